From an optimization exercise on the open Yosys and OpenROAD flow, aimed at small area; shortcuts taken in it are not production practice. At most, simulation tests tie the RTL to the original design; equivalence was not proved. Order is by start time. A run may have started before the one above it ended, and the first run may already hold edits. Not every run is shown, and edits may drop behaviour that the tests do not exercise. No functional check of the RTL was part of run 1. Power and IR drop assume default switching activity.

### flow/config.mk
export PLATFORM = sky130hd
export DESIGN_NAME = mips_id_top
export DESIGN_NICKNAME = mips_id_top
export VERILOG_FILES = /design/flow/design.v
export SDC_FILE = /design/flow/constraint.sdc
export NUM_CORES = 4
export LEC_CHECK = 0
export CAP_MARGIN = 20
export CORE_MARGIN = 2
export CORE_UTILIZATION = 40
export SLEW_MARGIN = 20
### flow/constraint.sdc
create_clock -name core_clock -period 3.5 [get_ports {clk}]
set_input_delay 0.7000 -clock core_clock [delete_from_list [all_inputs] [get_ports {clk}]]
set_output_delay 0.7000 -clock core_clock [all_outputs]
set_load 0.01 [all_outputs]
### flow/design.v
`timescale 1ns/1ps
`default_nettype none
package id_pkg;
    localparam int REG_W      = 32;
    localparam int REG_ADDR_W = 5;
    localparam int ALUOP_W    = 8;   
    localparam int ALUSEL_W   = 3;
    localparam logic [REG_ADDR_W-1:0] LINK_REG = 5'd31;   
    localparam logic [5:0] OP_SPECIAL = 6'h00;
    localparam logic [5:0] OP_J       = 6'h02;
    localparam logic [5:0] OP_JAL     = 6'h03;
    localparam logic [5:0] OP_BEQ     = 6'h04;
    localparam logic [5:0] OP_BNE     = 6'h05;
    localparam logic [5:0] OP_BLEZ    = 6'h06;
    localparam logic [5:0] OP_BGTZ    = 6'h07;
    localparam logic [5:0] OP_ADDI    = 6'h08;
    localparam logic [5:0] OP_ADDIU   = 6'h09;
    localparam logic [5:0] OP_SLTI    = 6'h0a;
    localparam logic [5:0] OP_SLTIU   = 6'h0b;
    localparam logic [5:0] OP_ANDI    = 6'h0c;
    localparam logic [5:0] OP_ORI     = 6'h0d;
    localparam logic [5:0] OP_XORI    = 6'h0e;
    localparam logic [5:0] OP_LUI     = 6'h0f;
    localparam logic [5:0] FN_SLL  = 6'h00;
    localparam logic [5:0] FN_SRL  = 6'h02;
    localparam logic [5:0] FN_SRA  = 6'h03;
    localparam logic [5:0] FN_SLLV = 6'h04;
    localparam logic [5:0] FN_SRLV = 6'h06;
    localparam logic [5:0] FN_SRAV = 6'h07;
    localparam logic [5:0] FN_JR   = 6'h08;
    localparam logic [5:0] FN_JALR = 6'h09;
    localparam logic [5:0] FN_ADD  = 6'h20;
    localparam logic [5:0] FN_ADDU = 6'h21;
    localparam logic [5:0] FN_SUB  = 6'h22;
    localparam logic [5:0] FN_SUBU = 6'h23;
    localparam logic [5:0] FN_AND  = 6'h24;
    localparam logic [5:0] FN_OR   = 6'h25;
    localparam logic [5:0] FN_XOR  = 6'h26;
    localparam logic [5:0] FN_NOR  = 6'h27;
    localparam logic [5:0] FN_SLT  = 6'h2a;
    localparam logic [5:0] FN_SLTU = 6'h2b;
    localparam logic [ALUSEL_W-1:0] SEL_NOP    = 3'd0;
    localparam logic [ALUSEL_W-1:0] SEL_LOGIC  = 3'd1;
    localparam logic [ALUSEL_W-1:0] SEL_SHIFT  = 3'd2;
    localparam logic [ALUSEL_W-1:0] SEL_ARITH  = 3'd3;
    localparam logic [ALUSEL_W-1:0] SEL_JUMP   = 3'd4;
    localparam logic [ALUSEL_W-1:0] SEL_BRANCH = 3'd5;
endpackage
`default_nettype wire
`timescale 1ns/1ps
`default_nettype none
module inst_classify (
    input  logic [31:0] inst_i,
    output logic [7:0]  aluop_o,
    output logic [2:0]  alusel_o,
    output logic        reg1_read_o,
    output logic        reg2_read_o,
    output logic        need_sa_o,     
    output logic [4:0]  shamt_o,
    output logic [31:0] imm_o,         
    output logic [4:0]  wd_o,
    output logic        wreg_o,
    output logic        is_jump_o,
    output logic        is_branch_o
);
    logic [5:0] op;
    logic [5:0] fn;
    logic [4:0] f_rt;
    logic [4:0] f_rd;
    logic [4:0] f_sa;
    logic [15:0] f_imm16;
    logic [25:0] f_index26;
    logic       is_nop;
    logic       r_type;
    logic       i_type;
    logic       j_type;
    logic       is_logic;
    logic       is_shift;
    logic       is_arith;
    logic       is_jump;
    logic       is_branch;
    logic       is_jr;
    logic       is_jal;
    logic       is_beq_bne;
    logic       wreg_pre;
    logic [4:0] dest;
    assign op        = inst_i[31:26];
    assign fn        = inst_i[5:0];
    assign f_rt      = inst_i[20:16];
    assign f_rd      = inst_i[15:11];
    assign f_sa      = inst_i[10:6];
    assign f_imm16   = inst_i[15:0];
    assign f_index26 = inst_i[25:0];
    assign is_nop    = (inst_i == '0);   
    always_comb begin
        r_type    = 1'b0;
        i_type    = 1'b0;
        j_type    = 1'b0;
        is_logic  = 1'b0;
        is_shift  = 1'b0;
        is_arith  = 1'b0;
        is_jump   = 1'b0;
        is_branch = 1'b0;
        if (op == id_pkg::OP_SPECIAL && !is_nop) begin
            r_type = 1'b1;
            case (fn)
                id_pkg::FN_AND, id_pkg::FN_OR, id_pkg::FN_XOR, id_pkg::FN_NOR:                      is_logic = 1'b1;
                id_pkg::FN_SLL, id_pkg::FN_SRL, id_pkg::FN_SRA, id_pkg::FN_SLLV, id_pkg::FN_SRLV, id_pkg::FN_SRAV: is_shift = 1'b1;
                id_pkg::FN_ADD, id_pkg::FN_ADDU, id_pkg::FN_SUB, id_pkg::FN_SUBU, id_pkg::FN_SLT, id_pkg::FN_SLTU: is_arith = 1'b1;
                id_pkg::FN_JR, id_pkg::FN_JALR:                                     is_jump  = 1'b1;
                default:                                            r_type   = 1'b0;
            endcase
        end else begin
            case (op)
                id_pkg::OP_ANDI, id_pkg::OP_ORI, id_pkg::OP_XORI, id_pkg::OP_LUI: begin
                    i_type   = 1'b1;
                    is_logic = 1'b1;
                end
                id_pkg::OP_ADDI, id_pkg::OP_ADDIU, id_pkg::OP_SLTI, id_pkg::OP_SLTIU: begin
                    i_type   = 1'b1;
                    is_arith = 1'b1;
                end
                id_pkg::OP_BEQ, id_pkg::OP_BNE, id_pkg::OP_BLEZ, id_pkg::OP_BGTZ: begin
                    i_type    = 1'b1;
                    is_branch = 1'b1;
                end
                id_pkg::OP_J, id_pkg::OP_JAL: begin
                    j_type  = 1'b1;
                    is_jump = 1'b1;
                end
                default: ;   
            endcase
        end
    end
    assign is_jr      = r_type && fn == id_pkg::FN_JR;
    assign is_jal     = j_type && op == id_pkg::OP_JAL;
    assign is_beq_bne = i_type && (op == id_pkg::OP_BEQ || op == id_pkg::OP_BNE);
    always_comb begin
        if (r_type) begin
            dest = f_rd;
        end else if (is_jal) begin
            dest = id_pkg::LINK_REG;
        end else if (i_type) begin
            dest = f_rt;
        end else begin
            dest = '0;
        end
    end
    assign wreg_pre = (r_type && !is_jr) || (i_type && !is_branch) || is_jal;
    always_comb begin
        if (is_logic) begin
            alusel_o = id_pkg::SEL_LOGIC;
        end else if (is_shift) begin
            alusel_o = id_pkg::SEL_SHIFT;
        end else if (is_arith) begin
            alusel_o = id_pkg::SEL_ARITH;
        end else if (is_jump) begin
            alusel_o = id_pkg::SEL_JUMP;
        end else if (is_branch) begin
            alusel_o = id_pkg::SEL_BRANCH;
        end else begin
            alusel_o = id_pkg::SEL_NOP;
        end
    end
    assign aluop_o = r_type            ? {2'b01, fn} :
                     (i_type || j_type) ? {2'b00, op} : '0;
    assign reg1_read_o = r_type || i_type;
    assign reg2_read_o = r_type || is_beq_bne;
    assign need_sa_o   = r_type && (fn == id_pkg::FN_SLL || fn == id_pkg::FN_SRL || fn == id_pkg::FN_SRA);
    assign shamt_o     = r_type ? f_sa : '0;
    assign imm_o = i_type ? {16'h0, f_imm16} :
                   j_type ? {6'h0, f_index26} : '0;
    assign wd_o        = dest;
    assign wreg_o      = wreg_pre && dest != '0;   
    assign is_jump_o   = is_jump;
    assign is_branch_o = is_branch;
endmodule
`default_nettype wire
`timescale 1ns/1ps
`default_nettype none
module operand_select (
    input  logic [7:0]  aluop_i,
    input  logic [2:0]  alusel_i,
    input  logic        reg1_read_i,
    input  logic        reg2_read_i,
    input  logic        need_sa_i,
    input  logic [4:0]  shamt_i,
    input  logic [31:0] imm_i,
    input  logic [4:0]  wd_i,
    input  logic        wreg_i,
    input  logic        is_jump_i,
    input  logic        is_branch_i,
    input  logic [31:0] rf_data1_i,
    input  logic [31:0] rf_data2_i,
    input  logic        oitf_match_i,   
    output logic [7:0]  aluop_o,
    output logic [2:0]  alusel_o,
    output logic [31:0] reg1_o,
    output logic [31:0] reg2_o,
    output logic [4:0]  wd_o,
    output logic        wreg_o,        
    output logic [31:0] offset_o,
    output logic        pc_flush_o
);
    logic        nop_sel;
    logic [31:0] reg1_pre;
    logic [31:0] reg2_pre;
    assign nop_sel = (alusel_i == id_pkg::SEL_NOP);
    always_comb begin
        if (need_sa_i) begin
            reg1_pre = {27'h0, shamt_i};
        end else if (reg1_read_i) begin
            reg1_pre = rf_data1_i;
        end else begin
            reg1_pre = imm_i;
        end
    end
    assign reg2_pre = reg2_read_i ? rf_data2_i : imm_i;
    assign reg1_o = nop_sel ? '0 : reg1_pre;
    assign reg2_o = nop_sel ? '0 : reg2_pre;
    assign aluop_o    = aluop_i;
    assign alusel_o   = alusel_i;
    assign wd_o       = wd_i;
    assign wreg_o     = wreg_i && !oitf_match_i;
    assign offset_o   = is_branch_i ? imm_i : '0;   
    assign pc_flush_o = is_jump_i || is_branch_i;
endmodule
`default_nettype wire
`timescale 1ns/1ps
`default_nettype none
module regfile (
    input  logic        clk,
    input  logic        rst_n_i,
    input  logic [4:0]  raddr1_i,
    input  logic [4:0]  raddr2_i,
    output logic [31:0] rdata1_o,
    output logic [31:0] rdata2_o,
    input  logic        we_i,
    input  logic [4:0]  waddr_i,
    input  logic [31:0] wdata_i
);
    localparam int NUM_REGS = 32;
    logic [31:0] regs [NUM_REGS];
    always_ff @(posedge clk) begin
        if (!rst_n_i) begin
            for (int i = 0; i < NUM_REGS; i++) begin
                regs[i] <= '0;
            end
        end else if (we_i && waddr_i != '0) begin   
            regs[waddr_i] <= wdata_i;
        end
    end
    assign rdata1_o = regs[raddr1_i];
    assign rdata2_o = regs[raddr2_i];
endmodule
`default_nettype wire
`timescale 1ns/1ps
`default_nettype none
module id_ex_reg (
    input  logic        clk,
    input  logic        rst_n_i,
    input  logic        stall_i,
    input  logic [31:0] pc_i,
    input  logic [7:0]  aluop_i,
    input  logic [2:0]  alusel_i,
    input  logic [31:0] reg1_i,
    input  logic [31:0] reg2_i,
    input  logic [4:0]  wd_i,
    input  logic        wreg_i,
    input  logic [31:0] offset_i,
    input  logic        pc_flush_i,
    output logic [31:0] ex_pc_o,
    output logic [7:0]  ex_aluop_o,
    output logic [2:0]  ex_alusel_o,
    output logic [31:0] ex_reg1_o,
    output logic [31:0] ex_reg2_o,
    output logic [4:0]  ex_wd_o,
    output logic        ex_wreg_o,
    output logic [31:0] ex_offset_o,
    output logic        ex_pc_flush_o
);
    always_ff @(posedge clk) begin
        if (!rst_n_i) begin
            ex_pc_o       <= '0;
            ex_aluop_o    <= '0;
            ex_alusel_o   <= id_pkg::SEL_NOP;
            ex_reg1_o     <= '0;
            ex_reg2_o     <= '0;
            ex_wd_o       <= '0;
            ex_wreg_o     <= 1'b0;
            ex_offset_o   <= '0;
            ex_pc_flush_o <= 1'b0;
        end else if (!stall_i) begin   
            ex_pc_o       <= pc_i;
            ex_aluop_o    <= aluop_i;
            ex_alusel_o   <= alusel_i;
            ex_reg1_o     <= reg1_i;
            ex_reg2_o     <= reg2_i;
            ex_wd_o       <= wd_i;
            ex_wreg_o     <= wreg_i;
            ex_offset_o   <= offset_i;
            ex_pc_flush_o <= pc_flush_i;
        end
    end
endmodule
`default_nettype wire
`timescale 1ns/1ps
`default_nettype none
module mips_id_top (
    input  logic        clk,
    input  logic        rst_n_i,
    input  logic [31:0] inst_i,
    input  logic [31:0] pc_i,
    input  logic        stall_i,
    input  logic        oitf_match_i,
    input  logic        wb_we_i,
    input  logic [4:0]  wb_addr_i,
    input  logic [31:0] wb_data_i,
    output logic [31:0] ex_pc_o,
    output logic [7:0]  ex_aluop_o,
    output logic [2:0]  ex_alusel_o,
    output logic [31:0] ex_reg1_o,
    output logic [31:0] ex_reg2_o,
    output logic [4:0]  ex_wd_o,
    output logic        ex_wreg_o,
    output logic [31:0] ex_offset_o,
    output logic        ex_pc_flush_o
);
    logic [31:0] rf_data1;
    logic [31:0] rf_data2;
    logic [7:0]  dec_aluop;
    logic [2:0]  dec_alusel;
    logic        dec_reg1_read;
    logic        dec_reg2_read;
    logic        dec_need_sa;
    logic [4:0]  dec_shamt;
    logic [31:0] dec_imm;
    logic [4:0]  dec_wd;
    logic        dec_wreg;
    logic        dec_is_jump;
    logic        dec_is_branch;
    logic [7:0]  ex_aluop;
    logic [2:0]  ex_alusel;
    logic [31:0] ex_reg1;
    logic [31:0] ex_reg2;
    logic [4:0]  ex_wd;
    logic        ex_wreg;
    logic [31:0] ex_offset;
    logic        ex_pc_flush;
    inst_classify inst_classify_inst (
        .inst_i      (inst_i),
        .aluop_o     (dec_aluop),
        .alusel_o    (dec_alusel),
        .reg1_read_o (dec_reg1_read),
        .reg2_read_o (dec_reg2_read),
        .need_sa_o   (dec_need_sa),
        .shamt_o     (dec_shamt),
        .imm_o       (dec_imm),
        .wd_o        (dec_wd),
        .wreg_o      (dec_wreg),
        .is_jump_o   (dec_is_jump),
        .is_branch_o (dec_is_branch)
    );
    regfile regfile_inst (
        .clk      (clk),
        .rst_n_i  (rst_n_i),
        .raddr1_i (inst_i[25:21]),
        .raddr2_i (inst_i[20:16]),
        .rdata1_o (rf_data1),
        .rdata2_o (rf_data2),
        .we_i     (wb_we_i),
        .waddr_i  (wb_addr_i),
        .wdata_i  (wb_data_i)
    );
    operand_select operand_select_inst (
        .aluop_i      (dec_aluop),
        .alusel_i     (dec_alusel),
        .reg1_read_i  (dec_reg1_read),
        .reg2_read_i  (dec_reg2_read),
        .need_sa_i    (dec_need_sa),
        .shamt_i      (dec_shamt),
        .imm_i        (dec_imm),
        .wd_i         (dec_wd),
        .wreg_i       (dec_wreg),
        .is_jump_i    (dec_is_jump),
        .is_branch_i  (dec_is_branch),
        .rf_data1_i   (rf_data1),
        .rf_data2_i   (rf_data2),
        .oitf_match_i (oitf_match_i),
        .aluop_o      (ex_aluop),
        .alusel_o     (ex_alusel),
        .reg1_o       (ex_reg1),
        .reg2_o       (ex_reg2),
        .wd_o         (ex_wd),
        .wreg_o       (ex_wreg),
        .offset_o     (ex_offset),
        .pc_flush_o   (ex_pc_flush)
    );
    id_ex_reg id_ex_reg_inst (
        .clk           (clk),
        .rst_n_i       (rst_n_i),
        .stall_i       (stall_i),
        .pc_i          (pc_i),
        .aluop_i       (ex_aluop),
        .alusel_i      (ex_alusel),
        .reg1_i        (ex_reg1),
        .reg2_i        (ex_reg2),
        .wd_i          (ex_wd),
        .wreg_i        (ex_wreg),
        .offset_i      (ex_offset),
        .pc_flush_i    (ex_pc_flush),
        .ex_pc_o       (ex_pc_o),
        .ex_aluop_o    (ex_aluop_o),
        .ex_alusel_o   (ex_alusel_o),
        .ex_reg1_o     (ex_reg1_o),
        .ex_reg2_o     (ex_reg2_o),
        .ex_wd_o       (ex_wd_o),
        .ex_wreg_o     (ex_wreg_o),
        .ex_offset_o   (ex_offset_o),
        .ex_pc_flush_o (ex_pc_flush_o)
    );
endmodule
`default_nettype wire
### flow/run.sh
#!/bin/bash
# synth_recipe.tcl (not shown) runs the flow's synth.tcl, then flattens the netlist and writes it again
# the make line also repeats each setting of config.mk as NAME=value (left out here)
make -C /OpenROAD-flow-scripts/flow DESIGN_CONFIG=/design/flow/config.mk WORK_HOME=/design/flow/orfs CLKGATE_MAP_FILE= SYNTH_SCRIPT=/design/flow/synth_recipe.tcl finish
==> results by group, run 1 <==
Run status
  • Outcome: timing/DRC/antenna clean

Die
  • Die area: 0.152 sq mm
  • Core Box Area: 0.148 sq mm
  • Die extent in y: 390 um
  • Starting Density: 40.3%
  • Cell row count: 141
  • Ports: 252
  • Die W: 390 um

Worst hold path
  • Tightest Hold Check Type: reg2reg
  • Worst Hold Depth: 2

Setup path
  • Crit-path slowest cell: clkdlybuf4s50_1
  • Critical path peak fanout: 3
  • Critical path, cell by cell: clkdlybuf4s50_1
  • Crit path largest cell delay: 0.70 ns
  • Worst path buffer plus inverter count: 1
  • CP Capture Type: output port
  • FF-to-FF path depth: 6
  • Crit start category: flop
  • Req. time, crit path: 2.80 ns
  • Critical path arrival: 2.05 ns
  • Critical setup path kind: reg2out
  • Crit-path leading delay family: buffers and inverters
  • Levels on crit path: 1

Synth
  • Cell variety after synth: 59
  • Seq/Total Area, Yosys: 56.3%
  • Cells taking the most area after synthesis: edfxtp_1, mux4_2, and2_1, dfxtp_1, mux2i_1
  • Post-synthesis cell count: 3866
  • Avg Inst Size Synth: 15.4 sq um
  • Asr flop ratio synth: 0%
  • Synth top area share: 51.6%
  • Synth Register Bits: 1163
  • Netlist Area Pre-Place: 0.0596 sq mm
  • Post-synth EDFFs: 1024
  • Main synth FF type: edfxtp_1
  • Yosys top cell by area: edfxtp_1
  • Yosys warns: 4

Flow run
  • MaxCap Viol Count: 0

Clock tree
  • Hold Buf Count CTS: 0
  • Clock Sinks: 1163
  • Setup repair bufs after CTS: 0
  • Worst skew pair latency: 0.78 ns
  • Cts repair resizes: 0
  • Clock-pin transition on the worst setup and hold timing paths: 0.06 ns
  • CTS Buf Count: 121
  • CTS max path bufs: 3
  • CTS H-tree depth: 3
  • Root Buffer: clkbuf_16
  • CTS tree: done

Global route
  • Initial antenna violation count: 21
  • Total grt overflow: 0
  • First-pass GRT wire length: 290000 um
  • Largest net degree at the start of global routing: 76
  • Total Routing Usage GR: 27.2%
  • Vias in the first global route: 37500

Cells and area
  • Cell Count, Final, Fillers Out: 6175
  • Design area: 0.0703 sq mm
  • Share of cells above drive strength 1: 27.1%
  • Register area: 0.0335 sq mm
  • Commonest non-fill, non-tap cells in the layout: edfxtp_1, and2_1, mux4_2, clkdlybuf4s50_1, buf_4
  • Area growth syn-to-layout: 18.0%
  • Post-layout util: 47.6%
  • Commonest non-fill, non-tap cell in the layout: edfxtp_1
  • FILL cells: 12500
  • Multi-input gate area: 0.0247 sq mm
  • Nets: 4234

Timing
  • Final setup fails: 0
  • Worst slew pin tran: 1.06 ns
  • Tcrit/Tclk final: 78.5%
  • Fin worst setup slack: 0.752 ns
  • Minimum hold slack: 0.453 ns
  • Relative slew margins: 29.4%
  • RSZ-0062 raised after global routing: no
  • Max-slew violations: 0
  • Setup TNS: 0 ns
  • Tmin final: 2.75 ns
  • Final hold viol count: 0
  • Layout Skew: 0.0354 ns
  • Max Fclk: 364 MHz

Drt
  • DRT Pass-1 Iters: 5
  • Routed Antenna Nets: 0
  • Total number of vias: 38000
  • Initial DRC Count: 5538
  • Drt wl/cell: 33.8 um
  • WL final: 209000 um
  • Residual DRC count: 0
  • Vias/cell: 6.15

Power and ir drop
  • Clock share of power: 39.7%
  • Flop pwr share: 48.2%
  • Sw Ratio: 24.7%
  • P per Cell Area: 477 mW/mm^2
  • Internal Pwr Total: 25.2 mW
  • Comb pwr share: 12.1%
  • Power Total: 33.5 mW
  • Sw Pwr: 8.28 mW
  • Peak supply drop: 432 uV
  • Lkg Pwr: 24.2 nW

Placement
  • GP Congestion: 0.872
  • Dpl hpwl: 131000 um
  • PortBufs: 244
  • Pre-CTS setup slack: 0.235 ns
  • Area after DPL: 0.0662 sq mm
  • Post-Place Cells: 5934
flip-flops by register name (all words and copies together), names as in the netlist:
register                      cells
regfile_inst.regs              1024
id_ex_reg_inst.ex_wd_o            5
id_ex_reg_inst.ex_alusel_o        3
id_ex_reg_inst.ex_aluop_o         7
id_ex_reg_inst.ex_offset_o       26
id_ex_reg_inst.ex_pc_o           32
id_ex_reg_inst.ex_reg2_o         32
id_ex_reg_inst.ex_pc_flush_o      1
id_ex_reg_inst.ex_wreg_o          1
id_ex_reg_inst.ex_reg1_o         32
layout make-up:
class | count | share of cell area, %
Multi-Input combinational cell | 2318 | 35.2
Sequential cell | 1163 | 47.7
Timing Repair Buffer | 514 | 7.81
Inverter | 10 | 0.0569
Clock buffer | 170 | 5.00
Antenna cell | 9 | 0.0320
Tap cell | 1930 | 3.43
Clock inverter | 61 | 0.788
per-layer routing:
| layer | up-vias | wire length (um) | track usage, % | part of all wire [%] |
|---|---|---|---|---|
| met4 | 6 | 7190 | 9.13 | 3.4 |
| met3 | 350 | 22400 | 6.22 | 11 |
| met1 | 19900 | 81100 | 37.0 | 39 |
| met5 | - | 45 | 0 | 0.022 |
| met2 | 2332 | 97900 | 43.3 | 47 |
| li1 | 15400 | - | - | - |
logic make-up (layout without fill, tap and decap cells):
kind of cell	Yosys count	after routing	share of synthesized area [%]
AOI/OAI and AO/OA	272	272	3.01
buffers and inverters	423	755	3.45
DFF	1163	1163	56.3
muxes	741	741	24.7
other	1	48	0.00629
and+or+nand+nor	1266	1266	12.5
worst paths after layout:
check / startpoint / end / slack [ns]
hold reg to reg: id_ex_reg_inst.ex_reg2_o[28]$_SDFFE_PN0N_ / id_ex_reg_inst.ex_reg2_o[28]$_SDFFE_PN0N_ / 0.45
setup / recovery: id_ex_reg_inst.ex_reg1_o[24]$_SDFFE_PN0N_ / ex_reg1_o[24] / 0.75
hold / removal: id_ex_reg_inst.ex_reg2_o[28]$_SDFFE_PN0N_ / id_ex_reg_inst.ex_reg2_o[28]$_SDFFE_PN0N_ / 0.45
setup reg to reg: regfile_inst.regs[22][3]$_SDFFCE_PN0P_ / id_ex_reg_inst.ex_reg1_o[3]$_SDFFE_PN0N_ / 1.12
power by group through the flow:
stage	sequential, mW	combinational [mW]	clock, mW
5_1_grt	16.2	4.20	13.9
4_1_cts	16.2	4.04	13.4
3_3_place_gp	16.4	4.01	0
2_1_floorplan	16.4	2.37	0
3_5_place_dp	16.4	4.02	0
6_report	16.2	4.06	13.3
cells in the mapped netlist, types with 2 or more instances:
cell type	number
a211oi_1	8
a21oi_1	14
a221oi_1	17
a222oi_1	5
a22o_1	3
a22oi_1	76
a311oi_1	2
a31oi_1	7
and2_1	995
and3_1	13
buf_1	21
buf_2	59
buf_4	37
buf_6	34
clkbuf_1	262
dfxtp_1	139
edfxtp_1	1024
inv_1	8
inv_2	2
mux2i_1	155
mux4_2	585
nand2_1	64
nand2b_1	7
nand3_1	12
nand3b_1	3
nand4_1	6
nand4b_1	2
nor2_1	118
nor2b_1	10
nor3_1	13
nor3b_1	3
nor4_1	5
nor4b_1	2
o2111ai_1	2
o211ai_1	4
o21ai_0	46
o21ai_1	56
o22ai_1	13
o31ai_1	7
or2_2	4
or3_1	4
or3b_2	2
==> inputs of run 2 (changes only) <==
==> flow/design.v (replaced) <==
`timescale 1ns/1ps
`default_nettype none
package id_pkg;
    localparam int REG_W      = 32;
    localparam int REG_ADDR_W = 5;
    localparam int ALUOP_W    = 8;   
    localparam int ALUSEL_W   = 3;
    localparam logic [REG_ADDR_W-1:0] LINK_REG = 5'd31;   
    localparam logic [5:0] OP_SPECIAL = 6'h00;
    localparam logic [5:0] OP_J       = 6'h02;
    localparam logic [5:0] OP_JAL     = 6'h03;
    localparam logic [5:0] OP_BEQ     = 6'h04;
    localparam logic [5:0] OP_BNE     = 6'h05;
    localparam logic [5:0] OP_BLEZ    = 6'h06;
    localparam logic [5:0] OP_BGTZ    = 6'h07;
    localparam logic [5:0] OP_ADDI    = 6'h08;
    localparam logic [5:0] OP_ADDIU   = 6'h09;
    localparam logic [5:0] OP_SLTI    = 6'h0a;
    localparam logic [5:0] OP_SLTIU   = 6'h0b;
    localparam logic [5:0] OP_ANDI    = 6'h0c;
    localparam logic [5:0] OP_ORI     = 6'h0d;
    localparam logic [5:0] OP_XORI    = 6'h0e;
    localparam logic [5:0] OP_LUI     = 6'h0f;
    localparam logic [5:0] FN_SLL  = 6'h00;
    localparam logic [5:0] FN_SRL  = 6'h02;
    localparam logic [5:0] FN_SRA  = 6'h03;
    localparam logic [5:0] FN_SLLV = 6'h04;
    localparam logic [5:0] FN_SRLV = 6'h06;
    localparam logic [5:0] FN_SRAV = 6'h07;
    localparam logic [5:0] FN_JR   = 6'h08;
    localparam logic [5:0] FN_JALR = 6'h09;
    localparam logic [5:0] FN_ADD  = 6'h20;
    localparam logic [5:0] FN_ADDU = 6'h21;
    localparam logic [5:0] FN_SUB  = 6'h22;
    localparam logic [5:0] FN_SUBU = 6'h23;
    localparam logic [5:0] FN_AND  = 6'h24;
    localparam logic [5:0] FN_OR   = 6'h25;
    localparam logic [5:0] FN_XOR  = 6'h26;
    localparam logic [5:0] FN_NOR  = 6'h27;
    localparam logic [5:0] FN_SLT  = 6'h2a;
    localparam logic [5:0] FN_SLTU = 6'h2b;
    localparam logic [ALUSEL_W-1:0] SEL_NOP    = 3'd0;
    localparam logic [ALUSEL_W-1:0] SEL_LOGIC  = 3'd1;
    localparam logic [ALUSEL_W-1:0] SEL_SHIFT  = 3'd2;
    localparam logic [ALUSEL_W-1:0] SEL_ARITH  = 3'd3;
    localparam logic [ALUSEL_W-1:0] SEL_JUMP   = 3'd4;
    localparam logic [ALUSEL_W-1:0] SEL_BRANCH = 3'd5;
endpackage
`default_nettype wire
`timescale 1ns/1ps
`default_nettype none
module inst_classify (
    input  logic [31:0] inst_i,
    output logic [7:0]  aluop_o,
    output logic [2:0]  alusel_o,
    output logic        rs_reg_o,      
    output logic        rt_reg_o,      
    output logic        need_sa_o,     
    output logic        imm1_o,        
    output logic        imm2_16_o,     
    output logic        imm2_26_o,     
    output logic [4:0]  wd_o,
    output logic        wreg_o,        
    output logic        is_branch_o,
    output logic        pc_flush_o
);
    logic [5:0] op;
    logic [5:0] fn;
    logic       is_nop;
    logic       r_type;
    logic       i_type;
    logic       j_type;
    logic       is_logic;
    logic       is_shift;
    logic       is_arith;
    logic       is_jump;
    logic       is_branch;
    logic       is_jr;
    logic       is_jal;
    logic       is_beq_bne;
    logic       wreg_pre;
    logic [4:0] dest;
    assign op     = inst_i[31:26];
    assign fn     = inst_i[5:0];
    assign is_nop = (inst_i == '0);
    always_comb begin
        r_type    = 1'b0;
        i_type    = 1'b0;
        j_type    = 1'b0;
        is_logic  = 1'b0;
        is_shift  = 1'b0;
        is_arith  = 1'b0;
        is_jump   = 1'b0;
        is_branch = 1'b0;
        if (op == id_pkg::OP_SPECIAL) begin
            if (!is_nop) begin
                r_type = 1'b1;
                case (fn)
                    id_pkg::FN_AND, id_pkg::FN_OR, id_pkg::FN_XOR, id_pkg::FN_NOR:                      is_logic = 1'b1;
                    id_pkg::FN_SLL, id_pkg::FN_SRL, id_pkg::FN_SRA, id_pkg::FN_SLLV, id_pkg::FN_SRLV, id_pkg::FN_SRAV: is_shift = 1'b1;
                    id_pkg::FN_ADD, id_pkg::FN_ADDU, id_pkg::FN_SUB, id_pkg::FN_SUBU, id_pkg::FN_SLT, id_pkg::FN_SLTU: is_arith = 1'b1;
                    id_pkg::FN_JR, id_pkg::FN_JALR:                                     is_jump  = 1'b1;
                    default:                                            r_type   = 1'b0;
                endcase
            end
        end else begin
            case (op)
                id_pkg::OP_ANDI, id_pkg::OP_ORI, id_pkg::OP_XORI, id_pkg::OP_LUI: begin
                    i_type   = 1'b1;
                    is_logic = 1'b1;
                end
                id_pkg::OP_ADDI, id_pkg::OP_ADDIU, id_pkg::OP_SLTI, id_pkg::OP_SLTIU: begin
                    i_type   = 1'b1;
                    is_arith = 1'b1;
                end
                id_pkg::OP_BEQ, id_pkg::OP_BNE, id_pkg::OP_BLEZ, id_pkg::OP_BGTZ: begin
                    i_type    = 1'b1;
                    is_branch = 1'b1;
                end
                id_pkg::OP_J, id_pkg::OP_JAL: begin
                    j_type  = 1'b1;
                    is_jump = 1'b1;
                end
                default: ;
            endcase
        end
    end
    assign is_jr      = r_type && fn == id_pkg::FN_JR;
    assign is_jal     = j_type && op == id_pkg::OP_JAL;
    assign is_beq_bne = i_type && (op == id_pkg::OP_BEQ || op == id_pkg::OP_BNE);
    always_comb begin
        if (r_type) begin
            dest = inst_i[15:11];
        end else if (is_jal) begin
            dest = id_pkg::LINK_REG;
        end else if (i_type) begin
            dest = inst_i[20:16];
        end else begin
            dest = '0;
        end
    end
    assign wreg_pre = (r_type && !is_jr) || (i_type && !is_branch) || is_jal;
    always_comb begin
        if (is_logic) begin
            alusel_o = id_pkg::SEL_LOGIC;
        end else if (is_shift) begin
            alusel_o = id_pkg::SEL_SHIFT;
        end else if (is_arith) begin
            alusel_o = id_pkg::SEL_ARITH;
        end else if (is_jump) begin
            alusel_o = id_pkg::SEL_JUMP;
        end else if (is_branch) begin
            alusel_o = id_pkg::SEL_BRANCH;
        end else begin
            alusel_o = id_pkg::SEL_NOP;
        end
    end
    assign aluop_o = r_type            ? {2'b01, fn} :
                     (i_type || j_type) ? {2'b00, op} : '0;
    assign need_sa_o = r_type && (fn == id_pkg::FN_SLL || fn == id_pkg::FN_SRL || fn == id_pkg::FN_SRA);
    assign rs_reg_o  = (r_type || i_type) && !need_sa_o;
    assign rt_reg_o  = r_type || is_beq_bne;
    assign imm1_o    = j_type;
    assign imm2_16_o = i_type && !is_beq_bne;
    assign imm2_26_o = j_type;
    assign wd_o        = dest;
    assign wreg_o      = wreg_pre && dest != '0;
    assign is_branch_o = is_branch;
    assign pc_flush_o  = is_jump || is_branch;
endmodule
`default_nettype wire
`timescale 1ns/1ps
`default_nettype none
module rd_bit (
    input  logic [30:0] sel_i,
    input  logic [30:0] d_i,
    input  logic        hold_i,
    input  logic        q_i,
    input  logic        ext_i,
    output logic        y_o
);
    assign y_o = |(sel_i & d_i) | (hold_i & q_i) | ext_i;
endmodule
`default_nettype wire
`timescale 1ns/1ps
`default_nettype none
module rf_row (
    input  logic        clk,
    input  logic        wr_i,
    input  logic        keep_i,
    input  logic [31:0] wdata_i,
    output logic [31:0] q_o
);
    always_ff @(posedge clk) begin
        q_o <= (wdata_i & {32{wr_i}}) | (q_o & {32{keep_i}});
    end
endmodule
module regfile (
    input  logic          clk,
    input  logic          rst_n_i,
    input  logic          we_i,
    input  logic [4:0]    waddr_i,
    input  logic [31:0]   wdata_i,
    output logic [991:0]  rows_o     
);
    for (genvar r = 1; r < 32; r++) begin : g_row
        logic hit;
        assign hit = we_i && waddr_i == r[4:0];
        rf_row u_row (
            .clk     (clk),
            .wr_i    (rst_n_i && hit),
            .keep_i  (rst_n_i && !hit),
            .wdata_i (wdata_i),
            .q_o     (rows_o[32*(r-1) +: 32])
        );
    end
endmodule
`default_nettype wire
`timescale 1ns/1ps
`default_nettype none
module id_ex_reg #(
    parameter int W = 1
) (
    input  logic         clk,
    input  logic         ld_i,
    input  logic         hold_i,
    input  logic [W-1:0] d_i,
    output logic [W-1:0] q_o
);
    always_ff @(posedge clk) begin
        q_o <= (d_i & {W{ld_i}}) | (q_o & {W{hold_i}});
    end
endmodule
`default_nettype wire
`timescale 1ns/1ps
`default_nettype none
module mips_id_top (
    input  logic        clk,
    input  logic        rst_n_i,
    input  logic [31:0] inst_i,
    input  logic [31:0] pc_i,
    input  logic        stall_i,
    input  logic        oitf_match_i,
    input  logic        wb_we_i,
    input  logic [4:0]  wb_addr_i,
    input  logic [31:0] wb_data_i,
    output logic [31:0] ex_pc_o,
    output logic [7:0]  ex_aluop_o,
    output logic [2:0]  ex_alusel_o,
    output logic [31:0] ex_reg1_o,
    output logic [31:0] ex_reg2_o,
    output logic [4:0]  ex_wd_o,
    output logic        ex_wreg_o,
    output logic [31:0] ex_offset_o,
    output logic        ex_pc_flush_o
);
    logic ld;
    logic hold;
    assign ld   = rst_n_i && !stall_i;
    assign hold = rst_n_i && stall_i;
    logic [7:0]  dec_aluop;
    logic [2:0]  dec_alusel;
    logic        dec_rs_reg;
    logic        dec_rt_reg;
    logic        dec_need_sa;
    logic        dec_imm1;
    logic        dec_imm2_16;
    logic        dec_imm2_26;
    logic [4:0]  dec_wd;
    logic        dec_wreg;
    logic        dec_is_branch;
    logic        dec_pc_flush;
    inst_classify inst_classify_inst (
        .inst_i      (inst_i),
        .aluop_o     (dec_aluop),
        .alusel_o    (dec_alusel),
        .rs_reg_o    (dec_rs_reg),
        .rt_reg_o    (dec_rt_reg),
        .need_sa_o   (dec_need_sa),
        .imm1_o      (dec_imm1),
        .imm2_16_o   (dec_imm2_16),
        .imm2_26_o   (dec_imm2_26),
        .wd_o        (dec_wd),
        .wreg_o      (dec_wreg),
        .is_branch_o (dec_is_branch),
        .pc_flush_o  (dec_pc_flush)
    );
    logic [991:0] rows;
    regfile regfile_inst (
        .clk     (clk),
        .rst_n_i (rst_n_i),
        .we_i    (wb_we_i),
        .waddr_i (wb_addr_i),
        .wdata_i (wb_data_i),
        .rows_o  (rows)
    );
    logic        a1;
    logic        a2;
    logic [30:0] rsel1;
    logic [30:0] rsel2;
    assign a1 = ld && dec_rs_reg;
    assign a2 = ld && dec_rt_reg;
    for (genvar r = 1; r < 32; r++) begin : g_sel
        assign rsel1[r-1] = a1 && inst_i[25:21] == r[4:0];
        assign rsel2[r-1] = a2 && inst_i[20:16] == r[4:0];
    end
    logic [31:0] ext1;
    logic [31:0] ext2;
    assign ext1 = ({6'h0, inst_i[25:0]} & {32{ld && dec_imm1}}) |
                  ({27'h0, inst_i[10:6]} & {32{ld && dec_need_sa}});
    assign ext2 = ({6'h0, inst_i[25:0]} & {32{ld && dec_imm2_26}}) |
                  ({16'h0, inst_i[15:0]} & {32{ld && dec_imm2_16}});
    logic [31:0] reg1_d;
    logic [31:0] reg2_d;
    for (genvar b = 0; b < 32; b++) begin : g_op
        logic [30:0] col;
        for (genvar r = 1; r < 32; r++) begin : g_col
            assign col[r-1] = rows[32*(r-1) + b];
        end
        rd_bit u_rd1 (
            .sel_i  (rsel1),
            .d_i    (col),
            .hold_i (hold),
            .q_i    (ex_reg1_o[b]),
            .ext_i  (ext1[b]),
            .y_o    (reg1_d[b])
        );
        rd_bit u_rd2 (
            .sel_i  (rsel2),
            .d_i    (col),
            .hold_i (hold),
            .q_i    (ex_reg2_o[b]),
            .ext_i  (ext2[b]),
            .y_o    (reg2_d[b])
        );
    end
    always_ff @(posedge clk) begin
        ex_reg1_o <= reg1_d;
        ex_reg2_o <= reg2_d;
    end
    assign ex_aluop_o[7]      = 1'b0;
    assign ex_offset_o[31:16] = '0;
    id_ex_reg #(.W(32)) pc_reg     (.clk(clk), .ld_i(ld), .hold_i(hold), .d_i(pc_i),                    .q_o(ex_pc_o));
    id_ex_reg #(.W(7))  aluop_reg  (.clk(clk), .ld_i(ld), .hold_i(hold), .d_i(dec_aluop[6:0]),          .q_o(ex_aluop_o[6:0]));
    id_ex_reg #(.W(3))  alusel_reg (.clk(clk), .ld_i(ld), .hold_i(hold), .d_i(dec_alusel),              .q_o(ex_alusel_o));
    id_ex_reg #(.W(5))  wd_reg     (.clk(clk), .ld_i(ld), .hold_i(hold), .d_i(dec_wd),                  .q_o(ex_wd_o));
    id_ex_reg #(.W(1))  wreg_reg   (.clk(clk), .ld_i(ld), .hold_i(hold), .d_i(dec_wreg && !oitf_match_i), .q_o(ex_wreg_o));
    id_ex_reg #(.W(16)) offset_reg (.clk(clk), .ld_i(ld), .hold_i(hold), .d_i(inst_i[15:0] & {16{dec_is_branch}}), .q_o(ex_offset_o[15:0]));
    id_ex_reg #(.W(1))  flush_reg  (.clk(clk), .ld_i(ld), .hold_i(hold), .d_i(dec_pc_flush),            .q_o(ex_pc_flush_o));
endmodule
`default_nettype wire
--- a/flow/config.mk
+++ b/flow/config.mk
@@ -10,2 +10,4 @@
 export CORE_UTILIZATION = 40
 export SLEW_MARGIN = 20
+export SYNTH_HIERARCHICAL = 1
+export SYNTH_MINIMUM_KEEP_SIZE = 0
==> run 2 against run 1 <==
Now fails the layout checks on negative setup slack; design area shrank 12%; clock-buffer cell count decreased by 14; first-iteration DRC count increased by 59%; critical endpoint is now ex_reg2_o[8]$_DFF_P_; largest cell class is now multi-input combinational cells; highest routed layer unchanged.
==> results by group, run 2 <==
Setup path
  • Critical path arrival: 4.18 ns (was 2.05 ns)
  • Worst path buffer plus inverter count: 5 (was 1)
  • Req. time, crit path: 4.14 ns (was 2.80 ns)
  • Most used cell, CP: buf_4
  • CP Capture Type: flop (was output port)
  • Crit-path slowest cell: nor3_4 (was clkdlybuf4s50_1)
  • Crit start category: input port (was flop)
  • Crit-path leading delay family: simple AND/OR/NAND/NOR gates (was buffers and inverters)
  • Critical path, cell by cell: clkdlybuf4s50_1 -> nor2_4 -> nand3_4 -> or3_4 -> buf_6 -> o31ai_4 -> nand4b_4 -> buf_12 -> nor3_4 -> buf_4 -> a22oi_1 -> nand4_1 -> nor4_2 -> buf_4 -> nand2_1 (was clkdlybuf4s50_1)
  • Setup slack, reg-to-reg: 1.84 ns (was 1.12 ns)
  • Critical path peak fanout: 8 (was 3)
  • Crit path largest cell delay: 0.60 ns (was 0.70 ns)
  • Critical setup path kind: in2reg (was reg2out)

Synth
  • Post-synthesis cell count: 4162 (was 3866)
  • Yosys warns: 15 (was 4)
  • Netlist Area Pre-Place: 0.0466 sq mm (was 0.0596 sq mm)
  • Avg Inst Size Synth: 11.2 sq um (was 15.4 sq um)

Cells and area
  • FILL cells: 9934 (was 12500)
  • Area growth syn-to-layout: 33.5% (was 18.0%)
  • Design area: 0.0622 sq mm (was 0.0703 sq mm)
  • Max reg flops: 992 (was 1024)
  • Nets: 5147 (was 4234)
  • Share of cells above drive strength 1: 25.6% (was 27.1%)
  • Commonest non-fill, non-tap cell in the layout: dfxtp_1 (was edfxtp_1)
  • Reg with most FFs: regfile_inst.g_row.u_row.q_o (was regfile_inst.regs)
  • Commonest non-fill, non-tap cells in the layout: dfxtp_1, a22o_1, a22oi_1, buf_4, clkdlybuf4s50_1 (was edfxtp_1, and2_1, mux4_2, clkdlybuf4s50_1, buf_4)

Timing
  • Relative slew margins: 19.8% (was 29.4%)
  • Minimum hold slack: 0.467 ns (was 0.453 ns)
  • Final setup fails: 5 (was 0)
  • Tmin final: 3.54 ns (was 2.75 ns)
  • Layout Skew: 0.0270 ns (was 0.0354 ns)
  • Worst slew pin tran: 1.20 ns (was 1.06 ns)
  • Setup TNS: -0.102 ns (was 0 ns)
  • Final hold viol count: 0 (unchanged)
  • Tcrit/Tclk final: 101% (was 78.5%)
  • Max Fclk: 283 MHz (was 364 MHz)
  • RSZ-0062 raised after global routing: yes (was no)
  • Max-slew violations: 0 (unchanged)
  • Fin worst setup slack: -0.0353 ns (was 0.752 ns)

Drt
  • WL final: 225000 um (was 209000 um)
  • Vias/cell: 7.09 (was 6.15)
  • Residual DRC count: 0 (unchanged)
  • Drt wl/cell: 33.8 um (about the same)
  • DRT Pass-1 Iters: 14 (was 5)
  • Total number of vias: 47200 (was 38000)
  • Routed Antenna Nets: 0 (unchanged)
  • Initial DRC Count: 8792 (was 5538)

Power and ir drop
  • Clock share of power: 46.7% (was 39.7%)
  • Lkg Pwr: 24.0 nW (was 24.2 nW)
  • Sw Ratio: 24.2% (was 24.7%)
  • Flop pwr share: 47.3% (was 48.2%)
  • Comb pwr share: 6.0% (was 12.1%)
  • Internal Pwr Total: 20.8 mW (was 25.2 mW)
  • P per Cell Area: 441 mW/mm^2 (was 477 mW/mm^2)
  • Peak supply drop: 392 uV (was 432 uV)
  • Sw Pwr: 6.64 mW (was 8.28 mW)

Clock tree
  • Hold Buf Count CTS: 0 (unchanged)
  • CTS H-tree depth: 3 (unchanged)
  • CTS max path bufs: 3 (unchanged)
  • Worst skew pair latency: 0.73 ns (was 0.78 ns)
  • CTS tree: done (unchanged)
  • CTS Buf Count: 114 (was 121)
  • Root Buffer: clkbuf_16 (unchanged)
  • Clock Sinks: 1121 (was 1163)
  • Clock-pin transition on the worst setup and hold timing paths: 0.06 ns (about the same)

Placement
  • Dpl hpwl: 143000 um (was 131000 um)
  • GP Congestion: 0.972 (was 0.872)
  • Area after DPL: 0.0558 sq mm (was 0.0662 sq mm)
  • PortBufs: 234 (was 244)

Die
  • Cell row count: 125 (was 141)
  • Die area: 0.119 sq mm (was 0.152 sq mm)
  • Core Box Area: 0.116 sq mm (was 0.148 sq mm)
  • Die extent in y: 345 um (was 390 um)
  • Ports: 252 (unchanged)
  • Die W: 345 um (was 390 um)
  • Starting Density: 40.2% (was 40.3%)

Global route
  • Largest net degree at the start of global routing: 66 (was 76)
  • Initial antenna violation count: 5 (was 21)
  • First-pass GRT wire length: 317000 um (was 290000 um)
  • Total grt overflow: 0 (unchanged)
  • Total Routing Usage GR: 35.6% (was 27.2%)
  • Vias in the first global route: 44100 (was 37500)

Run status
  • Outcome: finished with violations (was timing/DRC/antenna clean)
  • Layout check failures: negative setup slack

Worst hold path
  • Tightest Hold Check Type: reg2reg (unchanged)

Flow run
  • MaxCap Viol Count: 0 (unchanged)
-- run 2: layout make-up --
cell class	instances	area, sq um	share of cell area [%]
multi-input combinational	2806	23300	37.5
tap	1524	1910	3.06
clock buffer	156	3240	5.21
sequential	1121	22400	36.1
timing repair buffer	992	10600	17.1
antenna	3	7.51	0.0121
clock inverter	50	607	0.975
inverter	6	27.5	0.0442
-- run 2: per-layer routing --
layer / up-vias / track usage [%] / wire length [um]
li1: 19300 / - / -
met1: 23000 / 46.9 / 85400
met2: 4090 / 50.4 / 91700
met3: 811 / 10.0 / 30000
met4: 4 / 23.9 / 17800
met5: - / 0 / 29
-- run 2: timing repair --
| item | in CTS | in global routing |
|---|---|---|
| setup buffers | 122 | 36 |
| pin swaps | 70 | 92 |
| setup endpoints to repair | 64 | 64 |
| cloned | 4 | 4 |
| resized for setup | 39 | 151 |
-- run 2: stage by stage --
stage / utilization, % / std cells / worst slack, ns / power [mW]
after CTS: 52.9 / 6627 / -0.0223 / 27.4
after detailed placement: 48.2 / 6297 / -1.50 / 14.8
after global routing: 53.7 / 6656 / -0.0816 / 28.0
final: 53.7 / 6658 / -0.0353 / 27.5
after floorplan: - / 4190 / -0.0890 / 13.9
after global placement: 48.0 / 6286 / -1.62 / 14.8
-- run 2: worst register-to-register path, stage by stage, from the launching register on --
cell and delay (ns):
dfxtp_1 0.42, a22oi_1 0.23, nand4_1 0.38, nor4_2 0.37, nand2_1 0.09
-- run 2: final timing paths --
kind	startpoint	endpoint	depth (start not counted)
worst max-delay path	inst_i[31]	ex_reg2_o[8]$_DFF_P_	15
worst min-delay path	pc_reg.q_o[8]$_DFF_P_	pc_reg.q_o[8]$_DFF_P_	1
worst max register to register	ex_reg1_o[27]$_DFF_P_	ex_reg1_o[27]$_DFF_P_	4
worst min register to register	pc_reg.q_o[8]$_DFF_P_	pc_reg.q_o[8]$_DFF_P_	1
-- run 2: power groups by stage --
stage | sequential, mW | combinational (mW) | clock [mW]
after floorplan | 13.3 | 0.632 | 0
after global placement | 13.3 | 1.53 | 0
after detailed placement | 13.3 | 1.54 | 0
after CTS | 13.0 | 1.56 | 12.8
after global routing | 13.0 | 1.67 | 13.3
final | 13.0 | 1.64 | 12.8
==> inputs of run 3 (changes only) <==
--- a/flow/design.v
+++ b/flow/design.v
@@ -159,6 +159,20 @@
                      (i_type || j_type) ? {2'b00, op} : '0;
     assign need_sa_o = r_type && (fn == id_pkg::FN_SLL || fn == id_pkg::FN_SRL || fn == id_pkg::FN_SRA);
-    assign rs_reg_o  = (r_type || i_type) && !need_sa_o;
-    assign rt_reg_o  = r_type || is_beq_bne;
+    logic fn_r;      
+    logic fn_sa;     
+    always_comb begin
+        case (fn)
+            id_pkg::FN_AND, id_pkg::FN_OR, id_pkg::FN_XOR, id_pkg::FN_NOR,
+            id_pkg::FN_SLL, id_pkg::FN_SRL, id_pkg::FN_SRA, id_pkg::FN_SLLV, id_pkg::FN_SRLV, id_pkg::FN_SRAV,
+            id_pkg::FN_ADD, id_pkg::FN_ADDU, id_pkg::FN_SUB, id_pkg::FN_SUBU, id_pkg::FN_SLT, id_pkg::FN_SLTU,
+            id_pkg::FN_JR, id_pkg::FN_JALR: fn_r = 1'b1;
+            default:                        fn_r = 1'b0;
+        endcase
+    end
+    assign fn_sa = fn == id_pkg::FN_SLL || fn == id_pkg::FN_SRL || fn == id_pkg::FN_SRA;
+    assign rs_reg_o = (op == id_pkg::OP_SPECIAL) ? (fn_r && !fn_sa)
+                                                 : (op[5:4] == 2'b00 && op[3:2] != 2'b00);
+    assign rt_reg_o = (op == id_pkg::OP_SPECIAL) ? fn_r
+                                                 : (op == id_pkg::OP_BEQ || op == id_pkg::OP_BNE);
     assign imm1_o    = j_type;
     assign imm2_16_o = i_type && !is_beq_bne;
@@ -172,13 +186,76 @@
 `timescale 1ns/1ps
 `default_nettype none
+module aoi222 (
+    input  logic [2:0] a_i,
+    input  logic [2:0] b_i,
+    output logic       y_o
+);
+    assign y_o = !(|(a_i & b_i));
+endmodule
+module aoi22 (
+    input  logic [1:0] a_i,
+    input  logic [1:0] b_i,
+    output logic       y_o
+);
+    assign y_o = !(|(a_i & b_i));
+endmodule
+module oai31 (
+    input  logic [2:0] a_i,
+    input  logic       b_i,
+    output logic       y_o
+);
+    assign y_o = !((|a_i) && b_i);
+endmodule
+module nand_n #(
+    parameter int N = 2
+) (
+    input  logic [N-1:0] a_i,
+    output logic         y_o
+);
+    assign y_o = !(&a_i);
+endmodule
+module rd_tail (
+    input  logic [2:0] m_i,
+    input  logic       qual_i,
+    input  logic       hold_i,
+    input  logic       q_i,
+    input  logic       ext_sel_i,
+    input  logic       ext_d_i,
+    output logic       y_o
+);
+    assign y_o = ((|m_i) && qual_i) || (hold_i && q_i) || (ext_sel_i && ext_d_i);
+endmodule
 module rd_bit (
     input  logic [30:0] sel_i,
     input  logic [30:0] d_i,
+    input  logic        qual_i,
     input  logic        hold_i,
     input  logic        q_i,
-    input  logic        ext_i,
+    input  logic        ext_sel_i,
+    input  logic        ext_d_i,
     output logic        y_o
 );
-    assign y_o = |(sel_i & d_i) | (hold_i & q_i) | ext_i;
+    logic [10:0] n;      
+    logic [2:0]  m;      
+    for (genvar g = 0; g < 10; g++) begin : g_aoi
+        aoi222 u_aoi (
+            .a_i (sel_i[3*g +: 3]),
+            .b_i (d_i[3*g +: 3]),
+            .y_o (n[g])
+        );
+    end
+    nand_n #(.N(2)) u_n10 (.a_i({sel_i[30], d_i[30]}), .y_o(n[10]));
+    nand_n #(.N(4)) u_m0 (.a_i(n[3:0]),  .y_o(m[0]));
+    nand_n #(.N(4)) u_m1 (.a_i(n[7:4]),  .y_o(m[1]));
+    nand_n #(.N(3)) u_m2 (.a_i(n[10:8]), .y_o(m[2]));
+    rd_tail u_tail (
+        .m_i       (m),
+        .qual_i    (qual_i),
+        .hold_i    (hold_i),
+        .q_i       (q_i),
+        .ext_sel_i (ext_sel_i),
+        .ext_d_i   (ext_d_i),
+        .y_o       (y_o)
+    );
 endmodule
 `default_nettype wire
@@ -302,13 +379,33 @@
     assign a2 = ld && dec_rt_reg;
     for (genvar r = 1; r < 32; r++) begin : g_sel
-        assign rsel1[r-1] = a1 && inst_i[25:21] == r[4:0];
-        assign rsel2[r-1] = a2 && inst_i[20:16] == r[4:0];
+        assign rsel1[r-1] = inst_i[25:21] == r[4:0];
+        assign rsel2[r-1] = inst_i[20:16] == r[4:0];
+    end
+    logic [31:0] ext1_sel;
+    logic [31:0] ext1_d;
+    logic [31:0] ext2_sel;
+    logic [31:0] ext2_d;
+    for (genvar b = 0; b < 32; b++) begin : g_ext
+        if (b < 5) begin : g_lo
+            assign ext1_sel[b] = ld && (dec_need_sa || dec_imm1);
+            assign ext1_d[b]   = dec_need_sa ? inst_i[6+b] : inst_i[b];
+        end else if (b < 26) begin : g_mid
+            assign ext1_sel[b] = ld && dec_imm1;
+            assign ext1_d[b]   = inst_i[b];
+        end else begin : g_hi
+            assign ext1_sel[b] = 1'b0;
+            assign ext1_d[b]   = 1'b0;
+        end
+        if (b < 16) begin : g_lo2
+            assign ext2_sel[b] = ld && (dec_imm2_16 || dec_imm2_26);
+            assign ext2_d[b]   = inst_i[b];
+        end else if (b < 26) begin : g_mid2
+            assign ext2_sel[b] = ld && dec_imm2_26;
+            assign ext2_d[b]   = inst_i[b];
+        end else begin : g_hi2
+            assign ext2_sel[b] = 1'b0;
+            assign ext2_d[b]   = 1'b0;
+        end
     end
-    logic [31:0] ext1;
-    logic [31:0] ext2;
-    assign ext1 = ({6'h0, inst_i[25:0]} & {32{ld && dec_imm1}}) |
-                  ({27'h0, inst_i[10:6]} & {32{ld && dec_need_sa}});
-    assign ext2 = ({6'h0, inst_i[25:0]} & {32{ld && dec_imm2_26}}) |
-                  ({16'h0, inst_i[15:0]} & {32{ld && dec_imm2_16}});
     logic [31:0] reg1_d;
     logic [31:0] reg2_d;
@@ -319,18 +416,22 @@
         end
         rd_bit u_rd1 (
-            .sel_i  (rsel1),
-            .d_i    (col),
-            .hold_i (hold),
-            .q_i    (ex_reg1_o[b]),
-            .ext_i  (ext1[b]),
-            .y_o    (reg1_d[b])
+            .sel_i     (rsel1),
+            .d_i       (col),
+            .qual_i    (a1),
+            .hold_i    (hold),
+            .q_i       (ex_reg1_o[b]),
+            .ext_sel_i (ext1_sel[b]),
+            .ext_d_i   (ext1_d[b]),
+            .y_o       (reg1_d[b])
         );
         rd_bit u_rd2 (
-            .sel_i  (rsel2),
-            .d_i    (col),
-            .hold_i (hold),
-            .q_i    (ex_reg2_o[b]),
-            .ext_i  (ext2[b]),
-            .y_o    (reg2_d[b])
+            .sel_i     (rsel2),
+            .d_i       (col),
+            .qual_i    (a2),
+            .hold_i    (hold),
+            .q_i       (ex_reg2_o[b]),
+            .ext_sel_i (ext2_sel[b]),
+            .ext_d_i   (ext2_d[b]),
+            .y_o       (reg2_d[b])
         );
     end
==> flow/flow/run.sh (new file) <==
#!/bin/bash
# The standard layout (standard.sh), with one change: the port buffers
# that global placement inserts are buf_2 cells instead of the default pick.
# Each step's full output goes to ORFS's own logs under orfs/logs; make's
# output goes to standard.log in this folder.
set -euo pipefail
bash standard.sh "BUFFER_PORTS_ARGS=-buffer_cell sky130_fd_sc_hd__buf_2" finish > standard.log 2>&1
==> flow/standard.sh (new file) <==
#!/bin/bash
# synth_recipe.tcl (not shown) runs the flow's synth.tcl, then flattens the netlist and writes it again
# the make line also repeats each setting of config.mk as NAME=value (left out here)
make -C /OpenROAD-flow-scripts/flow DESIGN_CONFIG=/design/flow/config.mk WORK_HOME=/design/flow/orfs CLKGATE_MAP_FILE= SYNTH_SCRIPT=/design/flow/synth_recipe.tcl "${@:-finish}"
--- a/flow/config.mk
+++ b/flow/config.mk
@@ -8,5 +8,7 @@
 export CAP_MARGIN = 20
 export CORE_MARGIN = 2
-export CORE_UTILIZATION = 40
+export CORE_UTILIZATION = 50
+export CTS_CLUSTER_DIAMETER = 100
+export CTS_CLUSTER_SIZE = 30
 export SLEW_MARGIN = 20
 export SYNTH_HIERARCHICAL = 1
removed: flow/run.sh
==> run 3 against run 2 <==
The run now finishes clean; clock skew is 0.013 ns higher; setup slack better by 0.68 ns; synthesized area down 3.6%; sequential power hardly changed; clock power fell by 48%; utilization rose by 1.8 points; clock-buffer cell count fell by 106; combinational power down 9%.
==> results by group, run 3 <==
Timing
  • Setup TNS: 0 ns (was -0.102 ns)
  • Max-slew violations: 0 (unchanged)
  • Final hold viol count: 0 (unchanged)
  • RSZ-0062 raised after global routing: no (was yes)
  • Tcrit/Tclk final: 81.5% (was 101%)
  • Minimum hold slack: 0.249 ns (was 0.467 ns)
  • Max Fclk: 351 MHz (was 283 MHz)
  • Fin worst setup slack: 0.648 ns (was -0.0353 ns)
  • Relative slew margins: 18.8% (was 19.8%)
  • Tmin final: 2.85 ns (was 3.54 ns)
  • Final setup fails: 0 (was 5)
  • Worst slew pin tran: 1.21 ns (was 1.20 ns)
  • Layout Skew: 0.0404 ns (was 0.0270 ns)

Global route
  • GRT met3 Usage: 13.5% (was 10.0%)
  • Largest net degree at the start of global routing: 79 (was 66)
  • Vias in the first global route: 41300 (was 44100)
  • Met2 Use GR: 58.2% (was 50.4%)
  • Total Routing Usage GR: 41.7% (was 35.6%)
  • First-pass GRT wire length: 290000 um (was 317000 um)
  • Total grt overflow: 0 (unchanged)
  • Gr busiest metal: met2 (unchanged)
  • GR Layer Usage met1: 53.9% (was 46.9%)
  • Initial antenna violation count: 3 (was 5)

Cells and area
  • Area growth syn-to-layout: 9.53% (was 33.5%)
  • FILL cells: 7642 (was 9934)
  • Post-layout util: 55.5% (was 53.7%)
  • Reg with most FFs: regfile_inst.g_row.u_row.q_o (unchanged)
  • Share of cells above drive strength 1: 16.5% (was 25.6%)
  • Commonest non-fill, non-tap cell in the layout: dfxtp_1 (unchanged)
  • Design area: 0.0492 sq mm (was 0.0622 sq mm)
  • Cell Count, Final, Fillers Out: 5234 (was 6658)
  • Nets: 4162 (was 5147)
  • Max reg flops: 992 (unchanged)
  • Commonest non-fill, non-tap cells in the layout: dfxtp_1, a22o_1, a222oi_1, buf_2, buf_4 (was dfxtp_1, a22o_1, a22oi_1, buf_4, clkdlybuf4s50_1)

Drt
  • DRT Pass-1 Iters: 14 (unchanged)
  • WL final: 203000 um (was 225000 um)
  • Drt wl/cell: 38.8 um (was 33.8 um)
  • Initial DRC Count: 12000 (was 8792)
  • Total number of vias: 43100 (was 47200)
  • Routed Antenna Nets: 0 (unchanged)
  • Residual DRC count: 0 (unchanged)
  • Vias/cell: 8.24 (was 7.09)

Clock tree
  • Cts repair resizes: 0 (was 39)
  • Setup repair bufs after CTS: 0 (was 122)
  • Root Buffer: clkbuf_16 (unchanged)
  • CTS max path bufs: 3 (unchanged)
  • Clock-pin transition on the worst setup and hold timing paths: 0.12 ns (was 0.06 ns)
  • Hold Buf Count CTS: 0 (unchanged)
  • Clock Sinks: 1121 (unchanged)
  • CTS Buf Count: 44 (was 114)
  • Worst skew pair latency: 0.67 ns (was 0.73 ns)
  • CTS tree: done (unchanged)
  • CTS H-tree depth: 2 (was 3)

Run status
  • Outcome: timing/DRC/antenna clean (was finished with violations)

Synth
  • Avg Inst Size Synth: 11.9 sq um (was 11.2 sq um)
  • Yosys warns: 15 (unchanged)
  • Post-synthesis cell count: 3784 (was 4162)
  • Netlist Area Pre-Place: 0.0449 sq mm (was 0.0466 sq mm)

Die
  • Core Box Area: 0.0886 sq mm (was 0.116 sq mm)
  • Cell row count: 109 (was 125)
  • Starting Density: 50.7% (was 40.2%)
  • Die area: 0.0922 sq mm (was 0.119 sq mm)
  • Die W: 304 um (was 345 um)
  • Die extent in y: 304 um (was 345 um)
  • Ports: 252 (unchanged)

Setup path
  • Crit start category: input port (unchanged)
  • Worst r2r dst: ex_reg2_o[20]$_DFF_P_ (was ex_reg1_o[27]$_DFF_P_)
  • CP Capture Type: flop (unchanged)
  • Req. time, crit path: 4.02 ns (was 4.14 ns)
  • Critical setup path kind: in2reg (unchanged)
  • Reg-to-Reg Start: regfile_inst.g_row[16].u_row.q_o[20]$_DFF_P_ (was ex_reg1_o[27]$_DFF_P_)
  • Critical path arrival: 3.37 ns (was 4.18 ns)
  • Critical path peak fanout: 19 (was 8)
  • FF-to-FF path depth: 4 (unchanged)
  • Setup slack, reg-to-reg: 1.46 ns (was 1.84 ns)

Power and ir drop
  • P per Cell Area: 430 mW/mm^2 (was 441 mW/mm^2)
  • Power Total: 21.1 mW (was 27.5 mW)
  • Lkg Pwr: 18.6 nW (was 24.0 nW)
  • Peak supply drop: 334 uV (was 392 uV)

Worst hold path
  • Worst Hold Depth: 2 (was 1)
  • Worst hold start: pc_i[5] (was pc_reg.q_o[8]$_DFF_P_)
  • Tightest Hold Check Type: in2reg (was reg2reg)
  • Hold EP: pc_reg.q_o[5]$_DFF_P_ (was pc_reg.q_o[8]$_DFF_P_)

Placement
  • Dpl hpwl: 123000 um (was 143000 um)
  • Post-Place Cells: 5175 (was 6297)
  • GP Congestion: 0.964 (was 0.972)
  • PortBufs: 234 (unchanged)
  • Pre-CTS setup slack: 0.114 ns (was -1.50 ns)
  • Area after DPL: 0.0479 sq mm (was 0.0558 sq mm)

Flow run
  • MaxCap Viol Count: 0 (unchanged)
run 3: power breakdown:
| part | switching, mW | internal (mW) | total, mW |
|---|---|---|---|
| Clock | 4.17 | 2.47 | 6.64 |
| Sequential | 0.111 | 12.9 | 13.0 |
| Combinational | 1.18 | 0.323 | 1.50 |
| Total | 5.46 | 15.7 | 21.1 |
run 3: critical path: stages:
cell and delay, ns:
buf_2 0.18, nand2b_1 0.50, nor2_4 0.13, buf_12 0.22, buf_4 0.16, a222oi_1 0.29, nand4_1 0.34, o31ai_1 0.71
nand2_1 0.12
run 3: final cells by class:
class	count	area (sq um)	area share (%)
flip-flops and latches	1121	22400	45.6
multi-input cells	2454	20700	42.1
repair buffers	431	3330	6.76
well taps	1165	1460	2.96
clock buffers	50	1180	2.41
clock inverters	7	65.1	0.132
inverters	4	17.5	0.0356
diodes	2	5.00	0.0102
run 3: per-layer routing:
layer	vias to the layer above	part of all wire, %
met1	20900	36
met3	755	16
met2	4306	40
met4	6	8.0
met5	-	0.062
li1	17200	-
run 3: how the worst max path moves through the flow:
stage | from | endpoint | slack (ns)
floorplan | rst_n_i | offset_reg.q_o[13]$_DFF_P_ | 0.68
global placement | inst_i[17] | ex_reg2_o[20]$_DFF_P_ | 0.16
detailed placement | inst_i[17] | ex_reg2_o[20]$_DFF_P_ | 0.11
CTS | inst_i[17] | ex_reg2_o[20]$_DFF_P_ | 0.80
finish | inst_i[17] | ex_reg2_o[20]$_DFF_P_ | 0.65
global route | inst_i[17] | ex_reg2_o[20]$_DFF_P_ | 0.67
==> inputs of run 4 (changes only) <==
==> flow/run.sh (new file) <==
#!/bin/bash
# synth_recipe.tcl (not shown) runs the flow's synth.tcl, then flattens the netlist and writes it again
# the make line also repeats each setting of config.mk as NAME=value (left out here)
make -C /OpenROAD-flow-scripts/flow DESIGN_CONFIG=/design/flow/config.mk WORK_HOME=/design/flow/orfs CLKGATE_MAP_FILE= SYNTH_SCRIPT=/design/flow/synth_recipe.tcl finish
--- a/flow/config.mk
+++ b/flow/config.mk
@@ -8,5 +8,5 @@
 export CAP_MARGIN = 20
 export CORE_MARGIN = 2
-export CORE_UTILIZATION = 50
+export CORE_UTILIZATION = 45
 export CTS_CLUSTER_DIAMETER = 100
 export CTS_CLUSTER_SIZE = 30
removed: flow/flow/run.sh
removed: flow/standard.sh
==> run 4 against run 3 <==
Sequential share of layout area down 3.1 points; combinational power up 16%; clock skew down 0.0093 ns; sequential cell count unchanged; power up 2.3%; die area up 11%; setup slack worse by 0.41 ns; register-to-register slack better by 0.14 ns; sequential power about the same; synthesized cell count unchanged; fmax down 13%; global-route usage down 4.8 points; largest power group unchanged; highest routed layer is now met4.
==> results by group, run 4 <==
Power and ir drop
  • Flop pwr share: 60.1% (was 61.5%)
  • Peak supply drop: 400 uV (was 334 uV)
  • Comb pwr share: 8.1% (was 7.1%)
  • Sw Ratio: 25.7% (was 25.8%)
  • Power Total: 21.6 mW (was 21.1 mW)
  • Lkg Pwr: 19.6 nW (was 18.6 nW)
  • Internal Pwr Total: 16.1 mW (was 15.7 mW)
  • Sw Pwr: 5.55 mW (was 5.46 mW)
  • Clock share of power: 31.9% (was 31.4%)
  • P per Cell Area: 410 mW/mm^2 (was 430 mW/mm^2)

Timing
  • RSZ-0062 raised after global routing: no (unchanged)
  • Fin worst setup slack: 0.236 ns (was 0.648 ns)
  • Tcrit/Tclk final: 93.3% (was 81.5%)
  • Max-slew violations: 0 (unchanged)
  • Max Fclk: 306 MHz (was 351 MHz)
  • Minimum hold slack: 0.479 ns (was 0.249 ns)
  • Worst slew pin tran: 1.28 ns (was 1.21 ns)
  • Final hold viol count: 0 (unchanged)
  • Setup TNS: 0 ns (unchanged)
  • Final setup fails: 0 (unchanged)
  • Relative slew margins: 14.4% (was 18.8%)
  • Layout Skew: 0.0311 ns (was 0.0404 ns)
  • Tmin final: 3.26 ns (was 2.85 ns)

Cells and area
  • Reg with most FFs: regfile_inst.g_row.u_row.q_o (unchanged)
  • Design area: 0.0527 sq mm (was 0.0492 sq mm)
  • Max reg flops: 992 (unchanged)
  • Post-layout util: 53.4% (was 55.5%)
  • Commonest non-fill, non-tap cell in the layout: dfxtp_1 (unchanged)
  • Cell Count, Final, Fillers Out: 5565 (was 5234)
  • Share of cells above drive strength 1: 15.4% (was 16.5%)
  • Area growth syn-to-layout: 17.4% (was 9.53%)
  • Nets: 4371 (was 4162)
  • Commonest non-fill, non-tap cells in the layout: dfxtp_1, a22o_1, a222oi_1, buf_4, clkdlybuf4s50_1 (was dfxtp_1, a22o_1, a222oi_1, buf_2, buf_4)

Global route
  • Largest net degree at the start of global routing: 44 (was 79)
  • Vias in the first global route: 40200 (was 41300)
  • Total Routing Usage GR: 36.8% (was 41.7%)
  • Total grt overflow: 0 (unchanged)
  • First-pass GRT wire length: 283000 um (was 290000 um)
  • Initial antenna violation count: 1 (was 3)

Clock tree
  • CTS max path bufs: 3 (unchanged)
  • Worst skew pair latency: 0.69 ns (was 0.67 ns)
  • CTS tree: done (unchanged)
  • Clock Sinks: 1121 (unchanged)
  • CTS H-tree depth: 2 (unchanged)
  • CTS Buf Count: 45 (was 44)
  • Hold Buf Count CTS: 0 (unchanged)
  • Cts repair resizes: 0 (unchanged)
  • Setup repair bufs after CTS: 0 (unchanged)
  • Root Buffer: clkbuf_16 (unchanged)
  • Clock-pin transition on the worst setup and hold timing paths: 0.12 ns (about the same)

Setup path
  • CP Capture Type: flop (unchanged)
  • Req. time, crit path: 4.14 ns (was 4.02 ns)
  • Crit start category: input port (unchanged)
  • Crit path largest cell delay: 0.88 ns (was 0.71 ns)
  • Critical path, cell by cell: clkdlybuf4s50_1 -> or3b_1 -> buf_4 -> nor2_4 -> a222oi_1 -> nand4_1 -> buf_4 -> o31ai_1 -> buf_4 -> nand2_1 (was buf_2 -> nand2b_1 -> nor2_4 -> buf_12 -> buf_4 -> a222oi_1 -> nand4_1 -> o31ai_1 -> nand2_1)
  • Setup slack, reg-to-reg: 1.60 ns (was 1.46 ns)
  • Most used cell, CP: buf_4
  • Critical setup path kind: in2reg (unchanged)
  • Critical path peak fanout: 30 (was 19)
  • Crit-path slowest cell: nor2_4 (was o31ai_1)
  • Critical path arrival: 3.90 ns (was 3.37 ns)

Placement
  • Pre-CTS setup slack: -0.375 ns (was 0.114 ns)
  • PortBufs: 234 (unchanged)
  • Area after DPL: 0.0512 sq mm (was 0.0479 sq mm)
  • Post-Place Cells: 5496 (was 5175)
  • GP Congestion: 0.942 (was 0.964)
  • Dpl hpwl: 121000 um (was 123000 um)

Drt
  • WL final: 199000 um (was 203000 um)
  • Routed Antenna Nets: 0 (unchanged)
  • Initial DRC Count: 10700 (was 12000)
  • Vias/cell: 7.71 (was 8.24)
  • Total number of vias: 42900 (was 43100)
  • Residual DRC count: 0 (unchanged)
  • DRT Pass-1 Iters: 13 (was 14)
  • Drt wl/cell: 35.8 um (was 38.8 um)

Die
  • Starting Density: 45.5% (was 50.7%)
  • Die W: 320 um (was 304 um)
  • Die area: 0.102 sq mm (was 0.0922 sq mm)
  • Cell row count: 115 (was 109)
  • Ports: 252 (unchanged)
  • Core Box Area: 0.0987 sq mm (was 0.0886 sq mm)
  • Die extent in y: 320 um (was 304 um)

Synth
  • Netlist Area Pre-Place: 0.0449 sq mm (unchanged)
  • Avg Inst Size Synth: 11.9 sq um (unchanged)
  • Post-synthesis cell count: 3784 (unchanged)
  • Yosys warns: 15 (unchanged)

Flow run
  • MaxCap Viol Count: 0 (unchanged)

Run status
  • Outcome: timing/DRC/antenna clean (unchanged)

Worst hold path
  • Tightest Hold Check Type: reg2reg (was in2reg)
run 4: power by group through the flow:
stage	Combinational [mW]	Clock, mW	Sequential (mW)
3_5_place_dp	1.67	0	13.3
3_3_place_gp	1.66	0	13.3
6_report	1.74	6.89	13.0
5_1_grt	1.77	7.33	13.0
4_1_cts	1.67	6.93	13.0
2_1_floorplan	0.644	0	13.3
run 4: worst paths after layout:
check                                                from                endpoint  cells past startpoint
max                                            inst_i[21]   ex_reg1_o[29]$_DFF_P_                     10
min                                pc_reg.q_o[17]$_DFF_P_  pc_reg.q_o[17]$_DFF_P_                      1
max reg2reg  regfile_inst.g_row[13].u_row.q_o[29]$_DFF_P_   ex_reg1_o[29]$_DFF_P_                      6
min reg2reg                        pc_reg.q_o[17]$_DFF_P_  pc_reg.q_o[17]$_DFF_P_                      1
run 4: worst max-delay path, delay by kind of cell:
| family | cells | cell delay [ns] |
|---|---|---|
| buffers and inverters | 4 | 1.21 |
| and+or+nand+nor | 4 | 1.75 |
| AOI/OAI and AO/OA | 2 | 0.21 |
run 4: per-layer routing:
layer,global-route usage [%],up-vias,wire [um]
li1,-,17600,-
met1,50.5,20800,77000
met2,51.3,3828,79700
met3,10.5,649,28900
met4,21.5,0,13400
met5,0.0946,-,0
run 4: area by class of cell:
type | instances | area [sq um]
inverters | 4 | 17.5
clock inverters | 12 | 189
fillers | 8551 | 46000
repair buffers | 639 | 6510
multi-input cells | 2454 | 20800
flip-flops and latches | 1121 | 22400
well taps | 1287 | 1610
clock buffers | 47 | 1140
diodes | 1 | 2.50
==> inputs of run 5 (changes only) <==
--- a/flow/design.v
+++ b/flow/design.v
@@ -215,5 +215,7 @@
     assign y_o = !(&a_i);
 endmodule
-module rd_tail (
+module rd_tail #(
+    parameter bit EXT = 1'b1
+) (
     input  logic [2:0] m_i,
     input  logic       qual_i,
@@ -224,7 +226,13 @@
     output logic       y_o
 );
-    assign y_o = ((|m_i) && qual_i) || (hold_i && q_i) || (ext_sel_i && ext_d_i);
+    if (EXT) begin : g_ext
+        assign y_o = ((|m_i) && qual_i) || (hold_i && q_i) || (ext_sel_i && ext_d_i);
+    end else begin : g_no_ext
+        assign y_o = ((|m_i) && qual_i) || (hold_i && q_i);
+    end
 endmodule
-module rd_bit (
+module rd_bit #(
+    parameter bit EXT = 1'b1    
+) (
     input  logic [30:0] sel_i,
     input  logic [30:0] d_i,
@@ -249,5 +257,5 @@
     nand_n #(.N(4)) u_m1 (.a_i(n[7:4]),  .y_o(m[1]));
     nand_n #(.N(3)) u_m2 (.a_i(n[10:8]), .y_o(m[2]));
-    rd_tail u_tail (
+    rd_tail #(.EXT(EXT)) u_tail (
         .m_i       (m),
         .qual_i    (qual_i),
@@ -415,5 +423,5 @@
             assign col[r-1] = rows[32*(r-1) + b];
         end
-        rd_bit u_rd1 (
+        rd_bit #(.EXT(b < 26)) u_rd1 (
             .sel_i     (rsel1),
             .d_i       (col),
@@ -425,5 +433,5 @@
             .y_o       (reg1_d[b])
         );
-        rd_bit u_rd2 (
+        rd_bit #(.EXT(b < 26)) u_rd2 (
             .sel_i     (rsel2),
             .d_i       (col),
==> flow/flow/run.sh (new file) <==
#!/bin/bash
# The standard layout (standard.sh), with one change: the port buffers
# that global placement inserts are buf_2 cells instead of the default pick.
# Each step's full output goes to ORFS's own logs under orfs/logs; make's
# output goes to standard.log in this folder.
set -euo pipefail
bash standard.sh "BUFFER_PORTS_ARGS=-buffer_cell sky130_fd_sc_hd__buf_2" finish > standard.log 2>&1
==> flow/standard.sh (new file) <==
#!/bin/bash
# synth_recipe.tcl (not shown) runs the flow's synth.tcl, then flattens the netlist and writes it again
# the make line also repeats each setting of config.mk as NAME=value (left out here)
make -C /OpenROAD-flow-scripts/flow DESIGN_CONFIG=/design/flow/config.mk WORK_HOME=/design/flow/orfs CLKGATE_MAP_FILE= SYNTH_SCRIPT=/design/flow/synth_recipe.tcl "${@:-finish}"
--- a/flow/config.mk
+++ b/flow/config.mk
@@ -7,4 +7,5 @@
 export LEC_CHECK = 0
 export CAP_MARGIN = 20
+export CELL_PAD_IN_SITES_DETAIL_PLACEMENT = 1
 export CORE_MARGIN = 2
 export CORE_UTILIZATION = 45
removed: flow/run.sh
==> run 5 against run 4 <==
Clock power shrank 6.0%; power shrank 3.0%; synthesized cell count is the same; utilization shrank 3.3 points; register-to-register slack lost 0.11 ns; clock-buffer cell count is the same; non-clock buffer count shrank 177; design area shrank 6.3%; die area is essentially flat; critical path type unchanged.
==> results by group, run 5 <==
Die
  • Cell row count: 115 (unchanged)
  • Die area: 0.102 sq mm (about the same)
  • Ports: 252 (unchanged)
  • Starting Density: 45.5% (about the same)
  • Die extent in y: 320 um (about the same)
  • Die W: 320 um (about the same)
  • Core Box Area: 0.0986 sq mm (was 0.0987 sq mm)

Clock tree
  • CTS Buf Count: 43 (was 45)
  • Clock Sinks: 1121 (unchanged)
  • Clock-pin transition on the worst setup and hold timing paths: 0.12 ns (about the same)
  • CTS tree: done (unchanged)
  • Cts repair resizes: 0 (unchanged)
  • CTS H-tree depth: 2 (unchanged)
  • Hold Buf Count CTS: 0 (unchanged)
  • Setup repair bufs after CTS: 0 (unchanged)
  • Root Buffer: clkbuf_16 (unchanged)
  • CTS max path bufs: 3 (unchanged)
  • Worst skew pair latency: 0.65 ns (was 0.69 ns)

Timing
  • Max Fclk: 291 MHz (was 306 MHz)
  • Layout Skew: 0.0212 ns (was 0.0311 ns)
  • Final hold viol count: 0 (unchanged)
  • Tmin final: 3.44 ns (was 3.26 ns)
  • Setup TNS: 0 ns (unchanged)
  • Max-slew violations: 0 (unchanged)
  • Relative slew margins: 12.5% (was 14.4%)
  • RSZ-0062 raised after global routing: no (unchanged)
  • Worst slew pin tran: 1.31 ns (was 1.28 ns)
  • Tcrit/Tclk final: 98.2% (was 93.3%)
  • Final setup fails: 0 (unchanged)

Power and ir drop
  • Comb pwr share: 7.2% (was 8.1%)
  • Sw Ratio: 25.8% (was 25.7%)
  • Internal Pwr Total: 15.5 mW (was 16.1 mW)
  • Power Total: 21.0 mW (was 21.6 mW)
  • Flop pwr share: 61.9% (was 60.1%)
  • Lkg Pwr: 18.7 nW (was 19.6 nW)
  • P per Cell Area: 424 mW/mm^2 (was 410 mW/mm^2)
  • Peak supply drop: 374 uV (was 400 uV)
  • Sw Pwr: 5.42 mW (was 5.55 mW)
  • Clock share of power: 30.9% (was 31.9%)

Run status
  • Outcome: timing/DRC/antenna clean (unchanged)

Cells and area
  • Reg with most FFs: regfile_inst.g_row.u_row.q_o (unchanged)
  • Max reg flops: 992 (unchanged)
  • Post-layout util: 50.1% (was 53.4%)
  • FILL cells: 10400 (was 8551)
  • Nets: 4168 (was 4371)
  • Cell Count, Final, Fillers Out: 5354 (was 5565)
  • Share of cells above drive strength 1: 17.4% (was 15.4%)
  • Multi-input gate area: 0.0207 sq mm (was 0.0208 sq mm)
  • Ant diodes: 0 (was 1)
  • Commonest non-fill, non-tap cell in the layout: dfxtp_1 (unchanged)
  • Register area: 0.0224 sq mm (unchanged)
  • Commonest non-fill, non-tap cells in the layout: dfxtp_1, a22o_1, a222oi_1, buf_2, buf_4 (was dfxtp_1, a22o_1, a222oi_1, buf_4, clkdlybuf4s50_1)
  • Area growth syn-to-layout: 10.1% (was 17.4%)

Setup path
  • Worst Setup SP: inst_i[3] (was inst_i[21])
  • CP Capture Type: flop (unchanged)
  • Critical path arrival: 3.97 ns (was 3.90 ns)
  • Worst r2r dst: ex_reg1_o[19]$_DFF_P_ (was ex_reg1_o[29]$_DFF_P_)
  • Critical path peak fanout: 12 (was 30)
  • Critical path endpoint: ex_reg1_o[0]$_DFF_P_ (was ex_reg1_o[29]$_DFF_P_)
  • Setup slack, reg-to-reg: 1.49 ns (was 1.60 ns)
  • Crit start category: input port (unchanged)
  • Req. time, crit path: 4.03 ns (was 4.14 ns)
  • Reg-to-Reg Start: regfile_inst.g_row[4].u_row.q_o[19]$_DFF_P_ (was regfile_inst.g_row[13].u_row.q_o[29]$_DFF_P_)
  • Critical setup path kind: in2reg (unchanged)
  • FF-to-FF path depth: 5 (was 6)

Synth
  • Netlist Area Pre-Place: 0.0449 sq mm (about the same)
  • Post-synthesis cell count: 3784 (unchanged)
  • Yosys warns: 15 (unchanged)
  • Avg Inst Size Synth: 11.9 sq um (about the same)

Drt
  • WL final: 207000 um (was 199000 um)
  • Residual DRC count: 0 (unchanged)
  • Total number of vias: 43100 (was 42900)
  • DRT Pass-1 Iters: 13 (unchanged)
  • Routed Antenna Nets: 0 (unchanged)
  • Drt wl/cell: 38.7 um (was 35.8 um)
  • Vias/cell: 8.05 (was 7.71)
  • Initial DRC Count: 10500 (was 10700)

Global route
  • Total Routing Usage GR: 38.7% (was 36.8%)
  • Initial antenna violation count: 9 (was 1)
  • First-pass GRT wire length: 296000 um (was 283000 um)
  • Vias in the first global route: 42100 (was 40200)
  • Largest net degree at the start of global routing: 82 (was 44)
  • Total grt overflow: 0 (unchanged)

Placement
  • Dpl hpwl: 123000 um (was 121000 um)
  • Post-Place Cells: 5293 (was 5496)
  • GP Congestion: 0.900 (was 0.942)
  • PortBufs: 234 (unchanged)

Flow run
  • MaxCap Viol Count: 0 (unchanged)

Worst hold path
  • Tightest Hold Check Type: in2reg (was reg2reg)
run 5: cell count changes in the layout (fill, tap and decap cells not counted), sizes merged:
cell / before / now
clkinvlp: 2 / 1
bufinv: 3 / 0
buf: 405 / 462
clkinv: 5 / 2
inv: 6 / 4
nand2: 142 / 154
conb: 42 / 18
a22oi: 65 / 53
clkdlybuf4s50: 234 / 0
diode: 1 / 0
run 5: final cells by class:
cell class | instances | area share (%)
clock buffers | 47 | 2.30
well taps | 1287 | 3.26
multi-input cells | 2430 | 41.9
flip-flops and latches | 1121 | 45.4
inverters | 4 | 0.0355
clock inverters | 3 | 0.0481
repair buffers | 462 | 6.99
run 5: worst max-delay path, stage by stage:
cell	delay [ns]
buf_2	0.20
nor4_4	0.62
nand4_1	0.54
or4_1	0.79
nand2_8	0.10
nor2_1	0.18
o21a_1	0.36
a22oi_1	0.38
nand2_1	0.08
run 5: stage by stage:
| step | worst slack, ns | hold WS [ns] | instance area [sq um] |
|---|---|---|---|
| 2_1_floorplan | 0.690 | 0.460 | 44900 |
| 3_3_place_gp | -0.486 | 0.432 | 47900 |
| 3_5_place_dp | -0.513 | 0.433 | 47900 |
| 4_1_cts | 0.149 | 0.261 | 49100 |
| 5_1_grt | 0.185 | 0.276 | 49400 |
| 6_report | 0.0629 | 0.276 | 49400 |
run 5: per-layer routing:
layer	global-route usage, %	wire, um	vias to the layer above
li1	-	-	17200
met1	51.6	77700	21500
met2	54.2	84500	3800
met3	11.8	30500	650
met4	24.4	14200	6
met5	0	40	-
run 5: how the worst min path moves through the flow:
stage	from	endpoint	cells after the start
6_report	pc_i[29]	pc_reg.q_o[29]$_DFF_P_	2
5_1_grt	pc_i[28]	pc_reg.q_o[28]$_DFF_P_	2
4_1_cts	pc_i[29]	pc_reg.q_o[29]$_DFF_P_	2
3_5_place_dp	ex_reg2_o[27]$_DFF_P_	ex_reg2_o[27]$_DFF_P_	2
3_3_place_gp	ex_reg2_o[30]$_DFF_P_	ex_reg2_o[30]$_DFF_P_	2
2_1_floorplan	regfile_inst.g_row[10].u_row.q_o[0]$_DFF_P_	regfile_inst.g_row[10].u_row.q_o[0]$_DFF_P_	1
run 5: power by group through the flow:
stage               Clock [mW]  Combinational, mW  Sequential (mW)
detailed placement           0               1.43             13.2
finish                    6.48               1.52             13.0
CTS                       6.49               1.43             13.0
global route              6.90               1.53             13.0
floorplan                    0              0.632             13.2
global placement             0               1.41             13.2
==> inputs of run 6 (changes only) <==
==> flow/flow/run.sh (replaced) <==
#!/bin/bash
# The standard layout (standard.sh), with two changes: the port buffers
# that global placement inserts are buf_2 cells instead of the default pick,
# and after global routing the non-critical gates are downsized
# (RECOVER_POWER, ORFS's repair_timing -recover_power).
# Each step's full output goes to ORFS's own logs under orfs/logs; make's
# output goes to standard.log in this folder.
set -euo pipefail
bash standard.sh "BUFFER_PORTS_ARGS=-buffer_cell sky130_fd_sc_hd__buf_2" "RECOVER_POWER=100" finish > standard.log 2>&1
--- a/flow/config.mk
+++ b/flow/config.mk
@@ -7,7 +7,6 @@
 export LEC_CHECK = 0
 export CAP_MARGIN = 20
-export CELL_PAD_IN_SITES_DETAIL_PLACEMENT = 1
 export CORE_MARGIN = 2
-export CORE_UTILIZATION = 45
+export CORE_UTILIZATION = 50
 export CTS_CLUSTER_DIAMETER = 100
 export CTS_CLUSTER_SIZE = 30
==> run 6 against run 5 <==
The layout now fails its checks (max-capacitance violations, max-slew violations, negative setup slack); setup slack lost 0.082 ns; synthesized cell count stayed put; register-to-register slack got worse by 0.13 ns; non-clock buffer count is 39 higher; combinational power barely moved; power is 0.75% higher; clock-buffer cell count down 2; utilization grew 5.2 points; final cell count fell by 1.5%; global-route usage grew 5.2 points.
==> results by group, run 6 <==
Run status
  • Outcome: finished with violations (was timing/DRC/antenna clean)
  • Layout check failures: max-capacitance violations, max-slew violations, negative setup slack

Clock tree
  • Clock Sinks: 1121 (unchanged)
  • Cts repair resizes: 0 (unchanged)
  • Setup repair bufs after CTS: 0 (unchanged)
  • Hold Buf Count CTS: 0 (unchanged)
  • CTS Buf Count: 44 (was 43)
  • CTS max path bufs: 3 (unchanged)
  • CTS tree: done (unchanged)
  • Root Buffer: clkbuf_16 (unchanged)
  • CTS H-tree depth: 2 (unchanged)
  • Clock-pin transition on the worst setup and hold timing paths: 0.11 ns (was 0.12 ns)
  • Worst skew pair latency: 0.67 ns (was 0.65 ns)

Timing
  • Relative slew margins: -17.5% (was 12.5%)
  • Layout Skew: 0.0350 ns (was 0.0212 ns)
  • RSZ-0062 raised after global routing: no (unchanged)
  • Final hold viol count: 0 (unchanged)
  • Final setup fails: 14 (was 0)
  • Worst slew pin tran: 1.76 ns (was 1.31 ns)
  • Tmin final: 3.52 ns (was 3.44 ns)
  • Setup TNS: -0.0779 ns (was 0 ns)
  • Max-slew violations: 24 (was 0)
  • Max Fclk: 284 MHz (was 291 MHz)
  • Fin worst setup slack: -0.0194 ns (was 0.0629 ns)
  • Tcrit/Tclk final: 101% (was 98.2%)

Drt
  • WL final: 213000 um (was 207000 um)
  • Initial DRC Count: 12000 (was 10500)
  • Drt wl/cell: 40.3 um (was 38.7 um)
  • Total number of vias: 43500 (was 43100)
  • Residual DRC count: 0 (unchanged)
  • Vias/cell: 8.26 (was 8.05)
  • Routed Antenna Nets: 0 (unchanged)
  • DRT Pass-1 Iters: 14 (was 13)

Setup path
  • CP Capture Type: flop (unchanged)
  • Crit start category: input port (unchanged)
  • Crit-path slowest cell: clkbuf_1 (was or4_1)
  • Req. time, crit path: 4.09 ns (was 4.03 ns)
  • Critical path, cell by cell: clkbuf_1 -> or3b_1 -> nor3_4 -> clkbuf_2 -> a22o_1 (was buf_2 -> nor4_4 -> nand4_1 -> or4_1 -> nand2_8 -> nor2_1 -> o21a_1 -> a22oi_1 -> nand2_1)
  • Critical setup path kind: in2reg (unchanged)
  • Critical path arrival: 4.11 ns (was 3.97 ns)
  • Crit path largest cell delay: 1.24 ns (was 0.79 ns)
  • Critical path peak fanout: 32 (was 12)

Global route
  • Initial antenna violation count: 6 (was 9)
  • Total grt overflow: 0 (unchanged)
  • Total Routing Usage GR: 43.9% (was 38.7%)
  • First-pass GRT wire length: 295000 um (was 296000 um)
  • Vias in the first global route: 41400 (was 42100)
  • Largest net degree at the start of global routing: 54 (was 82)

Cells and area
  • Cell Count, Final, Fillers Out: 5274 (was 5354)
  • Reg with most FFs: regfile_inst.g_row.u_row.q_o (unchanged)
  • Commonest non-fill, non-tap cell in the layout: dfxtp_1 (unchanged)
  • Share of cells above drive strength 1: 14.3% (was 17.4%)
  • Commonest non-fill, non-tap cells in the layout: dfxtp_1, a22o_1, a222oi_1, buf_4, nand2_1 (was dfxtp_1, a22o_1, a222oi_1, buf_2, buf_4)
  • Max reg flops: 992 (unchanged)
  • Area growth syn-to-layout: 9.33% (was 10.1%)
  • Nets: 4208 (was 4168)

Die
  • Die W: 304 um (was 320 um)
  • Ports: 252 (unchanged)
  • Die extent in y: 304 um (was 320 um)
  • Starting Density: 50.6% (was 45.5%)
  • Core Box Area: 0.0886 sq mm (was 0.0986 sq mm)
  • Die area: 0.0921 sq mm (was 0.102 sq mm)
  • Cell row count: 109 (was 115)

Placement
  • Post-Place Cells: 5219 (was 5293)
  • GP Congestion: 0.953 (was 0.900)
  • Dpl hpwl: 130000 um (was 123000 um)
  • PortBufs: 234 (unchanged)

Power and ir drop
  • Peak supply drop: 430 uV (was 374 uV)
  • P per Cell Area: 431 mW/mm^2 (was 424 mW/mm^2)
  • Internal Pwr Total: 15.6 mW (was 15.5 mW)
  • Sw Ratio: 26.0% (was 25.8%)
  • Lkg Pwr: 18.2 nW (was 18.7 nW)
  • Sw Pwr: 5.49 mW (was 5.42 mW)
  • Flop pwr share: 61.4% (was 61.9%)
  • Comb pwr share: 7.2% (about the same)
  • Power Total: 21.1 mW (was 21.0 mW)
  • Clock share of power: 31.4% (was 30.9%)

Synth
  • Avg Inst Size Synth: 11.9 sq um (unchanged)
  • Netlist Area Pre-Place: 0.0449 sq mm (unchanged)
  • Yosys warns: 15 (unchanged)
  • Post-synthesis cell count: 3784 (unchanged)

Worst hold path
  • Tightest Hold Check Type: in2reg (unchanged)

Flow run
  • MaxCap Viol Count: 1 (was 0)
## run 6: power by group through the flow
stage	clock network, mW	logic, mW	registers [mW]
5_1_grt	7.05	1.52	13.0
3_5_place_dp	0	1.46	13.2
6_report	6.63	1.52	13.0
2_1_floorplan	0	0.632	13.2
4_1_cts	6.63	1.46	13.0
3_3_place_gp	0	1.43	13.2
## run 6: path summary, 6_finish.rpt
path | to | slack [ns] | cells past startpoint | startpoint
min reg2reg | ex_reg1_o[29]$_DFF_P_ | 0.45 | 2 | ex_reg1_o[29]$_DFF_P_
min | pc_reg.q_o[8]$_DFF_P_ | 0.25 | 2 | pc_i[8]
max reg2reg | ex_reg1_o[0]$_DFF_P_ | 1.36 | 5 | regfile_inst.g_row[13].u_row.q_o[0]$_DFF_P_
max | regfile_inst.g_row[2].u_row.q_o[14]$_DFF_P_ | -0.02 | 5 | rst_n_i
## run 6: per-layer routing
metal / vias up / part of all wire (%) / global-route usage (%)
met3: 772 / 16 / 15.7
met5: - / 0.016 / 0
met2: 4251 / 41 / 62.2
li1: 17200 / - / -
met4: 6 / 7.9 / 31.0
met1: 21300 / 35 / 55.4
## run 6: stage by stage
stage	hold WS (ns)	area (sq um)	utilization [%]	setup slack, ns
6_report	0.252	49100	55.3	-0.0194
5_1_grt	0.251	49100	55.3	0.0473
4_1_cts	0.240	49500	55.9	0.418
3_5_place_dp	0.433	48300	54.5	-0.276
3_3_place_gp	0.426	48300	54.4	-0.313
2_1_floorplan	0.460	44900	-	0.690
## run 6: layout make-up
class                           instances  area, sq um
Fill cell                            7682        39600
Timing Repair Buffer                  501         3370
Clock inverter                          7         92.6
Multi-Input combinational cell       2430        20500
Sequential cell                      1121        22400
Clock buffer                           45         1130
Tap cell                             1165         1460
Antenna cell                            1         2.50
Inverter                                4         15.0
## run 6: worst max-delay path: cells and delay by family
family	cells	cell delay [ns]
AOI/OAI and AO/OA	1	0.30
buffers and inverters	2	2.20
and+or+nand+nor	2	0.88
==> inputs of run 7 (changes only) <==
==> flow/flow/run.sh (replaced) <==
#!/bin/bash
# The standard layout (standard.sh), with one change: the port buffers
# that global placement inserts are buf_2 cells instead of the default pick.
# Each step's full output goes to ORFS's own logs under orfs/logs; make's
# output goes to standard.log in this folder.
set -euo pipefail
bash standard.sh "BUFFER_PORTS_ARGS=-buffer_cell sky130_fd_sc_hd__buf_2" finish > standard.log 2>&1
--- a/flow/config.mk
+++ b/flow/config.mk
@@ -8,7 +8,7 @@
 export CAP_MARGIN = 20
 export CORE_MARGIN = 2
-export CORE_UTILIZATION = 50
+export CORE_UTILIZATION = 55
 export CTS_CLUSTER_DIAMETER = 100
-export CTS_CLUSTER_SIZE = 30
+export CTS_CLUSTER_SIZE = 24
 export SLEW_MARGIN = 20
 export SYNTH_HIERARCHICAL = 1
==> run 7 against run 6 <==
The layout fails its checks (negative setup slack); final cell count down 3.0%; combinational power down 3%; die area down 9.0%; first-iteration DRC count down 3.4%; critical path depth up 4; largest power group unchanged.
==> results by group, run 7 <==
Drt
  • Residual DRC count: 0 (unchanged)
  • Total number of vias: 43000 (was 43500)
  • WL final: 197000 um (was 213000 um)
  • Routed Antenna Nets: 0 (unchanged)
  • Initial DRC Count: 11600 (was 12000)
  • Drt wl/cell: 38.6 um (was 40.3 um)
  • Vias/cell: 8.39 (was 8.26)
  • DRT Pass-1 Iters: 14 (unchanged)

Clock tree
  • Hold Buf Count CTS: 0 (unchanged)
  • Root Buffer: clkbuf_16 (unchanged)
  • Clock-pin transition on the worst setup and hold timing paths: 0.10 ns (was 0.11 ns)
  • CTS H-tree depth: 2 (unchanged)
  • CTS Buf Count: 52 (was 44)
  • Clock Sinks: 1121 (unchanged)
  • CTS max path bufs: 3 (unchanged)
  • Worst skew pair latency: 0.67 ns (about the same)
  • CTS tree: done (unchanged)

Setup path
  • Critical path peak fanout: 6 (was 32)
  • Crit start category: input port (unchanged)
  • Critical path arrival: 4.08 ns (was 4.11 ns)
  • CP Capture Type: flop (unchanged)
  • Worst Setup SP: inst_i[7] (was rst_n_i)
  • Req. time, crit path: 4.05 ns (was 4.09 ns)
  • Critical setup path kind: in2reg (unchanged)
  • Reg-to-Reg Start: regfile_inst.g_row[13].u_row.q_o[16]$_DFF_P_ (was regfile_inst.g_row[13].u_row.q_o[0]$_DFF_P_)

Global route
  • First-pass GRT wire length: 279000 um (was 295000 um)
  • Largest net degree at the start of global routing: 46 (was 54)
  • Total Routing Usage GR: 44.6% (was 43.9%)
  • Initial antenna violation count: 2 (was 6)
  • Vias in the first global route: 40700 (was 41400)
  • Total grt overflow: 0 (unchanged)

Timing
  • Max Fclk: 284 MHz (about the same)
  • Layout Skew: 0.0239 ns (was 0.0350 ns)
  • Final setup fails: 2 (was 14)
  • Tcrit/Tclk final: 101% (about the same)
  • Max-slew violations: 0 (was 24)
  • Minimum hold slack: 0.251 ns (was 0.252 ns)
  • RSZ-0062 raised after global routing: no (unchanged)
  • Tmin final: 3.52 ns (about the same)
  • Worst slew pin tran: 1.25 ns (was 1.76 ns)
  • Final hold viol count: 0 (unchanged)
  • Fin worst setup slack: -0.0246 ns (was -0.0194 ns)
  • Relative slew margins: 16.4% (was -17.5%)

Run status
  • Layout check failures: negative setup slack (was max-capacitance violations, max-slew violations, negative setup slack)
  • Outcome: finished with violations (unchanged)

Cells and area
  • Post-layout util: 60.8% (was 55.3%)
  • Commonest non-fill, non-tap cells in the layout: dfxtp_1, a22o_1, a222oi_1, buf_2, buf_4 (was dfxtp_1, a22o_1, a222oi_1, buf_4, nand2_1)
  • Reg with most FFs: regfile_inst.g_row.u_row.q_o (unchanged)
  • Cell Count, Final, Fillers Out: 5117 (was 5274)
  • Nets: 4162 (was 4208)
  • Commonest non-fill, non-tap cell in the layout: dfxtp_1 (unchanged)
  • Share of cells above drive strength 1: 16.9% (was 14.3%)
  • Max reg flops: 992 (unchanged)
  • Area growth syn-to-layout: 9.29% (was 9.33%)

Power and ir drop
  • Lkg Pwr: 18.7 nW (was 18.2 nW)
  • Flop pwr share: 61.0% (was 61.4%)
  • Peak supply drop: 335 uV (was 430 uV)
  • Comb pwr share: 6.9% (was 7.2%)
  • Internal Pwr Total: 15.9 mW (was 15.6 mW)
  • P per Cell Area: 433 mW/mm^2 (was 431 mW/mm^2)
  • Sw Pwr: 5.36 mW (was 5.49 mW)
  • Clock share of power: 32.1% (was 31.4%)
  • Sw Ratio: 25.2% (was 26.0%)

Synth
  • Yosys warns: 15 (unchanged)
  • Netlist Area Pre-Place: 0.0449 sq mm (unchanged)
  • Avg Inst Size Synth: 11.9 sq um (unchanged)
  • Post-synthesis cell count: 3784 (unchanged)

Die
  • Die W: 290 um (was 304 um)
  • Core Box Area: 0.0807 sq mm (was 0.0886 sq mm)
  • Die area: 0.0839 sq mm (was 0.0921 sq mm)
  • Die extent in y: 290 um (was 304 um)
  • Ports: 252 (unchanged)
  • Cell row count: 104 (was 109)
  • Starting Density: 55.6% (was 50.6%)

Placement
  • Dpl hpwl: 118000 um (was 130000 um)
  • PortBufs: 234 (unchanged)
  • Post-Place Cells: 5056 (was 5219)
  • GP Congestion: 1.03 (was 0.953)

Flow run
  • MaxCap Viol Count: 0 (was 1)

Worst hold path
  • Tightest Hold Check Type: in2reg (unchanged)
  • Worst hold start: pc_i[27] (was pc_i[8])
-- run 7: cell types whose count changed in the layout (fill, tap and decap cells not counted), moves of 8 or more --
cell / delta
nor3_2: +12
buf_4: -29
clkbuf_2: -13
clkbuf_1: -133
nor2_4: -20
buf_2: +123
buf_12: +10
nor2_2: +20
clkbuf_16: +8
nor3_1: -15
clkbuf_4: -15
-- run 7: cell type report --
class                           count  area [sq um]
Fill cell                        6552         31600
Sequential cell                  1121         22400
Multi-Input combinational cell   2430         20600
Timing Repair Buffer              447          3360
Clock buffer                       53          1330
Tap cell                         1060          1330
Inverter                            4          17.5
Clock inverter                      1          8.76
Antenna cell                        1          2.50
-- run 7: per-stage QoR --
step	setup TNS [ns]	power, mW	worst slack [ns]	cell area, sq um
global route	0	21.7	0.171	49000
CTS	0	21.2	0.397	48900
detailed placement	-1.57	14.6	-0.297	47500
global placement	-1.91	14.6	-0.336	47500
floorplan	0	13.9	0.690	44900
finish	-0.0474	21.3	-0.0246	49000
-- run 7: final timing paths --
path,endpoint,slack (ns),cells past startpoint
max,ex_reg1_o[2]$_DFF_P_,-0.02,9
max reg2reg,ex_reg2_o[16]$_DFF_P_,1.41,4
min reg2reg,ex_reg2_o[28]$_DFF_P_,0.45,2
min,pc_reg.q_o[27]$_DFF_P_,0.25,2
-- run 7: power groups by stage --
stage / Combinational (mW) / Sequential, mW / Clock, mW
global route: 1.47 / 13.0 / 7.26
CTS: 1.38 / 13.0 / 6.83
detailed placement: 1.37 / 13.2 / 0
finish: 1.47 / 13.0 / 6.83
global placement: 1.34 / 13.2 / 0
floorplan: 0.632 / 13.2 / 0
-- run 7: what timing repair did --
action / in CTS / in global routing
resized for setup: 0 / 1
setup buffers: 0 / 0
hold endpoints to repair: 0 / 0
setup endpoints to repair: 0 / 3
-- run 7: metal layers --
| layer | global-route usage [%] | up-vias | part of all wire, % |
|---|---|---|---|
| met5 | 0.625 | - | 0.057 |
| li1 | - | 17200 | - |
| met4 | 32.1 | 6 | 8.2 |
| met1 | 57.2 | 20700 | 35 |
| met3 | 16.3 | 801 | 17 |
| met2 | 61.7 | 4325 | 40 |
-- run 7: critical path, stage by stage --
cell and delay [ns]:
buf_2 0.23, nor4_1 0.94, nand4_1 0.46, or4_1 0.81, nand2_8 0.16, nor2_1 0.16
o21a_1 0.32, a22oi_1 0.22, nand2_1 0.07

static timing again, ports no longer ideal:
Ports are ideal in the flow. The routed layouts listed here were re-timed in OpenROAD. Step 1: set_driving_cell puts a clkbuf_16 on clk and a buf_2 on each other input, an assumption about the parent block. Step 2 also shifts input and output timing later by t, the mid clock arrival at the registers, as if the neighbouring blocks saw the same clock. a / b / c = ideal ports / drivers / drivers and shift; a / b = the first two.
run	t, ns	setup WS [ns]	worst hold slack (ns)
run 1	0.841	0.752 / 0.668 / 0.215	0.453 / 0.453 / 0.453
run 2	0.786	-0.035 / -0.005 / -0.791	0.467 / 0.467 / 0.467
run 3	0.726	0.648 / 0.688 / -0.037	0.249 / 0.200 / 0.473
run 4	0.742	0.236 / 0.279 / -0.463	0.479 / 0.479 / 0.479
run 5	0.720	0.063 / 0.119 / -0.601	0.276 / 0.221 / 0.455
run 6	0.730	-0.019 / 0.020 / -0.710	0.252 / 0.206 / 0.451
run 7	0.730	-0.025 / 0.025 / -0.705	0.251 / 0.206 / 0.446
With both steps, setup timing fails in run 3, run 4 and run 5, where it was met with ideal ports. The setup slack of run 2, which loses most, moves by +0.030 ns with the drivers and by -0.756 ns with both steps.
